This is an optimization exercise on Yosys and OpenROAD, whose aim is small area and a short achievable clock period, not a production implementation. RTL that was checked went through simulation tests only; none was proved equivalent to the original. Order is by start time. A run may have started before the one above it ended, and the first run may already hold edits. Not every run is shown, and edits may drop behaviour that the tests do not exercise. Function not checked in runs 1 and 3: the RTL went through the layout flow alone. Power figures rest on the tool's default switching activity, not on a simulated workload.

$ cat design/flow/config.mk
export PLATFORM = sky130hd
export DESIGN_NAME = trail_stack
export DESIGN_NICKNAME = trail_stack
export VERILOG_FILES = /design/flow/design.v
export SDC_FILE = /design/flow/constraint.sdc
export NUM_CORES = 4
export LEC_CHECK = 0
export CAP_MARGIN = 20
export CORE_MARGIN = 2
export CORE_UTILIZATION = 40
export SLEW_MARGIN = 20
$ cat design/flow/constraint.sdc
create_clock -name core_clock -period 5.5 [get_ports {clock}]
set_input_delay 1.1000 -clock core_clock [delete_from_list [all_inputs] [get_ports {clock}]]
set_output_delay 1.1000 -clock core_clock [all_outputs]
set_load 0.01 [all_outputs]
$ cat design/flow/design.v
module trail_stack #(
    parameter int DATA_W = 32,
    parameter int DEPTH  = 64,
    parameter int LEVELS = 16
) (
    input  logic                          clock,
    input  logic                          reset,
    input  logic                          push,
    input  logic [DATA_W-1:0]             push_data,
    input  logic                          pop,
    output logic [DATA_W-1:0]             pop_data,
    output logic                          pop_valid,
    output logic [DATA_W-1:0]             top,
    input  logic                          mark,
    input  logic                          backtrack,
    input  logic [$clog2(LEVELS+1)-1:0]   bt_level,
    output logic                          unwind_valid,
    output logic [DATA_W-1:0]             unwind_data,
    output logic                          busy,
    output logic [$clog2(DEPTH+1)-1:0]    size,
    output logic [$clog2(LEVELS+1)-1:0]   level,
    output logic                          full,
    output logic                          empty,
    output logic                          err_overflow,
    output logic                          err_underflow
);
    localparam int SW = $clog2(DEPTH + 1);
    localparam int LW = $clog2(LEVELS + 1);
    logic [DATA_W-1:0] slot [1:DEPTH-1];
    logic [DATA_W-1:0] top_q;
    logic [SW-1:0]     marks [1:LEVELS];
    logic [SW-1:0]     target;
    logic [LW-1:0]     tgt_level;
    logic [DEPTH:0]    sz_oh;      
    logic [DATA_W-1:0] rd;         
    logic [SW-1:0]     mark_rd;    
    assign top   = top_q;
    assign empty = size == '0;
    assign full  = size[SW-1];
    always_comb
        for (int k = 0; k <= DEPTH; k++) sz_oh[k] = size == SW'(k);
    always_comb begin
        rd = '0;
        for (int k = 1; k < DEPTH; k++) rd = rd | ({DATA_W{sz_oh[k+1]}} & slot[k]);
    end
    always_comb begin
        mark_rd = '0;
        for (int l = 1; l <= LEVELS; l++)
            if (bt_level == LW'(l)) mark_rd = marks[l];
    end
    always_ff @(posedge clock)
        for (int k = 1; k < DEPTH; k++)
            if (sz_oh[k]) slot[k] <= top_q;
    logic bt_go, do_rep, do_push, do_pop, unw_step;
    always_comb begin
        bt_go    = !busy && backtrack && bt_level < level;
        do_rep   = !busy && !bt_go && push && pop && !empty;
        do_push  = !busy && !bt_go && push && !(pop && !empty) && !full;
        do_pop   = !busy && !bt_go && !push && pop && !empty;
        unw_step = busy && size > target;
    end
    always_ff @(posedge clock) begin
        pop_valid <= 1'b0;
        unwind_valid <= 1'b0;
        if (!busy) begin
            target <= mark_rd;
            tgt_level <= bt_level;
        end
        if (reset) begin
            busy <= 1'b0;
            size <= '0;
            level <= '0;
            top_q <= '0;
            pop_data <= '0;
            unwind_data <= '0;
            err_overflow <= 1'b0;
            err_underflow <= 1'b0;
        end else begin
            if (do_push || do_rep) top_q <= push_data;
            else if (do_pop || unw_step) top_q <= rd;
            if (do_pop || do_rep) begin
                pop_data <= top_q;
                pop_valid <= 1'b1;
            end
            if (unw_step) begin
                unwind_data <= top_q;
                unwind_valid <= 1'b1;
            end
            if (do_push) size <= size + 1'b1;
            else if (do_pop || unw_step) size <= size - 1'b1;
            if (busy) begin
                if (!unw_step) begin
                    busy <= 1'b0;
                    level <= tgt_level;
                end
            end else if (bt_go) begin
                busy <= 1'b1;
            end else begin
                if (backtrack) err_underflow <= 1'b1;
                if (push && !(pop && !empty) && full) err_overflow <= 1'b1;
                if (!push && pop && empty) err_underflow <= 1'b1;
                if (mark) begin
                    if (level == LW'(LEVELS)) err_overflow <= 1'b1;
                    else begin
                        marks[level + 1'b1] <= size;
                        level <= level + 1'b1;
                    end
                end
            end
        end
    end
endmodule
$ cat design/flow/run.sh
#!/bin/bash
# synth_recipe.tcl (not shown) runs the flow's synth.tcl, then flattens the netlist and writes it again
# the make line also repeats each setting of config.mk as NAME=value (left out here)
make -C /OpenROAD-flow-scripts/flow DESIGN_CONFIG=/design/flow/config.mk WORK_HOME=/design/flow/orfs CLKGATE_MAP_FILE= SYNTH_SCRIPT=/design/flow/synth_recipe.tcl finish
==> metrics.md, run 1 <==
| Metric | Value |
|---|---|
| Status | `timing/DRC/antenna clean` |
| Slowest cell on the critical path | `or4b_1` |
| Type of element capturing the critical path | `primary output` |
| Path type of the worst setup path | `flop to primary output` |
| Async SR Flop Fraction | `0%` |
| Max-slew violation total from the final report | `0` |
| Count of standard-cell rows | `166` |
| Remaining DRCs | `0` |
| Actual transition at the worst max-transition pin | `1.21 ns` |
| Die Span Y | `458 um` |
| Effective utilization at floorplan | `40.2%` |
| Die boundary width | `458 um` |
| Final Critical Period | `4.94 ns` |
| Critical hold path startpoint | `pop_data[5]$_SDFFE_PP0P_` |
| Cell at the root of the clock tree | `clkbuf_16` |
| WL per Instance | `38.1 um` |
| Power density relative to cell area | `428 nW/um^2` |
| Die Area | `209000 um^2` |
| Number of clock sinks | `2253` |
| Kind of launch point of the worst setup path | `flop` |
| Netlist area before placement | `82300 um^2` |
| Total overflow reported by the global router | `0` |
| EDFF count, synth | `2140` |
| Fin nets | `5221` |
| Worst max-slew margin expressed relative to the limit | `19.2%` |
| Count of input and output buffers | `157` |
| Setup repair after global routing missed its margin | `no` |
| CTS Buffer Depth | `3` |
| Power consumption | `41500 uW` |
| Routed vias | `52800` |
| Routed wire length | `306 mm` |
| Buffers & Inverters on Critical Path | `2` |
| Worst Hold Depth | `2` |
| Total of max-cap violations | `0` |
| Post-synth top area share | `78.1%` |
| Antenna violations before repair | `8` |
| Post_cts resized | `0` |
| GRT Total Usage | `28.5%` |
| Final count of negative-setup-slack endpoints | `0` |
| Layout overhead on the synthesized area | `18.0%` |
| Via density per instance | `6.57` |
| Leading post-synthesis cells by cell area | `edfxtp_1 (78%), a22oi_1 (7.4%), dfxtp_1 (2.7%)` |
| Placeable core area | `205000 um^2` |
| Final clock skew | `0.0807 ns` |
| Gate Count Post-Synth | `4712` |
| Cell class contributing the biggest share of worst-path delay | `simple AND/OR/NAND/NOR gates` |
| Sequential-to-total area share from yosys stat | `80.8%` |
| Dominant cell by count in the synthesized netlist | `edfxtp_1` |
| CTS H-tree lvls | `4` |
| Yosys warns | `2` |
| Pre-CTS setup slack | `1.01 ns` |
| Critical register-to-register path endpoint | `top_q[23]$_SDFFE_PP0P_` |
| First-pass GRT wire length | `414 mm` |
| Initial DRC Count | `10800` |
| Largest net degree at the start of global routing | `68` |
| CTS Hold Bufs | `0` |
| Ports | `158` |
| Number of buffers inserted by post-CTS setup repair | `0` |
| Share of layout cells above drive strength 1 | `14.9%` |
| Worst min-delay path category | `flop to flop` |
| Post-DP HPWL | `175 mm` |
| Mean instance size in the synthesized netlist | `17.5 um^2` |
| Worst-path maximum fanout | `9` |
| Worst-skew pair later-pin latency | `0.88 ns` |
| Clock buffers created by TritonCTS | `215` |
| Hold worst-path end | `pop_data[5]$_SDFFE_PP0P_` |
| Reported leakage power | `0.0314 uW` |
| TritonCTS clock tree | `done` |
| Number of nets with antenna violations after detailed routing | `0` |
| Main flop type after synthesis | `edfxtp_1` |
| Data required time at the worst endpoint | `4.40 ns` |
| Distinct cell type count after synthesis | `76` |
| Length of the first detailed-routing pass in iterations | `6` |
| Max Freq | `202 MHz` |
| Arrival time of data at the critical path endpoint | `3.84 ns` |
| Clock transition at the registers of the reported paths | `0.06 ns` |
| IR Drop Worst-Case VDD | `360 uV` |
| R2r worst-path depth | `10` |
| Critical-path cell list | `inv_1 > ha_1 > or4b_1 > nor2_1 > clkdlybuf4s50_1` |
| Number of global-route vias before repair | `49600` |
| Number of synthesized register bits | `2253` |
| Delay contributed by the slowest stage of the critical path | `0.87 ns` |
| Post-Synthesis Net Count | `4777` |
| Leading cell types by count after synthesis | `edfxtp_1 (2140), a22oi_1 (816), nand2_1 (223)` |
| Area leader, netlist | `edfxtp_1` |
| Setup TNS | `0 ns` |
| Internal reg-to-reg setup slack | `0.99 ns` |
| Beginning of the worst register-to-register path | `size[6]$_SDFFE_PP0P_` |
| Fin. Hold Viols | `0` |
| Share of the clock period used by the worst path after layout | `89.9%` |
| Final setup slack of the worst path | `0.557 ns` |
| Final weighted congestion of routability-driven global placement | `0.885` |
[logic make-up after synthesis]
logic type | synth area share, %
flops | 80.8
compound gates | 10.8
simple gates | 5.87
buf+inv | 1.53
mux | 0.570
fa+ha+maj | 0.334
xor+xnor | 0.0851
[registers in the layout, indices dropped and copies added, names as in the netlist]
signal         count
busy               1
err_overflow       1
err_underflow      1
level              5
marks            112
pop_data          32
pop_valid          1
size               7
slot            2016
target             7
tgt_level          5
top_q             32
unwind_data       32
unwind_valid       1
[worst max path at each step]
stage                    startpoint                      to  slack, ns  cells past startpoint
2_1_floorplan  size[1]$_SDFFE_PP0P_   top_q[6]$_SDFFE_PP0P_       1.83                     11
3_3_place_gp   size[2]$_SDFFE_PP0P_   top_q[2]$_SDFFE_PP0P_       0.72                      9
3_5_place_dp            bt_level[1]  top_q[26]$_SDFFE_PP0P_       1.01                     12
4_1_cts        size[0]$_SDFFE_PP0P_                   empty       0.59                      5
5_1_grt        size[0]$_SDFFE_PP0P_                   empty       0.47                      5
6_report       size[0]$_SDFFE_PP0P_                   empty       0.56                      5
[stage by stage]
stage	area [um^2]	utilization [%]	hold slack [ns]	std cells
finish	97100	47.4	0.457	8035
global route	97100	47.4	0.474	8033
CTS	97100	47.4	0.458	8033
detailed placement	90000	44.0	0.448	7627
global placement	90000	44.0	0.444	7626
floorplan	82300	-	0.481	4712
[placed cells by master, fill, tap and decap left out, drive strengths merged, types with 32 or more instances in the layout]
master,count
dfxtp,113
edfxtp,2140
and3,112
o21ai,32
nor3,38
nand3,81
nor2,156
a22oi,816
a221oi,38
clkdlybuf4s50,156
nand2,224
mux2i,39
nand4,148
buf,345
a22o,41
clkinv,110
clkbuf,262
a21oi,69
a2111oi,37
[area by class of cell]
type	count	area (um^2)
clock buffer	262	5600
clock inverter	144	1470
inverter	21	78.8
antenna	2	5.00
multi-input combinational	2164	15100
sequential	2253	66600
timing repair buffer	501	4910
tap	2688	3360
fill	17000	108000
[layer usage]
metal | share of wire (%) | vias up | global-route usage, %
met5 | 0 | - | 0
met1 | 37 | 27100 | 39.3
met4 | 5.3 | 0 | 12.5
met2 | 45 | 4395 | 43.3
li1 | - | 20400 | -
met3 | 13 | 798 | 6.34
[power by group]
part	total [uW]	switching, uW	internal (uW)
Combinational	5550	4220	1330
Sequential	21100	533	20500
Clock	14900	6660	8240
[worst min-delay path, cell delays in order (launching register included)]
cell and delay (ns):
dfxtp_1 0.31, nand2_1 0.05, a21oi_1 0.05
==> inputs of run 2 (changes only) <==
--- a/design/flow/design.v
+++ b/design/flow/design.v
@@ -35,10 +35,9 @@
     logic [DATA_W-1:0] rd;         
     logic [SW-1:0]     mark_rd;    
     assign top   = top_q;
-    assign empty = size == '0;
+    logic [SW-1:0]     size_n;
+    assign empty = sz_oh[0];
     assign full  = size[SW-1];
-    always_comb
-        for (int k = 0; k <= DEPTH; k++) sz_oh[k] = size == SW'(k);
     always_comb begin
         rd = '0;
         for (int k = 1; k < DEPTH; k++) rd = rd | ({DATA_W{sz_oh[k+1]}} & slot[k]);
@@ -58,6 +57,9 @@
         do_push  = !busy && !bt_go && push && !(pop && !empty) && !full;
         do_pop   = !busy && !bt_go && !push && pop && !empty;
         unw_step = busy && size > target;
+        if (do_push) size_n = size + 1'b1;
+        else if (do_pop || unw_step) size_n = size - 1'b1;
+        else size_n = size;
     end
     always_ff @(posedge clock) begin
         pop_valid <= 1'b0;
@@ -69,6 +71,7 @@
         if (reset) begin
             busy <= 1'b0;
             size <= '0;
+            sz_oh <= (DEPTH+1)'(1);
             level <= '0;
             top_q <= '0;
             pop_data <= '0;
@@ -86,8 +89,9 @@
                 unwind_data <= top_q;
                 unwind_valid <= 1'b1;
             end
-            if (do_push) size <= size + 1'b1;
-            else if (do_pop || unw_step) size <= size - 1'b1;
+            size <= size_n;
+            if (do_push) sz_oh <= {sz_oh[DEPTH-1:0], 1'b0};
+            else if (do_pop || unw_step) sz_oh <= {1'b0, sz_oh[DEPTH:1]};
             if (busy) begin
                 if (!unw_step) begin
                     busy <= 1'b0;
--- a/design/flow/config.mk
+++ b/design/flow/config.mk
@@ -8,4 +8,7 @@
 export CAP_MARGIN = 20
 export CORE_MARGIN = 2
 export CORE_UTILIZATION = 40
+export CTS_CLUSTER_DIAMETER = 80
+export CTS_CLUSTER_SIZE = 30
+export SETUP_SLACK_MARGIN = 2.8
 export SLEW_MARGIN = 20
==> metrics.md, run 2 <==
| Metric | Value |
|---|---|
| Ports | `158 (unchanged)` |
| CTS H-tree lvls | `3 (was 4)` |
| Fin nets | `4965 (was 5221)` |
| Path type of the worst setup path | `primary input to flop (was flop to primary output)` |
| Number of nets with antenna violations after detailed routing | `0 (unchanged)` |
| Count of input and output buffers | `157 (unchanged)` |
| Clock buffers created by TritonCTS | `94 (was 215)` |
| Main flop type after synthesis | `edfxtp_1 (unchanged)` |
| Leading cell types in the layout, fill and taps excluded | `edfxtp_1 (2140), a22oi_1 (371), a221oi_1 (296) (was edfxtp_1 (2140), a22oi_1 (816), buf_4 (284))` |
| Non-filler cells, final | `7789 (was 8035)` |
| Post-Place Cells | `7471 (was 7627)` |
| First-pass GRT wire length | `406 mm (was 414 mm)` |
| Type of element capturing the critical path | `flop (was primary output)` |
| Final clock skew | `0.0474 ns (was 0.0807 ns)` |
| Placeable core area | `209000 um^2 (was 205000 um^2)` |
| Mux cell area share after synthesis | `1.51% (was 0.570%)` |
| Clock transition at the registers of the reported paths | `0.11 ns (was 0.06 ns)` |
| Kind of launch point of the worst setup path | `primary input (was flop)` |
| Parity-gate share of the synthesized area counting xor and xnor cells | `0.0729% (was 0.0851%)` |
| Total overflow reported by the global router | `0 (unchanged)` |
| Actual transition at the worst max-transition pin | `1.14 ns (was 1.21 ns)` |
| Final Critical Period | `3.07 ns (was 4.94 ns)` |
| Worst-path maximum fanout | `6 (was 9)` |
| WL per Instance | `38.6 um (was 38.1 um)` |
| Routed wire length | `301 mm (was 306 mm)` |
| Initial DRC Count | `9364 (was 10800)` |
| Worst min-delay path category | `flop to flop (unchanged)` |
| Critical hold path startpoint | `unwind_data[29]$_SDFFE_PP0P_ (was pop_data[5]$_SDFFE_PP0P_)` |
| Largest reg by FF count | `slot (unchanged)` |
| Share of the synthesized area in compound gates (AO/OA/AOI/OAI) | `12.3% (was 10.8%)` |
| Data required time at the worst endpoint | `6.19 ns (was 4.40 ns)` |
| Netlist area before placement | `84100 um^2 (was 82300 um^2)` |
| Count of standard-cell rows | `168 (was 166)` |
| Share of layout cells above drive strength 1 | `13.6% (was 14.9%)` |
| Fin. Hold Viols | `0 (unchanged)` |
| Number of clock sinks | `2318 (was 2253)` |
| Remaining DRCs | `0 (unchanged)` |
| Antenna violations before repair | `6 (was 8)` |
| Final count of negative-setup-slack endpoints | `0 (unchanged)` |
| Internal reg-to-reg setup slack | `2.44 ns (was 0.99 ns)` |
| Power density relative to cell area | `356 nW/um^2 (was 428 nW/um^2)` |
| Worst-skew pair later-pin latency | `0.79 ns (was 0.88 ns)` |
| Max reg flops | `2016 (unchanged)` |
| Max-slew violation total from the final report | `0 (unchanged)` |
| Die Span Y | `462 um (was 458 um)` |
| Share of the clock period used by the worst path after layout | `55.8% (was 89.9%)` |
| Reported leakage power | `0.0308 uW (was 0.0314 uW)` |
| Distinct cell type count after synthesis | `69 (was 76)` |
| Cell at the root of the clock tree | `clkbuf_16 (unchanged)` |
| Post-synth top area share | `76.4% (was 78.1%)` |
| Most common cell after layout, fill and taps aside | `edfxtp_1 (unchanged)` |
| Post-DP HPWL | `149 mm (was 175 mm)` |
| IR Drop Worst-Case VDD | `263 uV (was 360 uV)` |
| Mean instance size in the synthesized netlist | `18.0 um^2 (was 17.5 um^2)` |
| Status | `timing/DRC/antenna clean (unchanged)` |
| Delay contributed by the slowest stage of the critical path | `0.41 ns (was 0.87 ns)` |
| Final weighted congestion of routability-driven global placement | `0.829 (was 0.885)` |
| Number of synthesized register bits | `2318 (was 2253)` |
| Total of max-cap violations | `0 (unchanged)` |
| Worst max-slew margin expressed relative to the limit | `24.3% (was 19.2%)` |
| Registers with the most flip-flops | `slot x2016, marks x112, sz_oh x65 (was slot x2016, marks x112)` |
| Largest net degree at the start of global routing | `70 (was 68)` |
| GRT Total Usage | `27.1% (was 28.5%)` |
| Leading cell types by count after synthesis | `edfxtp_1 (2140), a22oi_1 (371), a221oi_1 (296) (was edfxtp_1 (2140), a22oi_1 (816), nand2_1 (223))` |
| CTS Buffer Depth | `3 (unchanged)` |
| Critical-path cell list | `clkdlybuf4s15_1 > ha_2 > nand2_1 > a21oi_2 > a31oi_4 > nor3_4 > inv_4 > ha_4 > nor2b_4 > o31a_1 > o21ai_1 > nand2b_1 > or4_1 > a31oi_1 (was inv_1 > ha_1 > or4b_1 > nor2_1 > clkdlybuf4s50_1)` |
| Gate Count Post-Synth | `4665 (was 4712)` |
| Arrival time of data at the critical path endpoint | `3.77 ns (was 3.84 ns)` |
| Post-Synthesis Net Count | `4730 (was 4777)` |
| Cell class contributing the biggest share of worst-path delay | `simple AND/OR/NAND/NOR gates (unchanged)` |
| Effective utilization at floorplan | `40.2% (about the same)` |
| Die boundary width | `462 um (was 458 um)` |
| Slowest cell on the critical path | `or4_1 (was or4b_1)` |
| Setup repair after global routing missed its margin | `yes (was no)` |
| Async SR Flop Fraction | `0% (unchanged)` |
| Dominant combinational cell family by area after synthesis | `compound AO/OA/AOI/OAI gates (unchanged)` |
| Adder and majority gate portion of the synthesized area | `0.336% (was 0.335%)` |
| Yosys warns | `2 (unchanged)` |
| Sequential-to-total area share from yosys stat | `80.7% (was 80.8%)` |
| Area leader, netlist | `edfxtp_1 (unchanged)` |
| Crit. Startpoint | `bt_level[3] (was size[0]$_SDFFE_PP0P_)` |
| Routed vias | `52100 (was 52800)` |
| TritonCTS clock tree | `done (unchanged)` |
| Die Area | `214000 um^2 (was 209000 um^2)` |
| Leading post-synthesis cells by cell area | `edfxtp_1 (76%), dfxtp_1 (4.2%), a22oi_1 (3.3%) (was edfxtp_1 (78%), a22oi_1 (7.4%), dfxtp_1 (2.7%))` |
| Fraction of the mapped netlist area in simple logic gates | `3.47% (was 5.87%)` |
| Buffers & Inverters on Critical Path | `2 (unchanged)` |
| Max Freq | `326 MHz (was 202 MHz)` |
| EDFF count, synth | `2140 (unchanged)` |
| Number of global-route vias before repair | `48100 (was 49600)` |
| Via density per instance | `6.69 (was 6.57)` |
| Dominant cell by count in the synthesized netlist | `edfxtp_1 (unchanged)` |
| Setup TNS | `0 ns (unchanged)` |
| Layout overhead on the synthesized area | `13.6% (was 18.0%)` |
| Length of the first detailed-routing pass in iterations | `8 (was 6)` |
| Beginning of the worst register-to-register path | `level[1]$_SDFFE_PP0P_ (was size[6]$_SDFFE_PP0P_)` |
[run 2: cell count changes in the layout (fill, tap and decap cells not counted), sizes merged, moves of 74 or more]
cell           previous run  this run
a22o                     41       295
a22oi                   816       371
and3                    112         1
dlygate4sd2               0        86
clkinv                  110        11
mux2i                    39       113
clkbuf                  262       154
clkdlybuf4s50           156        35
nand2                   224        94
a221oi                   38       296
[run 2: power by group]
part	internal (uW)	switching [uW]	leakage [uW]
clock network	3460	5470	0.00142
registers	20600	258	0.0211
logic	1420	2770	0.00825
[run 2: worst min-delay path, cell delays in order, from the launching register on]
cell and delay [ns]:
dfxtp_1 0.32, nand2_1 0.05, a21oi_1 0.05
[run 2: final cells by class]
class,instances,area (um^2)
sequential,2318,68200
fill,17700,114000
inverter,24,96.3
multi-input combinational,1992,15400
clock buffer,144,2620
timing repair buffer,470,5290
clock inverter,32,318
tap,2805,3510
antenna,4,10.0
[run 2: metal layers]
layer / vias up / part of all wire (%) / track usage, %
li1: 20000 / - / -
met1: 27400 / 37 / 37.2
met2: 3977 / 45 / 42.6
met3: 696 / 13 / 5.23
met4: 4 / 4.8 / 10.3
met5: - / 0.0090 / 0
[run 2: path summary, 6_finish.rpt]
kind | to | depth (start not counted)
worst min-delay path | unwind_data[29]$_SDFFE_PP0P_ | 2
worst min register to register | unwind_data[29]$_SDFFE_PP0P_ | 2
worst max register to register | size[6]$_SDFFE_PP0P_ | 14
worst max-delay path | size[6]$_SDFFE_PP0P_ | 14
[run 2: kinds of logic after synthesis]
kind of cell               Yosys count
AOI/OAI and AO/OA                 1268
xor gates and xnor gates             7
adders and majority gates           22
buffers and inverters              355
DFF                               2318
muxes                              125
and+or+nand+nor                    570
[run 2: metrics by stage]
stage	power, uW	setup slack, ns	cell area, um^2	utilization (%)	hold WS, ns
finish	34000	2.43	95500	45.6	0.456
global placement	24300	0.815	90000	43.0	0.442
detailed placement	24400	0.849	90000	43.0	0.446
CTS	33700	2.47	94600	45.2	0.457
global route	34800	2.29	95500	45.6	0.477
floorplan	22800	1.83	84500	-	0.481
[run 2: timing repair]
item                       4_1_cts  5_1_grt
cloned                          17       13
hold endpoints to repair         0        0
setup endpoints to repair      383      196
resized for setup              320       78
hold buffers                     0        0
setup buffers                   66       42
pin swaps                       13       29
==> inputs of run 3 (changes only) <==
--- a/design/flow/design.v
+++ b/design/flow/design.v
@@ -34,6 +34,8 @@
     logic [DEPTH:0]    sz_oh;      
     logic [DATA_W-1:0] rd;         
     logic [SW-1:0]     mark_rd;    
+    logic [LEVELS-1:0] lvl_gt;     
+    logic [LEVELS-1:0] tgt_gt;     
     assign top   = top_q;
     logic [SW-1:0]     size_n;
     assign empty = sz_oh[0];
@@ -42,6 +44,8 @@
         rd = '0;
         for (int k = 1; k < DEPTH; k++) rd = rd | ({DATA_W{sz_oh[k+1]}} & slot[k]);
     end
+    always_comb
+        for (int v = 0; v < LEVELS; v++) tgt_gt[v] = tgt_level > LW'(v);
     always_comb begin
         mark_rd = '0;
         for (int l = 1; l <= LEVELS; l++)
@@ -50,9 +54,12 @@
     always_ff @(posedge clock)
         for (int k = 1; k < DEPTH; k++)
             if (sz_oh[k]) slot[k] <= top_q;
+    always_ff @(posedge clock)
+        for (int l = 1; l <= LEVELS; l++)
+            if ((l == 1 ? 1'b1 : lvl_gt[(l == 1) ? 0 : l-2]) && !lvl_gt[l-1]) marks[l] <= size;
     logic bt_go, do_rep, do_push, do_pop, unw_step;
     always_comb begin
-        bt_go    = !busy && backtrack && bt_level < level;
+        bt_go    = !busy && backtrack && !bt_level[LW-1] && lvl_gt[bt_level[LW-2:0]];
         do_rep   = !busy && !bt_go && push && pop && !empty;
         do_push  = !busy && !bt_go && push && !(pop && !empty) && !full;
         do_pop   = !busy && !bt_go && !push && pop && !empty;
@@ -73,6 +80,7 @@
             size <= '0;
             sz_oh <= (DEPTH+1)'(1);
             level <= '0;
+            lvl_gt <= '0;
             top_q <= '0;
             pop_data <= '0;
             unwind_data <= '0;
@@ -96,6 +104,7 @@
                 if (!unw_step) begin
                     busy <= 1'b0;
                     level <= tgt_level;
+                    lvl_gt <= tgt_gt;
                 end
             end else if (bt_go) begin
                 busy <= 1'b1;
@@ -106,8 +115,8 @@
                 if (mark) begin
                     if (level == LW'(LEVELS)) err_overflow <= 1'b1;
                     else begin
-                        marks[level + 1'b1] <= size;
                         level <= level + 1'b1;
+                        lvl_gt <= {lvl_gt[LEVELS-2:0], 1'b1};
                     end
                 end
             end
==> design/flow/flow/run.sh (new file) <==
#!/bin/bash
# The standard layout, with plain buffers (not delay cells) on the ports.
set -euo pipefail
export BUFFER_PORTS_ARGS="-buffer_cell sky130_fd_sc_hd__buf_2"
bash standard.sh > standard.log 2>&1
==> design/flow/standard.sh (new file) <==
#!/bin/bash
# synth_recipe.tcl (not shown) runs the flow's synth.tcl, then flattens the netlist and writes it again
# the make line also repeats each setting of config.mk as NAME=value (left out here)
make -C /OpenROAD-flow-scripts/flow DESIGN_CONFIG=/design/flow/config.mk WORK_HOME=/design/flow/orfs CLKGATE_MAP_FILE= SYNTH_SCRIPT=/design/flow/synth_recipe.tcl "${@:-finish}"
--- a/design/flow/config.mk
+++ b/design/flow/config.mk
@@ -8,7 +8,7 @@
 export CAP_MARGIN = 20
 export CORE_MARGIN = 2
 export CORE_UTILIZATION = 40
-export CTS_CLUSTER_DIAMETER = 80
-export CTS_CLUSTER_SIZE = 30
-export SETUP_SLACK_MARGIN = 2.8
+export CTS_CLUSTER_DIAMETER = 70
+export CTS_CLUSTER_SIZE = 24
+export SETUP_SLACK_MARGIN = 2.9
 export SLEW_MARGIN = 20
removed: design/flow/run.sh
==> metrics.md, run 3 <==
| Metric | Value |
|---|---|
| Net Sw Power | `8720 uW (was 8500 uW)` |
| Largest net degree at the start of global routing | `67 (was 70)` |
| Setup TNS | `0 ns (unchanged)` |
| Crit. Startpoint | `bt_level[1] (was bt_level[3])` |
| Power consumption | `35100 uW (was 34000 uW)` |
| Utilization after layout | `46.2% (was 45.6%)` |
| Die boundary width | `467 um (was 462 um)` |
| Dominant combinational cell family by area after synthesis | `compound AO/OA/AOI/OAI gates (unchanged)` |
| Arrival time of data at the critical path endpoint | `3.51 ns (was 3.77 ns)` |
| Total overflow reported by the global router | `0 (unchanged)` |
| Routed vias | `55200 (was 52100)` |
| Length of the first detailed-routing pass in iterations | `7 (was 8)` |
| Fin. Hold Viols | `0 (unchanged)` |
| Die Span Y | `467 um (was 462 um)` |
| Data required time at the worst endpoint | `6.22 ns (was 6.19 ns)` |
| Worst-skew pair later-pin latency | `0.84 ns (was 0.79 ns)` |
| First-pass GRT wire length | `423 mm (was 406 mm)` |
| Critical hold path startpoint | `err_overflow$_SDFFE_PP0P_ (was unwind_data[29]$_SDFFE_PP0P_)` |
| Number of synthesized register bits | `2334 (was 2318)` |
| Yosys warns | `3 (was 2)` |
| Kind of launch point of the worst setup path | `primary input (unchanged)` |
| Share of total power consumed by net switching | `24.8% (was 25.0%)` |
| Leading post-synthesis cells by cell area | `edfxtp_1 (75%), a221oi_1 (4.9%), a22o_1 (4.9%) (was edfxtp_1 (76%), dfxtp_1 (4.2%), a22oi_1 (3.3%))` |
| Fin nets | `5180 (was 4965)` |
| GRT Total Usage | `27.9% (was 27.1%)` |
| TritonCTS clock tree | `done (unchanged)` |
| Routed wire length | `318 mm (was 301 mm)` |
| Largest reg by FF count | `slot (unchanged)` |
| Number of nets with antenna violations after detailed routing | `0 (unchanged)` |
| Antenna violations before repair | `15 (was 6)` |
| Clock buffers created by TritonCTS | `121 (was 94)` |
| Area leader, netlist | `edfxtp_1 (unchanged)` |
| Number of global-route vias before repair | `50100 (was 48100)` |
| Share of the clock period used by the worst path after layout | `50.8% (was 55.8%)` |
| Remaining DRCs | `0 (unchanged)` |
| Worst min-delay path category | `flop to flop (unchanged)` |
| Distinct cell type count after synthesis | `79 (was 69)` |
| Internal reg-to-reg setup slack | `2.74 ns (was 2.44 ns)` |
| Main flop type after synthesis | `edfxtp_1 (unchanged)` |
| Count of cell instances traversed by the critical path | `13 (was 14)` |
| Path type of the worst setup path | `primary input to flop (unchanged)` |
| Critical-path cell list | `buf_12 > mux4_2 > nor2_2 > nand4b_1 > and3_4 > inv_8 > ha_4 > a21o_1 > a21oi_2 > o21bai_1 > a21oi_2 > xnor2_1 > a31o_2 (was clkdlybuf4s15_1 > ha_2 > nand2_1 > a21oi_2 > a31oi_4 > nor3_4 > inv_4 > ha_4 > nor2b_4 > o31a_1 > o21ai_1 > nand2b_1 > or4_1 > a31oi_1)` |
| Mux cell area share after synthesis | `0.159% (was 1.51%)` |
| Die Area | `218000 um^2 (was 214000 um^2)` |
| Max Freq | `358 MHz (was 326 MHz)` |
| Reported leakage power | `0.0315 uW (was 0.0308 uW)` |
| Buffers & Inverters on Critical Path | `2 (unchanged)` |
| Delay contributed by the slowest stage of the critical path | `0.51 ns (was 0.41 ns)` |
| EDFF count, synth | `2140 (unchanged)` |
| Worst-path maximum fanout | `6 (unchanged)` |
| Gate power share | `10.3% (was 12.3%)` |
| Critical register-to-register path endpoint | `size[5]$_SDFFE_PP0P_ (was size[6]$_SDFFE_PP0P_)` |
| Clock transition at the registers of the reported paths | `0.09 ns (was 0.11 ns)` |
| Critical path capture point | `size[5]$_SDFFE_PP0P_ (was size[6]$_SDFFE_PP0P_)` |
| Effective utilization at floorplan | `40.3% (was 40.2%)` |
| Leading cell types in the layout, fill and taps excluded | `edfxtp_1 (2140), a221oi_1 (476), a22o_1 (475) (was edfxtp_1 (2140), a22oi_1 (371), a221oi_1 (296))` |
| Registers with the most flip-flops | `slot x2016, marks x112, sz_oh x65 (unchanged)` |
| Worst Hold Depth | `2 (unchanged)` |
| Actual transition at the worst max-transition pin | `1.08 ns (was 1.14 ns)` |
| Share of layout cells above drive strength 1 | `18.3% (was 13.6%)` |
| Ports | `158 (unchanged)` |
| Power density relative to cell area | `358 nW/um^2 (was 356 nW/um^2)` |
| Status | `timing/DRC/antenna clean (unchanged)` |
| Slowest cell on the critical path | `mux4_2 (was or4_1)` |
| Total of max-cap violations | `0 (unchanged)` |
| Count of input and output buffers | `157 (unchanged)` |
| Final Critical Period | `2.80 ns (was 3.07 ns)` |
| Most repeated library cell on the critical path | `a21oi_2` |
| Placeable core area | `213000 um^2 (was 209000 um^2)` |
| Dominant cell by count in the synthesized netlist | `edfxtp_1 (unchanged)` |
| Cell at the root of the clock tree | `clkbuf_16 (unchanged)` |
| Async SR Flop Fraction | `0% (unchanged)` |
| Layout overhead on the synthesized area | `14.6% (was 13.6%)` |
| WL per Instance | `39.5 um (was 38.6 um)` |
| Sequential-to-total area share from yosys stat | `79.6% (was 80.7%)` |
| Number of clock sinks | `2334 (was 2318)` |
| Max reg flops | `2016 (unchanged)` |
| CTS Buffer Depth | `3 (unchanged)` |
| Leading cell types by count after synthesis | `edfxtp_1 (2140), a221oi_1 (476), a22o_1 (475) (was edfxtp_1 (2140), a22oi_1 (371), a221oi_1 (296))` |
| Most common cell after layout, fill and taps aside | `edfxtp_1 (unchanged)` |
| Post-Route M1 WL | `117 mm (was 112 mm)` |
| Final weighted congestion of routability-driven global placement | `0.853 (was 0.829)` |
| Smallest hold slack | `0.449 ns (was 0.456 ns)` |
| Final count of negative-setup-slack endpoints | `0 (unchanged)` |
| Gate Count Post-Synth | `4883 (was 4665)` |
| CTS H-tree lvls | `3 (unchanged)` |
| Initial DRC Count | `10200 (was 9364)` |
| Beginning of the worst register-to-register path | `lvl_gt[12]$_SDFFE_PP0P_ (was level[1]$_SDFFE_PP0P_)` |
| Setup repair after global routing missed its margin | `yes (unchanged)` |
| Post-Place Cells | `7694 (was 7471)` |
| Share of the synthesized area in compound gates (AO/OA/AOI/OAI) | `13.8% (was 12.3%)` |
| Post-DP HPWL | `165 mm (was 149 mm)` |
| Via density per instance | `6.86 (was 6.69)` |
| Met2 layer wire length in the routed design | `142 mm (was 137 mm)` |
| Adder and majority gate portion of the synthesized area | `0.228% (was 0.336%)` |
| Post-synth top area share | `75.0% (was 76.4%)` |
| Fraction of the mapped netlist area in simple logic gates | `4.21% (was 3.47%)` |
| R2r worst-path depth | `12 (was 14)` |
| IR Drop Worst-Case VDD | `280 uV (was 263 uV)` |
| Type of element capturing the critical path | `flop (unchanged)` |
| Mean instance size in the synthesized netlist | `17.5 um^2 (was 18.0 um^2)` |
| Count of standard-cell rows | `169 (was 168)` |
| Internal cell power | `26400 uW (was 25500 uW)` |
| Non-filler cells, final | `8043 (was 7789)` |
| Total met3 wirelength after detailed routing | `43.4 mm (was 38.4 mm)` |
| Cell class contributing the biggest share of worst-path delay | `compound AO/OA/AOI/OAI gates (was simple AND/OR/NAND/NOR gates)` |
| Parity-gate share of the synthesized area counting xor and xnor cells | `0.0409% (was 0.0729%)` |
| Highest routing layer actually used | `met5 (unchanged)` |
| Max-slew violation total from the final report | `0 (unchanged)` |
| Sequential group share of total power | `59.5% (was 61.4%)` |
| Final clock skew | `0.0449 ns (was 0.0474 ns)` |
| Worst max-slew margin expressed relative to the limit | `28.0% (was 24.3%)` |
| Netlist area before placement | `85600 um^2 (was 84100 um^2)` |
| Post-Synthesis Net Count | `4941 (was 4730)` |
| Part of the power in the clock network | `30.2% (was 26.3%)` |
run 3: power groups by stage:
stage               logic (uW)  registers [uW]  clock network (uW)
finish                    3620           20900               10600
global route              3770           20900               11200
CTS                       3360           20900               10600
detailed placement        2570           21400                   0
global placement          2500           21400                   0
floorplan                  790           21800                   0
run 3: cell families after synthesis:
group,count (synthesis)
xor+xnor,4
mux,11
simple gates,691
compound gates,1410
buf+inv,418
fa+ha+maj,15
flops,2334
run 3: worst register-to-register path: cells and delay by family, from the launching register on:
family / cells / cell delay [ns]
AO/OA/AOI/OAI: 5 / 0.85
flip-flops: 1 / 0.37
multiplexers: 1 / 0.48
XOR/XNOR: 1 / 0.08
AND/OR/NAND/NOR: 3 / 0.61
buffers and inverters: 1 / 0.07
adder cells (fa/ha/maj): 1 / 0.21
run 3: worst min path at each step:
stage	slack [ns]	end
final	0.45	err_overflow$_SDFFE_PP0P_
after global routing	0.48	err_overflow$_SDFFE_PP0P_
after detailed placement	0.44	err_overflow$_SDFFE_PP0P_
after global placement	0.43	err_overflow$_SDFFE_PP0P_
after floorplan	0.47	err_overflow$_SDFFE_PP0P_
after CTS	0.45	err_overflow$_SDFFE_PP0P_
run 3: repair_timing:
item                       4_1_cts  5_1_grt
gates cloned                    26        7
hold buffers                     0        0
gates resized for setup        188       77
setup endpoints to repair      230      156
pin swaps                       16       26
setup buffers                   57       35
run 3: per-stage QoR:
stage	cell area [um^2]	worst slack, ns
finish	98200	2.70
global route	98200	2.64
CTS	97200	2.76
detailed placement	91200	1.18
global placement	91200	1.23
floorplan	86100	1.93
run 3: final cells by class:
class / instances / area, um^2
multi-input combinational: 2136 / 16900
sequential: 2334 / 68500
tap: 2821 / 3530
timing repair buffer: 506 / 5180
antenna: 4 / 10.0
inverter: 22 / 90.1
clock inverter: 47 / 634
clock buffer: 172 / 3330
fill: 18000 / 114000
timing repair inverter: 1 / 6.26
run 3: per-layer routing:
layer | up-vias | global-route usage [%]
met4 | 12 | 10.8
li1 | 21100 | -
met2 | 4454 | 43.0
met1 | 28900 | 38.9
met3 | 725 | 5.99
met5 | - | 0
==> inputs of run 4 (changes only) <==
--- a/design/flow/design.v
+++ b/design/flow/design.v
@@ -37,7 +37,6 @@
     logic [LEVELS-1:0] lvl_gt;     
     logic [LEVELS-1:0] tgt_gt;     
     assign top   = top_q;
-    logic [SW-1:0]     size_n;
     assign empty = sz_oh[0];
     assign full  = size[SW-1];
     always_comb begin
@@ -57,16 +56,15 @@
     always_ff @(posedge clock)
         for (int l = 1; l <= LEVELS; l++)
             if ((l == 1 ? 1'b1 : lvl_gt[(l == 1) ? 0 : l-2]) && !lvl_gt[l-1]) marks[l] <= size;
-    logic bt_go, do_rep, do_push, do_pop, unw_step;
+    logic          go;
+    logic [SW-1:0] size_p1, size_m1;
+    logic bt_go, do_rep, do_push, do_pop;
     always_comb begin
         bt_go    = !busy && backtrack && !bt_level[LW-1] && lvl_gt[bt_level[LW-2:0]];
         do_rep   = !busy && !bt_go && push && pop && !empty;
         do_push  = !busy && !bt_go && push && !(pop && !empty) && !full;
         do_pop   = !busy && !bt_go && !push && pop && !empty;
-        unw_step = busy && size > target;
-        if (do_push) size_n = size + 1'b1;
-        else if (do_pop || unw_step) size_n = size - 1'b1;
-        else size_n = size;
+        go       = busy && size > target;
     end
     always_ff @(posedge clock) begin
         pop_valid <= 1'b0;
@@ -78,6 +76,8 @@
         if (reset) begin
             busy <= 1'b0;
             size <= '0;
+            size_p1 <= SW'(1);
+            size_m1 <= '1;
             sz_oh <= (DEPTH+1)'(1);
             level <= '0;
             lvl_gt <= '0;
@@ -88,20 +88,28 @@
             err_underflow <= 1'b0;
         end else begin
             if (do_push || do_rep) top_q <= push_data;
-            else if (do_pop || unw_step) top_q <= rd;
+            else if (do_pop || go) top_q <= rd;
             if (do_pop || do_rep) begin
                 pop_data <= top_q;
                 pop_valid <= 1'b1;
             end
-            if (unw_step) begin
+            if (go) begin
                 unwind_data <= top_q;
                 unwind_valid <= 1'b1;
             end
-            size <= size_n;
-            if (do_push) sz_oh <= {sz_oh[DEPTH-1:0], 1'b0};
-            else if (do_pop || unw_step) sz_oh <= {1'b0, sz_oh[DEPTH:1]};
+            if (do_push) begin
+                size <= size_p1;
+                size_p1 <= size_p1 + 1'b1;
+                size_m1 <= size;
+                sz_oh <= {sz_oh[DEPTH-1:0], 1'b0};
+            end else if (do_pop || go) begin
+                size <= size_m1;
+                size_p1 <= size;
+                size_m1 <= size_m1 - 1'b1;
+                sz_oh <= {1'b0, sz_oh[DEPTH:1]};
+            end
             if (busy) begin
-                if (!unw_step) begin
+                if (!go) begin
                     busy <= 1'b0;
                     level <= tgt_level;
                     lvl_gt <= tgt_gt;
==> metrics.md, run 4 <==
| Metric | Value |
|---|---|
| Non-filler cells, final | `8115 (was 8043)` |
| Post-synth top area share | `75.5% (was 75.0%)` |
| Registers with the most flip-flops | `slot x2016, marks x112, sz_oh x65 (unchanged)` |
| Ports | `158 (unchanged)` |
| Most repeated library cell on the critical path | `o21ai_0 (was a21oi_2)` |
| Fin nets | `5244 (was 5180)` |
| Layout overhead on the synthesized area | `17.1% (was 14.6%)` |
| Die Area | `216000 um^2 (was 218000 um^2)` |
| Reported leakage power | `0.0324 uW (was 0.0315 uW)` |
| Setup repair after global routing missed its margin | `yes (unchanged)` |
| Highest routing layer actually used | `met5 (unchanged)` |
| Worst-path maximum fanout | `34 (was 6)` |
| Final clock skew | `0.0444 ns (was 0.0449 ns)` |
| Share of layout cells above drive strength 1 | `19.6% (was 18.3%)` |
| Sequential-to-total area share from yosys stat | `80.4% (was 79.6%)` |
| Yosys warns | `3 (unchanged)` |
| Power density relative to cell area | `383 nW/um^2 (was 358 nW/um^2)` |
| Initial DRC Count | `11400 (was 10200)` |
| R2r worst-path depth | `8 (was 12)` |
| Routed vias | `55900 (was 55200)` |
| Largest reg by FF count | `slot (unchanged)` |
| Leading post-synthesis cells by cell area | `edfxtp_1 (76%), a221oi_1 (5.1%), a22o_1 (5.0%) (was edfxtp_1 (75%), a221oi_1 (4.9%), a22o_1 (4.9%))` |
| Post-Route M1 WL | `117 mm (about the same)` |
| Power consumption | `38200 uW (was 35100 uW)` |
| Most common cell after layout, fill and taps aside | `edfxtp_1 (unchanged)` |
| Worst max-slew margin expressed relative to the limit | `13.2% (was 28.0%)` |
| Effective utilization at floorplan | `40.2% (was 40.3%)` |
| Type of element capturing the critical path | `flop (unchanged)` |
| Fin. Hold Viols | `0 (unchanged)` |
| Antenna violations before repair | `14 (was 15)` |
| Data required time at the worst endpoint | `6.21 ns (was 6.22 ns)` |
| Remaining DRCs | `0 (unchanged)` |
| Post-Synthesis Net Count | `4836 (was 4941)` |
| Max Freq | `368 MHz (was 358 MHz)` |
| First-pass GRT wire length | `434 mm (was 423 mm)` |
| Count of input and output buffers | `157 (unchanged)` |
| Via density per instance | `6.88 (was 6.86)` |
| Final count of negative-setup-slack endpoints | `0 (unchanged)` |
| Die Span Y | `465 um (was 467 um)` |
| Placeable core area | `212000 um^2 (was 213000 um^2)` |
| CTS H-tree lvls | `4 (was 3)` |
| Routed wire length | `335 mm (was 318 mm)` |
| Total met3 wirelength after detailed routing | `54.0 mm (was 43.4 mm)` |
| Number of synthesized register bits | `2348 (was 2334)` |
| Final weighted congestion of routability-driven global placement | `0.882 (was 0.853)` |
| Total of max-cap violations | `0 (unchanged)` |
| GRT Total Usage | `29.1% (was 27.9%)` |
| Number of nets with antenna violations after detailed routing | `0 (unchanged)` |
| Worst min-delay path category | `flop to flop (unchanged)` |
| Distinct cell type count after synthesis | `66 (was 79)` |
| Setup TNS | `0 ns (unchanged)` |
| Length of the first detailed-routing pass in iterations | `10 (was 7)` |
| TritonCTS clock tree | `done (unchanged)` |
| Cell class contributing the biggest share of worst-path delay | `compound AO/OA/AOI/OAI gates (unchanged)` |
| Path type of the worst setup path | `flop to flop (was primary input to flop)` |
| Mean instance size in the synthesized netlist | `17.8 um^2 (was 17.5 um^2)` |
| Number of global-route vias before repair | `49900 (was 50100)` |
| Slowest cell on the critical path | `nor4_4 (was mux4_2)` |
| Buffers & Inverters on Critical Path | `1 (was 2)` |
| Post-DP HPWL | `164 mm (was 165 mm)` |
| Smallest hold slack | `0.456 ns (was 0.449 ns)` |
| Netlist area before placement | `85100 um^2 (was 85600 um^2)` |
| Max-slew violation total from the final report | `0 (unchanged)` |
| Actual transition at the worst max-transition pin | `1.30 ns (was 1.08 ns)` |
| Share of the clock period used by the worst path after layout | `49.3% (was 50.8%)` |
| Max reg flops | `2016 (unchanged)` |
| Count of standard-cell rows | `169 (unchanged)` |
| Cell at the root of the clock tree | `clkbuf_16 (unchanged)` |
| Critical-path cell list | `buf_12 > a22o_1 > a221oi_1 > nand4_1 > nor4_4 > o21ai_0 > o21ai_0 > o21ai_1 (was buf_12 > mux4_2 > nor2_2 > nand4b_1 > and3_4 > inv_8 > ha_4 > a21o_1 > a21oi_2 > o21bai_1 > a21oi_2 > xnor2_1 > a31o_2)` |
| Arrival time of data at the critical path endpoint | `3.42 ns (was 3.51 ns)` |
| Clock buffers created by TritonCTS | `130 (was 121)` |
| IR Drop Worst-Case VDD | `320 uV (was 280 uV)` |
| Total overflow reported by the global router | `0 (unchanged)` |
| Worst Hold Depth | `2 (unchanged)` |
| Gate Count Post-Synth | `4782 (was 4883)` |
| Die boundary width | `465 um (was 467 um)` |
| Worst-skew pair later-pin latency | `0.83 ns (was 0.84 ns)` |
| Met2 layer wire length in the routed design | `146 mm (was 142 mm)` |
| Delay contributed by the slowest stage of the critical path | `0.58 ns (was 0.51 ns)` |
| Count of cell instances traversed by the critical path | `8 (was 13)` |
| Final Critical Period | `2.71 ns (was 2.80 ns)` |
| Main flop type after synthesis | `edfxtp_1 (unchanged)` |
| Async SR Flop Fraction | `0% (unchanged)` |
| Clock transition at the registers of the reported paths | `0.10 ns (was 0.09 ns)` |
| Leading cell types by count after synthesis | `edfxtp_1 (2140), a221oi_1 (491), a22o_1 (483) (was edfxtp_1 (2140), a221oi_1 (476), a22o_1 (475))` |
| WL per Instance | `41.3 um (was 39.5 um)` |
| CTS Buffer Depth | `3 (unchanged)` |
| Area leader, netlist | `edfxtp_1 (unchanged)` |
| Kind of launch point of the worst setup path | `flop (was primary input)` |
| Largest net degree at the start of global routing | `118 (was 67)` |
| EDFF count, synth | `2140 (unchanged)` |
| Post-Place Cells | `7631 (was 7694)` |
| Status | `timing/DRC/antenna clean (unchanged)` |
| Number of clock sinks | `2348 (was 2334)` |
| Leading cell types in the layout, fill and taps excluded | `edfxtp_1 (2140), a22o_1 (483), a221oi_1 (477) (was edfxtp_1 (2140), a221oi_1 (476), a22o_1 (475))` |
| Dominant cell by count in the synthesized netlist | `edfxtp_1 (unchanged)` |
-- run 4: changes by cell type after synthesis, moves of 29 or more --
cell,before,now
nor4_1,74,40
and3_1,69,6
buf_2,41,10
mux2i_1,8,82
a221o_1,63,2
a222oi_1,32,65
o21ai_0,40,131
a2111oi_2,29,0
nor2_1,60,167
a211oi_1,6,42
a31oi_1,70,9
nand2_1,228,134
-- run 4: report_power, final --
| part | switching [uW] | leakage, uW | internal [uW] |
|---|---|---|---|
| Clock | 6030 | 0.00202 | 4970 |
| Sequential | 783 | 0.0218 | 21000 |
| Combinational | 3710 | 0.00854 | 1700 |
| Total | 10500 | 0.0324 | 27600 |
-- run 4: worst reg2reg max path: cells and delay by family, from the launching register on --
family	cells	cell delay, ns
AOI/OAI and AO/OA	5	0.96
and+or+nand+nor	2	0.81
buffers and inverters	1	0.31
DFF	1	0.55
-- run 4: cells by family after synthesis --
kind of cell | count (synthesis) | share of synthesized area, %
flops | 2348 | 80.4
compound gates | 1375 | 13.2
simple gates | 567 | 3.25
buf+inv | 380 | 1.76
mux | 93 | 1.14
fa+ha+maj | 11 | 0.162
xor+xnor | 8 | 0.0823
-- run 4: final timing paths --
check	from	end	slack, ns
hold / removal	unwind_data[28]$_SDFFE_PP0P_	unwind_data[28]$_SDFFE_PP0P_	0.46
setup / recovery	sz_oh[63]$_SDFFE_PP0P_	top_q[11]$_SDFFE_PP0P_	2.79
setup reg to reg	sz_oh[63]$_SDFFE_PP0P_	top_q[11]$_SDFFE_PP0P_	2.79
hold reg to reg	unwind_data[28]$_SDFFE_PP0P_	unwind_data[28]$_SDFFE_PP0P_	0.46
-- run 4: what timing repair did --
| action | CTS | global route |
|---|---|---|
| pin swaps | 16 | 26 |
| setup endpoints to repair | 214 | 172 |
| cloned | 38 | 6 |
| resized for setup | 238 | 106 |
| hold buffers | 0 | 0 |
| setup buffers | 97 | 107 |
-- run 4: layout make-up --
cell class	count	area, um^2
Sequential cell	2348	68800
Inverter	20	80.1
Antenna cell	14	35.0
Multi-Input combinational cell	2057	15900
Tap cell	2821	3530
Fill cell	17700	112000
Clock inverter	59	676
Timing Repair Buffer	633	7170
Clock buffer	163	3500
-- run 4: metal layers --
layer  GRT usage [%]  up-vias
met1            40.2    28800
met5               0        -
met4            11.9       12
li1                -    20900
met3            7.54      905
met2            43.9     5259
-- run 4: stage by stage --
step                util, %  worst slack, ns  instance area (um^2)
global route           47.0             2.80                 99600
CTS                    46.2             2.79                 97900
detailed placement     42.7             1.37                 90400
floorplan                 -             2.13                 85200
global placement       42.7             1.44                 90400
finish                 47.0             2.79                 99600
==> inputs of run 5 (changes only) <==
--- a/design/flow/config.mk
+++ b/design/flow/config.mk
@@ -7,7 +7,7 @@
 export LEC_CHECK = 0
 export CAP_MARGIN = 20
 export CORE_MARGIN = 2
-export CORE_UTILIZATION = 40
+export CORE_UTILIZATION = 62
 export CTS_CLUSTER_DIAMETER = 70
 export CTS_CLUSTER_SIZE = 24
 export SETUP_SLACK_MARGIN = 2.9
==> metrics.md, run 5 <==
| Metric | Value |
|---|---|
| Post-Route M1 WL | `109 mm (was 117 mm)` |
| CTS Buffer Depth | `3 (unchanged)` |
| Area leader, netlist | `edfxtp_1 (unchanged)` |
| Setup repair after global routing missed its margin | `yes (unchanged)` |
| Gate Count Post-Synth | `4782 (unchanged)` |
| Netlist area before placement | `85100 um^2 (unchanged)` |
| Reported leakage power | `0.0323 uW (was 0.0324 uW)` |
| Path type of the worst setup path | `flop to flop (unchanged)` |
| Layout overhead on the synthesized area | `15.3% (was 17.1%)` |
| IR Drop Worst-Case VDD | `342 uV (was 320 uV)` |
| Adder and majority gate portion of the synthesized area | `0.162% (unchanged)` |
| First-pass GRT wire length | `422 mm (was 434 mm)` |
| Registers with the most flip-flops | `slot x2016, marks x112, sz_oh x65 (unchanged)` |
| Die Span Y | `374 um (was 465 um)` |
| Ports | `158 (unchanged)` |
| Total met3 wirelength after detailed routing | `57.0 mm (was 54.0 mm)` |
| Met2 layer wire length in the routed design | `140 mm (was 146 mm)` |
| Initial DRC Count | `11900 (was 11400)` |
| Pre-CTS setup slack | `0.821 ns (was 1.37 ns)` |
| Distinct cell type count after synthesis | `66 (unchanged)` |
| Number of global-route vias before repair | `50400 (was 49900)` |
| Cell at the root of the clock tree | `clkbuf_16 (unchanged)` |
| Final count of negative-setup-slack endpoints | `0 (unchanged)` |
| Via density per instance | `8.00 (was 6.88)` |
| Count of input and output buffers | `157 (unchanged)` |
| Antenna violations before repair | `31 (was 14)` |
| Clock buffers created by TritonCTS | `130 (unchanged)` |
| Remaining DRCs | `0 (unchanged)` |
| Total of max-cap violations | `0 (unchanged)` |
| Power density relative to cell area | `389 nW/um^2 (was 383 nW/um^2)` |
| CTS Hold Bufs | `0 (unchanged)` |
| Leading post-synthesis cells by cell area | `edfxtp_1 (76%), a221oi_1 (5.1%), a22o_1 (5.0%) (unchanged)` |
| Main flop type after synthesis | `edfxtp_1 (unchanged)` |
| Kind of launch point of the worst setup path | `flop (unchanged)` |
| Routed vias | `56600 (was 55900)` |
| Worst min-delay path category | `flop to flop (unchanged)` |
| Actual transition at the worst max-transition pin | `1.20 ns (was 1.30 ns)` |
| Setup TNS | `0 ns (unchanged)` |
| Status | `timing/DRC/antenna clean (unchanged)` |
| Power consumption | `38200 uW (about the same)` |
| Most common cell after layout, fill and taps aside | `edfxtp_1 (unchanged)` |
| Total overflow reported by the global router | `0 (unchanged)` |
| Dominant cell by count in the synthesized netlist | `edfxtp_1 (unchanged)` |
| Length of the first detailed-routing pass in iterations | `13 (was 10)` |
| Number of clock sinks | `2348 (unchanged)` |
| Effective utilization at floorplan | `62.7% (was 40.2%)` |
| Share of the synthesized area in compound gates (AO/OA/AOI/OAI) | `13.2% (unchanged)` |
| Leading cell types by count after synthesis | `edfxtp_1 (2140), a221oi_1 (491), a22o_1 (483) (unchanged)` |
| Largest reg by FF count | `slot (unchanged)` |
| Clock transition at the registers of the reported paths | `0.09 ns (was 0.10 ns)` |
| WL per Instance | `46.3 um (was 41.3 um)` |
| Highest routing layer actually used | `met5 (unchanged)` |
| Final Critical Period | `2.67 ns (was 2.71 ns)` |
| GRT Total Usage | `44.3% (was 29.1%)` |
| Count of standard-cell rows | `135 (was 169)` |
| Fill cells | `8301 (was 17700)` |
| Post-Synthesis Net Count | `4836 (unchanged)` |
| Data required time at the worst endpoint | `6.17 ns (was 6.21 ns)` |
| Largest net degree at the start of global routing | `90 (was 118)` |
| EDFF count, synth | `2140 (unchanged)` |
| Fraction of the mapped netlist area in simple logic gates | `3.25% (unchanged)` |
| Fin. Hold Viols | `0 (unchanged)` |
| Utilization after layout | `72.3% (was 47.0%)` |
| Smallest hold slack | `0.454 ns (was 0.456 ns)` |
| Max Freq | `375 MHz (was 368 MHz)` |
| Leading cell types in the layout, fill and taps excluded | `edfxtp_1 (2140), a22o_1 (483), a221oi_1 (482) (was edfxtp_1 (2140), a22o_1 (483), a221oi_1 (477))` |
| Final setup slack of the worst path | `2.83 ns (was 2.79 ns)` |
| Dominant combinational cell family by area after synthesis | `compound AO/OA/AOI/OAI gates (unchanged)` |
| Number of nets with antenna violations after detailed routing | `0 (unchanged)` |
| Post-DP HPWL | `158 mm (was 164 mm)` |
| Final weighted congestion of routability-driven global placement | `0.872 (was 0.882)` |
| Placeable core area | `136000 um^2 (was 212000 um^2)` |
| Final clock skew | `0.0328 ns (was 0.0444 ns)` |
| Mean instance size in the synthesized netlist | `17.8 um^2 (unchanged)` |
| Max reg flops | `2016 (unchanged)` |
| Yosys warns | `3 (unchanged)` |
| Worst max-slew margin expressed relative to the limit | `19.9% (was 13.2%)` |
| CTS H-tree lvls | `4 (unchanged)` |
| Fin nets | `5232 (was 5244)` |
| Worst-skew pair later-pin latency | `0.82 ns (was 0.83 ns)` |
| Async SR Flop Fraction | `0% (unchanged)` |
| Share of layout cells above drive strength 1 | `19.3% (was 19.6%)` |
| Parity-gate share of the synthesized area counting xor and xnor cells | `0.0823% (unchanged)` |
| Worst-path maximum fanout | `30 (was 34)` |
| Arrival time of data at the critical path endpoint | `3.34 ns (was 3.42 ns)` |
| Max-slew violation total from the final report | `0 (unchanged)` |
| Sequential-to-total area share from yosys stat | `80.4% (unchanged)` |
| Share of the clock period used by the worst path after layout | `48.5% (was 49.3%)` |
| Type of element capturing the critical path | `flop (unchanged)` |
| Routed wire length | `327 mm (was 335 mm)` |
| Post-synth top area share | `75.5% (unchanged)` |
| TritonCTS clock tree | `done (unchanged)` |
| Mux cell area share after synthesis | `1.14% (unchanged)` |
| Number of synthesized register bits | `2348 (unchanged)` |
| Die Area | `140000 um^2 (was 216000 um^2)` |
| Die boundary width | `374 um (was 465 um)` |
run 5: layer usage:
metal | track usage [%] | vias to the layer above
met5 | 0 | -
li1 | - | 20900
met3 | 12.4 | 1145
met4 | 21.1 | 44
met2 | 64.6 | 5978
met1 | 62.4 | 28500
run 5: what timing repair did:
item,CTS,global route
pin swaps,10,46
gates cloned,31,17
endpoints found under the setup margin,235,191
resized for setup,179,109
setup buffers,76,105
run 5: critical path: stages, from the launching register on:
cell,delay [ns]
dfxtp_4,0.52
buf_12,0.29
buf_4,0.27
a22o_1,0.22
a221oi_1,0.25
nand4_1,0.25
nor4_4,0.39
o21ai_0,0.14
o21ai_0,0.08
o21ai_0,0.08
run 5: logic make-up after synthesis:
kind of cell	count (synthesis)
fa+ha+maj	11
buf+inv	380
flops	2348
mux	93
simple gates	567
xor+xnor	8
compound gates	1375
run 5: cell type report:
class / count / area, um^2 / area share [%]
diodes: 14 / 35.0 / 0.0357
repair buffers: 618 / 6850 / 6.98
well taps: 1781 / 2230 / 2.27
clock buffers: 172 / 3720 / 3.79
multi-input cells: 2060 / 15800 / 16.1
flip-flops and latches: 2348 / 68800 / 70.1
inverters: 20 / 82.6 / 0.0841
clock inverters: 58 / 654 / 0.667
run 5: worst paths after layout:
path	slack, ns	to	cells past startpoint	from
min reg2reg	0.45	unwind_data[31]$_SDFFE_PP0P_	2	unwind_data[31]$_SDFFE_PP0P_
max	2.83	top_q[7]$_SDFFE_PP0P_	9	sz_oh[20]$_SDFFE_PP0P_
max reg2reg	2.83	top_q[7]$_SDFFE_PP0P_	9	sz_oh[20]$_SDFFE_PP0P_
min	0.45	unwind_data[31]$_SDFFE_PP0P_	2	unwind_data[31]$_SDFFE_PP0P_
run 5: power breakdown:
part	internal, uW	total, uW	switching [uW]	leakage, uW
logic	1610	5130	3520	0.00839
registers	21000	21800	862	0.0218
clock network	5320	11200	5890	0.00212
total	27900	38200	10300	0.0323
run 5: stage by stage:
stage               instances  area (um^2)
finish                   7071        98200
global route             7061        98100
CTS                      6935        96100
detailed placement       6598        89200
global placement         6598        89200
floorplan                4782        85200
==> inputs of run 6 (changes only) <==
--- a/design/flow/config.mk
+++ b/design/flow/config.mk
@@ -8,7 +8,7 @@
 export CAP_MARGIN = 20
 export CORE_MARGIN = 2
 export CORE_UTILIZATION = 62
-export CTS_CLUSTER_DIAMETER = 70
-export CTS_CLUSTER_SIZE = 24
-export SETUP_SLACK_MARGIN = 2.9
+export CTS_CLUSTER_DIAMETER = 60
+export CTS_CLUSTER_SIZE = 28
+export SETUP_SLACK_MARGIN = 2.8
 export SLEW_MARGIN = 20
==> metrics.md, run 6 <==
| Metric | Value |
|---|---|
| Total overflow reported by the global router | `0 (unchanged)` |
| Length of the first detailed-routing pass in iterations | `9 (was 13)` |
| Area of the multi-input gates | `15600 um^2 (was 15800 um^2)` |
| Mean instance size in the synthesized netlist | `17.8 um^2 (unchanged)` |
| First-pass GRT wire length | `404 mm (was 422 mm)` |
| Power density relative to cell area | `402 nW/um^2 (was 389 nW/um^2)` |
| Worst min-delay path category | `flop to flop (unchanged)` |
| Gate Count Post-Synth | `4782 (unchanged)` |
| Post-Synthesis Net Count | `4836 (unchanged)` |
| Count of input and output buffers | `157 (unchanged)` |
| Reported leakage power | `0.0316 uW (was 0.0323 uW)` |
| Final clock skew | `0.0466 ns (was 0.0328 ns)` |
| Registers with the most flip-flops | `slot x2016, marks x112, sz_oh x65 (unchanged)` |
| Arrival time of data at the critical path endpoint | `3.45 ns (was 3.34 ns)` |
| Final Critical Period | `2.74 ns (was 2.67 ns)` |
| Number of global-route vias before repair | `49300 (was 50400)` |
| Total of max-cap violations | `0 (unchanged)` |
| Buffers & Inverters on Critical Path | `1 (was 2)` |
| Fill cells | `8538 (was 8301)` |
| Status | `timing/DRC/antenna clean (unchanged)` |
| Area leader, netlist | `edfxtp_1 (unchanged)` |
| Delay contributed by the slowest stage of the critical path | `0.58 ns (was 0.52 ns)` |
| Distinct cell type count after synthesis | `66 (unchanged)` |
| Internal cell power | `28300 uW (was 27900 uW)` |
| Sequential group share of total power | `56.8% (was 57.2%)` |
| Cell at the root of the clock tree | `clkbuf_16 (unchanged)` |
| Worst max-slew margin expressed relative to the limit | `24.1% (was 19.9%)` |
| Mux cell area share after synthesis | `1.14% (unchanged)` |
| Count of standard-cell rows | `135 (unchanged)` |
| Via density per instance | `7.85 (was 8.00)` |
| Die boundary width | `374 um (unchanged)` |
| Post-DP HPWL | `160 mm (was 158 mm)` |
| Most common cell after layout, fill and taps aside | `edfxtp_1 (unchanged)` |
| Leading post-synthesis cells by cell area | `edfxtp_1 (76%), a221oi_1 (5.1%), a22o_1 (5.0%) (unchanged)` |
| Routed vias | `54600 (was 56600)` |
| Dominant cell by count in the synthesized netlist | `edfxtp_1 (unchanged)` |
| Largest net degree at the start of global routing | `94 (was 90)` |
| Actual transition at the worst max-transition pin | `1.14 ns (was 1.20 ns)` |
| Initial DRC Count | `10400 (was 11900)` |
| CTS Buffer Depth | `3 (unchanged)` |
| Parity-gate share of the synthesized area counting xor and xnor cells | `0.0823% (unchanged)` |
| Fraction of the mapped netlist area in simple logic gates | `3.25% (unchanged)` |
| Netlist area before placement | `85100 um^2 (unchanged)` |
| Placed cell areas | `89300 um^2 (was 89200 um^2)` |
| Part of the power in the clock network | `31.9% (was 29.4%)` |
| Type of element capturing the critical path | `flop (unchanged)` |
| Share of the clock period used by the worst path after layout | `49.8% (was 48.5%)` |
| Yosys warns | `3 (unchanged)` |
| Max Freq | `365 MHz (was 375 MHz)` |
| Post-route cell area | `96500 um^2 (was 98200 um^2)` |
| Setup repair after global routing missed its margin | `yes (unchanged)` |
| Leading cell types in the layout, fill and taps excluded | `edfxtp_1 (2140), a221oi_1 (484), a22o_1 (483) (was edfxtp_1 (2140), a22o_1 (483), a221oi_1 (482))` |
| Critical hold path startpoint | `unwind_data[31]$_SDFFE_PP0P_ (unchanged)` |
| Post-synth top area share | `75.5% (unchanged)` |
| Final count of negative-setup-slack endpoints | `0 (unchanged)` |
| Adder and majority gate portion of the synthesized area | `0.162% (unchanged)` |
| Max reg flops | `2016 (unchanged)` |
| Main flop type after synthesis | `edfxtp_1 (unchanged)` |
| Utilization after layout | `71.1% (was 72.3%)` |
| Number of clock sinks | `2348 (unchanged)` |
| GRT Total Usage | `42.1% (was 44.3%)` |
| Gate power share | `11.3% (was 13.4%)` |
| Area of all sequential standard cells | `68700 um^2 (was 68800 um^2)` |
| Clock transition at the registers of the reported paths | `0.10 ns (was 0.09 ns)` |
| TritonCTS clock tree | `done (unchanged)` |
| Max-slew violation total from the final report | `0 (unchanged)` |
| Number of nets with antenna violations after detailed routing | `0 (unchanged)` |
| Slowest cell on the critical path | `dfxtp_4 (unchanged)` |
| Fin. Hold Viols | `0 (unchanged)` |
| Leading cell types by count after synthesis | `edfxtp_1 (2140), a221oi_1 (491), a22o_1 (483) (unchanged)` |
| CTS H-tree lvls | `4 (unchanged)` |
| Remaining DRCs | `0 (unchanged)` |
| Fin nets | `5095 (was 5232)` |
| Net Sw Power | `10500 uW (was 10300 uW)` |
| Worst-skew pair later-pin latency | `0.83 ns (was 0.82 ns)` |
| Ports | `158 (unchanged)` |
| Share of the synthesized area in compound gates (AO/OA/AOI/OAI) | `13.2% (unchanged)` |
| Antenna violations before repair | `17 (was 31)` |
| Placeable core area | `136000 um^2 (unchanged)` |
| Smallest hold slack | `0.456 ns (was 0.454 ns)` |
| Async SR Flop Fraction | `0% (unchanged)` |
| Critical-path cell list | `buf_4 > a22o_1 > a221oi_1 > nand4_1 > nor4_1 > o21ai_0 > o21ai_0 > o21ai_0 (was buf_12 > buf_4 > a22o_1 > a221oi_1 > nand4_1 > nor4_4 > o21ai_0 > o21ai_0 > o21ai_0)` |
| Dominant combinational cell family by area after synthesis | `compound AO/OA/AOI/OAI gates (unchanged)` |
| WL per Instance | `43.7 um (was 46.3 um)` |
| Die Area | `140000 um^2 (unchanged)` |
| Sequential-to-total area share from yosys stat | `80.4% (unchanged)` |
| Routed wire length | `304 mm (was 327 mm)` |
| Data required time at the worst endpoint | `6.21 ns (was 6.17 ns)` |
| Worst-path maximum fanout | `27 (was 30)` |
| Clock buffers created by TritonCTS | `143 (was 130)` |
| Effective utilization at floorplan | `62.7% (unchanged)` |
| EDFF count, synth | `2140 (unchanged)` |
| Cell class contributing the biggest share of worst-path delay | `compound AO/OA/AOI/OAI gates (unchanged)` |
| Largest reg by FF count | `slot (unchanged)` |
| Share of total power consumed by net switching | `27.0% (was 26.9%)` |
| Kind of launch point of the worst setup path | `flop (unchanged)` |
| Final weighted congestion of routability-driven global placement | `0.864 (was 0.872)` |
| Most repeated library cell on the critical path | `o21ai_0 (unchanged)` |
| Crit. Startpoint | `sz_oh[7]$_SDFFE_PP0P_ (was sz_oh[20]$_SDFFE_PP0P_)` |
| Die Span Y | `374 um (unchanged)` |
| Number of synthesized register bits | `2348 (unchanged)` |
| Path type of the worst setup path | `flop to flop (unchanged)` |
| IR Drop Worst-Case VDD | `354 uV (was 342 uV)` |
| Beginning of the worst register-to-register path | `sz_oh[7]$_SDFFE_PP0P_ (was sz_oh[20]$_SDFFE_PP0P_)` |
| Share of layout cells above drive strength 1 | `17.5% (was 19.3%)` |
| Power consumption | `38800 uW (was 38200 uW)` |
| Setup TNS | `0 ns (unchanged)` |
| Layout overhead on the synthesized area | `13.4% (was 15.3%)` |
-- run 6: logic make-up after synthesis --
logic type / after synthesis
buffers and inverters: 380
adder cells (fa/ha/maj): 11
flip-flops: 2348
AND/OR/NAND/NOR: 567
AO/OA/AOI/OAI: 1375
multiplexers: 93
XOR/XNOR: 8
-- run 6: timing repair --
action / 4_1_cts / 5_1_grt
hold buffers: 0 / 0
setup buffers: 16 / 21
resized for setup: 106 / 61
gates cloned: 24 / 4
pin swaps: 6 / 12
setup endpoints to repair: 196 / 163
-- run 6: final timing paths --
kind,end,slack (ns),depth (start not counted)
worst max-delay path,top_q[18]$_SDFFE_PP0P_,2.76,8
worst min-delay path,unwind_data[31]$_SDFFE_PP0P_,0.46,2
worst max register to register,top_q[18]$_SDFFE_PP0P_,2.76,8
worst min register to register,unwind_data[31]$_SDFFE_PP0P_,0.46,2
-- run 6: power by group through the flow --
stage                     clock (uW)  sequential, uW  combinational (uW)
after floorplan                    0           22200                1650
after global routing           13000           22000                4490
after detailed placement           0           22400                3730
final                          12400           22000                4380
after CTS                      12400           22000                4010
after global placement             0           22300                3700
-- run 6: per-layer routing --
metal,track usage (%),wire (um),vias to the layer above
li1,-,-,20700
met1,60.2,107000,28000
met2,63.0,135000,5045
met3,11.0,46900,858
met4,16.0,15100,14
met5,0,85,-
-- run 6: layout make-up --
cell class / instances / share of cell area [%]
Clock buffer: 164 / 4.07
Antenna cell: 13 / 0.0337
Sequential cell: 2348 / 71.2
Tap cell: 1781 / 2.31
Inverter: 20 / 0.0894
Timing Repair Buffer: 470 / 4.77
Clock inverter: 104 / 1.32
Multi-Input combinational cell: 2058 / 16.2
-- run 6: worst min-delay path, delay by kind of cell (launching register included) --
kind	cells	cell delay [ns]
AO/OA/AOI/OAI	1	0.05
flip-flops	1	0.31
AND/OR/NAND/NOR	1	0.05
-- run 6: per-stage QoR --
| step | cells | setup WS (ns) |
|---|---|---|
| detailed placement | 6612 | 1.07 |
| global placement | 6612 | 1.13 |
| floorplan | 4782 | 2.13 |
| global route | 6950 | 2.74 |
| finish | 6958 | 2.76 |
| CTS | 6920 | 2.70 |
==> inputs of run 7 (changes only) <==
--- a/design/flow/design.v
+++ b/design/flow/design.v
@@ -39,9 +39,17 @@
     assign top   = top_q;
     assign empty = sz_oh[0];
     assign full  = size[SW-1];
-    always_comb begin
-        rd = '0;
-        for (int k = 1; k < DEPTH; k++) rd = rd | ({DATA_W{sz_oh[k+1]}} & slot[k]);
+    localparam int NG = (DEPTH - 1) / 3;
+    logic [NG-1:0] rd_n [DATA_W];
+    for (genvar b = 0; b < DATA_W; b++) begin : g_rd
+        for (genvar g = 0; g < NG; g++) begin : g_grp
+            trail_stack_aoi222 u_aoi (
+                .a0(slot[3*g+1][b]), .s0(sz_oh[3*g+2]),
+                .a1(slot[3*g+2][b]), .s1(sz_oh[3*g+3]),
+                .a2(slot[3*g+3][b]), .s2(sz_oh[3*g+4]),
+                .y(rd_n[b][g]));
+        end
+        assign rd[b] = ~&rd_n[b];
     end
     always_comb
         for (int v = 0; v < LEVELS; v++) tgt_gt[v] = tgt_level > LW'(v);
@@ -131,3 +139,9 @@
         end
     end
 endmodule
+module trail_stack_aoi222 (
+    input  logic a0, s0, a1, s1, a2, s2,
+    output logic y
+);
+    assign y = ~(a0 & s0 | a1 & s1 | a2 & s2);
+endmodule
--- a/design/flow/config.mk
+++ b/design/flow/config.mk
@@ -8,7 +8,8 @@
 export CAP_MARGIN = 20
 export CORE_MARGIN = 2
 export CORE_UTILIZATION = 62
-export CTS_CLUSTER_DIAMETER = 60
-export CTS_CLUSTER_SIZE = 28
+export CTS_CLUSTER_DIAMETER = 70
+export CTS_CLUSTER_SIZE = 24
 export SETUP_SLACK_MARGIN = 2.8
 export SLEW_MARGIN = 20
+export SYNTH_HIERARCHICAL = 1
==> metrics.md, run 7 <==
| Metric | Value |
|---|---|
| Actual transition at the worst max-transition pin | `1.09 ns (was 1.14 ns)` |
| Reported leakage power | `0.0296 uW (was 0.0316 uW)` |
| Power density relative to cell area | `389 nW/um^2 (was 402 nW/um^2)` |
| Worst max-slew margin expressed relative to the limit | `27.3% (was 24.1%)` |
| Total of max-cap violations | `0 (unchanged)` |
| Type of element capturing the critical path | `flop (unchanged)` |
| Non-filler cells, final | `6506 (was 6958)` |
| Final weighted congestion of routability-driven global placement | `0.820 (was 0.864)` |
| Setup TNS | `0 ns (unchanged)` |
| Worst min-delay path category | `flop to flop (unchanged)` |
| Final clock skew | `0.0249 ns (was 0.0466 ns)` |
| Post-synth top area share | `77.8% (was 75.5%)` |
| CTS Hold Bufs | `0 (unchanged)` |
| Max-slew violation total from the final report | `0 (unchanged)` |
| Fin. Hold Viols | `0 (unchanged)` |
| Count of standard-cell rows | `133 (was 135)` |
| Max reg flops | `2016 (unchanged)` |
| Final count of negative-setup-slack endpoints | `0 (unchanged)` |
| Setup repair after global routing missed its margin | `no (was yes)` |
| Number of global-route vias before repair | `43600 (was 49300)` |
| TritonCTS clock tree | `done (unchanged)` |
| Number of clock sinks | `2348 (unchanged)` |
| Area leader, netlist | `edfxtp_1 (unchanged)` |
| Critical-path cell list | `buf_4 > a222oi_1 > nand4_1 > or4_1 > nor4_1 > o31ai_1 (was buf_4 > a22o_1 > a221oi_1 > nand4_1 > nor4_1 > o21ai_0 > o21ai_0 > o21ai_0)` |
| Distinct cell type count after synthesis | `64 (was 66)` |
| Via density per instance | `7.21 (was 7.85)` |
| Worst-path maximum fanout | `22 (was 27)` |
| Sequential-to-total area share from yosys stat | `82.9% (was 80.4%)` |
| Die Span Y | `369 um (was 374 um)` |
| Async SR Flop Fraction | `0% (unchanged)` |
| Gate Count Post-Synth | `4278 (was 4782)` |
| Die Area | `136000 um^2 (was 140000 um^2)` |
| Ports | `158 (unchanged)` |
| Dominant cell by count in the synthesized netlist | `edfxtp_1 (unchanged)` |
| Share of layout cells above drive strength 1 | `15.1% (was 17.5%)` |
| Post-Synthesis Net Count | `4332 (was 4836)` |
| Largest net degree at the start of global routing | `104 (was 94)` |
| Leading post-synthesis cells by cell area | `edfxtp_1 (78%), a222oi_1 (8.2%), dfxtp_1 (5.0%) (was edfxtp_1 (76%), a221oi_1 (5.1%), a22o_1 (5.0%))` |
| Count of input and output buffers | `157 (unchanged)` |
| Initial DRC Count | `8534 (was 10400)` |
| Main flop type after synthesis | `edfxtp_1 (unchanged)` |
| Routed vias | `46900 (was 54600)` |
| Total overflow reported by the global router | `0 (unchanged)` |
| Arrival time of data at the critical path endpoint | `3.36 ns (was 3.45 ns)` |
| Number of nets with antenna violations after detailed routing | `0 (unchanged)` |
| Leading cell types by count after synthesis | `edfxtp_1 (2140), a222oi_1 (676), dfxtp_1 (208) (was edfxtp_1 (2140), a221oi_1 (491), a22o_1 (483))` |
| Path type of the worst setup path | `flop to flop (unchanged)` |
| WL per Instance | `33.2 um (was 43.7 um)` |
| Most common cell after layout, fill and taps aside | `edfxtp_1 (unchanged)` |
| Worst-skew pair later-pin latency | `0.79 ns (was 0.83 ns)` |
| Layout overhead on the synthesized area | `11.9% (was 13.4%)` |
| Data required time at the worst endpoint | `6.15 ns (was 6.21 ns)` |
| Post-DP HPWL | `112 mm (was 160 mm)` |
| Number of synthesized register bits | `2348 (unchanged)` |
| Netlist area before placement | `82600 um^2 (was 85100 um^2)` |
| Status | `timing/DRC/antenna clean (unchanged)` |
| Kind of launch point of the worst setup path | `flop (unchanged)` |
| Cell at the root of the clock tree | `clkbuf_16 (unchanged)` |
| CTS Buffer Depth | `3 (unchanged)` |
| Fin nets | `4708 (was 5095)` |
| Final Critical Period | `2.71 ns (was 2.74 ns)` |
| GRT Total Usage | `30.8% (was 42.1%)` |
| Leading cell types in the layout, fill and taps excluded | `edfxtp_1 (2140), a222oi_1 (676), nand2_1 (175) (was edfxtp_1 (2140), a221oi_1 (484), a22o_1 (483))` |
| Mean instance size in the synthesized netlist | `19.3 um^2 (was 17.8 um^2)` |
| Clock transition at the registers of the reported paths | `0.09 ns (was 0.10 ns)` |
| CTS H-tree lvls | `4 (unchanged)` |
| Remaining DRCs | `0 (unchanged)` |
| Length of the first detailed-routing pass in iterations | `11 (was 9)` |
| Placeable core area | `132000 um^2 (was 136000 um^2)` |
| First-pass GRT wire length | `304 mm (was 404 mm)` |
| Max Freq | `369 MHz (was 365 MHz)` |
| Clock buffers created by TritonCTS | `132 (was 143)` |
| Effective utilization at floorplan | `62.6% (was 62.7%)` |
| Yosys warns | `12 (was 3)` |
| Routed wire length | `216 mm (was 304 mm)` |
| Fill cells | `8405 (was 8538)` |
| Delay contributed by the slowest stage of the critical path | `0.69 ns (was 0.58 ns)` |
| Slowest cell on the critical path | `or4_1 (was dfxtp_4)` |
| IR Drop Worst-Case VDD | `330 uV (was 354 uV)` |
| Share of the clock period used by the worst path after layout | `49.2% (was 49.8%)` |
| Largest reg by FF count | `slot (unchanged)` |
| EDFF count, synth | `2140 (unchanged)` |
| Post-Place Cells | `6213 (was 6612)` |
| Die boundary width | `369 um (was 374 um)` |
| Antenna violations before repair | `9 (was 17)` |
| Registers with the most flip-flops | `slot x2016, marks x112, sz_oh x65 (unchanged)` |
run 7: cell count changes in the layout (fill, tap and decap cells not counted), moves of 31 or more:
| cell | before | now |
|---|---|---|
| a222oi_1 | 65 | 676 |
| a22o_1 | 483 | 4 |
| a221oi_1 | 484 | 9 |
| buf_4 | 213 | 88 |
| o21ai_0 | 118 | 30 |
| nand3_1 | 22 | 66 |
| nand2_1 | 133 | 175 |
| o31ai_1 | 2 | 33 |
run 7: power by group:
part / internal [uW] / switching (uW) / total [uW]
Clock: 5050 / 5710 / 10800
Sequential: 21000 / 891 / 21900
Combinational: 998 / 2260 / 3260
Total: 27100 / 8860 / 35900
run 7: cell type report:
cell class	instances	area, um^2	area share, %
Clock inverter	64	599	0.649
Clock buffer	164	3680	3.98
Inverter	19	71.3	0.0772
Antenna cell	3	7.51	0.00812
Sequential cell	2348	68700	74.4
Multi-Input combinational cell	1817	14000	15.1
Tap cell	1755	2200	2.38
Timing Repair Buffer	336	3170	3.43
run 7: worst max-delay path: cells and delay by family (launching register included):
family                 cells  cell delay [ns]
flip-flops                 1             0.51
AO/OA/AOI/OAI              2             0.47
buffers and inverters      1             0.34
AND/OR/NAND/NOR            3             1.24
run 7: kinds of logic (layout without fill, tap and decap cells):
| family | count (synthesis) | count (layout) | synth area share [%] |
|---|---|---|---|
| simple gates | 705 | 707 | 4.30 |
| xor+xnor | 1 | 1 | 0.0106 |
| mux | 91 | 91 | 1.13 |
| buf+inv | 118 | 583 | 0.647 |
| compound gates | 1004 | 1007 | 10.9 |
| other cells | 0 | 3 | 0 |
| flops | 2348 | 2348 | 82.9 |
| fa+ha+maj | 11 | 11 | 0.167 |
run 7: final timing paths:
check                                     from                           end  slack, ns  cells past startpoint
hold / removal    unwind_data[26]$_SDFFE_PP0P_  unwind_data[26]$_SDFFE_PP0P_       0.45                      2
hold reg to reg   unwind_data[26]$_SDFFE_PP0P_  unwind_data[26]$_SDFFE_PP0P_       0.45                      2
setup / recovery        sz_oh[55]$_SDFFE_PP0P_         top_q[0]$_SDFFE_PP0P_       2.79                      6
setup reg to reg        sz_oh[55]$_SDFFE_PP0P_         top_q[0]$_SDFFE_PP0P_       2.79                      6
run 7: Yosys stat by module, one instance, submodules excluded:
| module | times used | cells inside |
|---|---|---|
| trail_stack | 1 | 3606 |
| trail_stack_aoi222 | 672 | 1 |
run 7: metrics by stage:
step / utilization [%] / setup slack (ns) / power, uW / instance area (um^2) / hold WS, ns
global route: 70.1 / 2.77 / 37000 / 92400 / 0.471
floorplan: - / 2.35 / 23600 / 82700 / 0.454
CTS: 69.6 / 2.80 / 35900 / 91700 / 0.456
detailed placement: 65.6 / 1.16 / 25200 / 86400 / 0.444
finish: 70.1 / 2.79 / 35900 / 92400 / 0.453
global placement: 65.6 / 1.21 / 25100 / 86400 / 0.439
run 7: per-layer routing:
| metal | global-route usage, % | share of wire (%) |
|---|---|---|
| met4 | 7.33 | 2.1 |
| met5 | 0 | 0.0060 |
| met3 | 5.42 | 11 |
| met2 | 47.8 | 47 |
| met1 | 46.2 | 40 |
run 7: repair_timing:
item,in CTS,in global routing
resized for setup,109,70
pin swaps,23,23
setup endpoints to repair,198,134
endpoints found under the hold margin,0,0
cloned,14,3
setup buffers,18,27
==> inputs of run 8 (changes only) <==
--- a/design/flow/config.mk
+++ b/design/flow/config.mk
@@ -8,8 +8,8 @@
 export CAP_MARGIN = 20
 export CORE_MARGIN = 2
 export CORE_UTILIZATION = 62
-export CTS_CLUSTER_DIAMETER = 70
-export CTS_CLUSTER_SIZE = 24
+export CTS_CLUSTER_DIAMETER = 72
+export CTS_CLUSTER_SIZE = 28
 export SETUP_SLACK_MARGIN = 2.8
 export SLEW_MARGIN = 20
 export SYNTH_HIERARCHICAL = 1
==> metrics.md, run 8 <==
| Metric | Value |
|---|---|
| Status | `timing/DRC/antenna clean (unchanged)` |
| Total of max-cap violations | `0 (unchanged)` |
| Max Freq | `371 MHz (was 369 MHz)` |
| Async SR Flop Fraction | `0% (unchanged)` |
| Leading post-synthesis cells by cell area | `edfxtp_1 (78%), a222oi_1 (8.2%), dfxtp_1 (5.0%) (unchanged)` |
| Path type of the worst setup path | `primary input to flop (was flop to flop)` |
| Number of clock sinks | `2348 (unchanged)` |
| Fill cells | `8436 (was 8405)` |
| Utilization after layout | `69.7% (was 70.1%)` |
| Area leader, netlist | `edfxtp_1 (unchanged)` |
| Leading cell types in the layout, fill and taps excluded | `edfxtp_1 (2140), a222oi_1 (676), nand2_1 (175) (unchanged)` |
| Die Area | `136000 um^2 (unchanged)` |
| Worst-skew pair later-pin latency | `0.77 ns (was 0.79 ns)` |
| Actual transition at the worst max-transition pin | `1.09 ns (about the same)` |
| Clock buffers created by TritonCTS | `116 (was 132)` |
| CTS Buffer Depth | `3 (unchanged)` |
| Most common cell after layout, fill and taps aside | `edfxtp_1 (unchanged)` |
| Smallest hold slack | `0.456 ns (was 0.453 ns)` |
| Fin. Hold Viols | `0 (unchanged)` |
| Worst-path maximum fanout | `26 (was 22)` |
| Registers with the most flip-flops | `slot x2016, marks x112, sz_oh x65 (unchanged)` |
| Sequential-to-total area share from yosys stat | `82.9% (unchanged)` |
| Ports | `158 (unchanged)` |
| EDFF count, synth | `2140 (unchanged)` |
| Cell at the root of the clock tree | `clkbuf_16 (unchanged)` |
| First-pass GRT wire length | `302 mm (was 304 mm)` |
| Length of the first detailed-routing pass in iterations | `11 (unchanged)` |
| Number of synthesized register bits | `2348 (unchanged)` |
| Clock transition at the registers of the reported paths | `0.10 ns (was 0.09 ns)` |
| Count of standard-cell rows | `133 (unchanged)` |
| Number of nets with antenna violations after detailed routing | `0 (unchanged)` |
| Max-slew violation total from the final report | `0 (unchanged)` |
| GRT Total Usage | `30.5% (was 30.8%)` |
| TritonCTS clock tree | `done (unchanged)` |
| Power density relative to cell area | `385 nW/um^2 (was 389 nW/um^2)` |
| Final weighted congestion of routability-driven global placement | `0.820 (unchanged)` |
| Routed wire length | `214 mm (was 216 mm)` |
| IR Drop Worst-Case VDD | `371 uV (was 330 uV)` |
| CTS H-tree lvls | `3 (was 4)` |
| Number of global-route vias before repair | `43500 (was 43600)` |
| Via density per instance | `7.16 (was 7.21)` |
| Distinct cell type count after synthesis | `64 (unchanged)` |
| Reported leakage power | `0.0293 uW (was 0.0296 uW)` |
| Final Critical Period | `2.69 ns (was 2.71 ns)` |
| Placeable core area | `132000 um^2 (unchanged)` |
| Total overflow reported by the global router | `0 (unchanged)` |
| Die Span Y | `369 um (unchanged)` |
| Dominant cell by count in the synthesized netlist | `edfxtp_1 (unchanged)` |
| Power consumption | `35400 uW (was 35900 uW)` |
| Count of input and output buffers | `157 (unchanged)` |
| Layout overhead on the synthesized area | `11.3% (was 11.9%)` |
| Final clock skew | `0.0302 ns (was 0.0249 ns)` |
| Initial DRC Count | `8706 (was 8534)` |
| Post-synth top area share | `77.8% (unchanged)` |
| Gate Count Post-Synth | `4278 (unchanged)` |
| Final count of negative-setup-slack endpoints | `0 (unchanged)` |
| Largest reg by FF count | `slot (unchanged)` |
| Share of layout cells above drive strength 1 | `14.8% (was 15.1%)` |
| Share of the clock period used by the worst path after layout | `49.0% (was 49.2%)` |
| Worst min-delay path category | `flop to flop (unchanged)` |
| Max reg flops | `2016 (unchanged)` |
| Routed vias | `46500 (was 46900)` |
| Setup TNS | `0 ns (unchanged)` |
| Largest net degree at the start of global routing | `104 (unchanged)` |
| Arrival time of data at the critical path endpoint | `3.36 ns (about the same)` |
| Effective utilization at floorplan | `62.6% (unchanged)` |
| Yosys warns | `12 (unchanged)` |
| Data required time at the worst endpoint | `6.17 ns (was 6.15 ns)` |
| Kind of launch point of the worst setup path | `primary input (was flop)` |
| Leading cell types by count after synthesis | `edfxtp_1 (2140), a222oi_1 (676), dfxtp_1 (208) (unchanged)` |
| Worst max-slew margin expressed relative to the limit | `27.3% (about the same)` |
| Type of element capturing the critical path | `flop (unchanged)` |
| Post-DP HPWL | `112 mm (unchanged)` |
| Post-Synthesis Net Count | `4332 (unchanged)` |
| Remaining DRCs | `0 (unchanged)` |
| Main flop type after synthesis | `edfxtp_1 (unchanged)` |
| Fin nets | `4683 (was 4708)` |
| WL per Instance | `32.9 um (was 33.2 um)` |
| Netlist area before placement | `82600 um^2 (unchanged)` |
| Mean instance size in the synthesized netlist | `19.3 um^2 (unchanged)` |
| Setup repair after global routing missed its margin | `yes (was no)` |
| Die boundary width | `369 um (unchanged)` |
| Antenna violations before repair | `9 (unchanged)` |
## run 8: logic make-up (layout without fill, tap and decap cells)
family,after synthesis,after routing,synth area share (%)
multiplexers,91,91,1.13
other,0,2,0
flip-flops,2348,2348,82.9
AO/OA/AOI/OAI,1004,1007,10.9
XOR/XNOR,1,1,0.0106
buffers and inverters,118,566,0.647
adder cells (fa/ha/maj),11,11,0.167
AND/OR/NAND/NOR,705,707,4.30
## run 8: layout make-up
class | instances | area, um^2 | area share, %
well taps | 1755 | 2200 | 2.39
clock inverters | 82 | 972 | 1.06
flip-flops and latches | 2348 | 68700 | 74.8
inverters | 19 | 71.3 | 0.0776
repair buffers | 327 | 2990 | 3.25
diodes | 2 | 5.00 | 0.00545
multi-input cells | 1817 | 13900 | 15.2
clock buffers | 138 | 3020 | 3.28
## run 8: critical path, stage by stage
cell and delay, ns:
buf_12 0.14, mux4_2 0.51, mux2i_1 0.13, and4bb_4 0.25
nor3_4 0.24, a21o_4 0.28, buf_4 0.16, buf_8 0.19
nor2_1 0.06, a221o_1 0.28
## run 8: layer usage
metal	part of all wire [%]	track usage, %	up-vias
met2	47	47.6	2424
met4	2.2	7.10	0
li1	-	-	19700
met3	9.9	5.19	254
met1	41	45.8	24000
met5	0	0	-
## run 8: where the power goes
part | internal, uW | leakage (uW) | total [uW] | switching, uW
clock | 4410 | 0.00191 | 10300 | 5850
sequential | 21000 | 0.0218 | 21900 | 914
combinational | 975 | 0.00556 | 3180 | 2200
total | 26400 | 0.0293 | 35400 | 8970
## run 8: what timing repair did
item / 4_1_cts / 5_1_grt
gates resized for setup: 104 / 64
gates cloned: 12 / 5
setup buffers: 18 / 18
endpoints found under the setup margin: 200 / 112
hold buffers: 0 / 0
pin swaps: 21 / 29
## run 8: Yosys stat by module (local to each module, per instance)
module	cells	times used	cell area, um^2
trail_stack	3606	1	75800
trail_stack_aoi222	1	672	10.0
## run 8: worst paths after layout
path | start | end | slack, ns | cells after the start
hold / removal | unwind_data[25]$_SDFFE_PP0P_ | unwind_data[25]$_SDFFE_PP0P_ | 0.46 | 2
setup / recovery | bt_level[0] | size_p1[0]$_SDFFE_PP1P_ | 2.81 | 10
hold reg to reg | unwind_data[25]$_SDFFE_PP0P_ | unwind_data[25]$_SDFFE_PP0P_ | 0.46 | 2
setup reg to reg | sz_oh[31]$_SDFFE_PP0P_ | top_q[10]$_SDFFE_PP0P_ | 2.83 | 5
## run 8: stage by stage
step / instances / instance area [um^2] / setup slack (ns)
detailed placement: 6213 / 86400 / 1.16
global route: 6486 / 91900 / 2.78
global placement: 6213 / 86400 / 1.21
CTS: 6463 / 91300 / 2.77
floorplan: 4278 / 82700 / 2.35
finish: 6488 / 91900 / 2.81
==> inputs of run 9 (changes only) <==
--- a/design/flow/config.mk
+++ b/design/flow/config.mk
@@ -8,8 +8,8 @@
 export CAP_MARGIN = 20
 export CORE_MARGIN = 2
 export CORE_UTILIZATION = 62
-export CTS_CLUSTER_DIAMETER = 72
-export CTS_CLUSTER_SIZE = 28
-export SETUP_SLACK_MARGIN = 2.8
+export CTS_CLUSTER_DIAMETER = 70
+export CTS_CLUSTER_SIZE = 24
+export SETUP_SLACK_MARGIN = 3.0
 export SLEW_MARGIN = 20
 export SYNTH_HIERARCHICAL = 1
==> metrics.md, run 9 <==
| Metric | Value |
|---|---|
| Status | `timing/DRC/antenna clean (unchanged)` |
| Final clock skew | `0.0357 ns (was 0.0302 ns)` |
| Length of the first detailed-routing pass in iterations | `9 (was 11)` |
| Via density per instance | `7.45 (was 7.16)` |
| Data required time at the worst endpoint | `6.14 ns (was 6.17 ns)` |
| Most common cell after layout, fill and taps aside | `edfxtp_1 (unchanged)` |
| CTS Hold Bufs | `0 (unchanged)` |
| CTS Buffer Depth | `3 (unchanged)` |
| Path type of the worst setup path | `flop to flop (was primary input to flop)` |
| Ports | `158 (unchanged)` |
| Share of total power consumed by net switching | `25.3% (was 25.4%)` |
| Die Area | `136000 um^2 (unchanged)` |
| Antenna violations before repair | `10 (was 9)` |
| Worst-path maximum fanout | `7 (was 26)` |
| Setup repair after global routing missed its margin | `yes (unchanged)` |
| Registers with the most flip-flops | `slot x2016, marks x112, sz_oh x65 (unchanged)` |
| Leading post-synthesis cells by cell area | `edfxtp_1 (78%), a222oi_1 (8.2%), dfxtp_1 (5.0%) (unchanged)` |
| Largest net degree at the start of global routing | `96 (was 104)` |
| Critical-path cell list | `inv_2 > ha_4 > o21ai_2 > a21oi_1 > o31ai_2 > buf_4 > a21oi_4 > buf_12 > a21o_4 > buf_12 > buf_16 > mux2i_4 > a211oi_2 (was buf_12 > mux4_2 > mux2i_1 > and4bb_4 > nor3_4 > a21o_4 > buf_4 > buf_8 > nor2_1 > a221o_1)` |
| Reported leakage power | `0.0319 uW (was 0.0293 uW)` |
| Slowest cell on the critical path | `a211oi_2 (was mux4_2)` |
| Layout overhead on the synthesized area | `18.7% (was 11.3%)` |
| Most repeated library cell on the critical path | `buf_12` |
| Share of layout cells above drive strength 1 | `22.4% (was 14.8%)` |
| Sequential-to-total area share from yosys stat | `82.9% (unchanged)` |
| Async SR Flop Fraction | `0% (unchanged)` |
| Max reg flops | `2016 (unchanged)` |
| Die boundary width | `369 um (unchanged)` |
| Routed vias | `50400 (was 46500)` |
| Net Sw Power | `9430 uW (was 8970 uW)` |
| IR Drop Worst-Case VDD | `316 uV (was 371 uV)` |
| TritonCTS clock tree | `done (unchanged)` |
| Clock transition at the registers of the reported paths | `0.10 ns (about the same)` |
| First-pass GRT wire length | `347 mm (was 302 mm)` |
| Worst max-slew margin expressed relative to the limit | `25.6% (was 27.3%)` |
| Max-slew violation total from the final report | `0 (unchanged)` |
| Count of standard-cell rows | `133 (unchanged)` |
| Type of element capturing the critical path | `flop (unchanged)` |
| Area leader, netlist | `edfxtp_1 (unchanged)` |
| Number of synthesized register bits | `2348 (unchanged)` |
| GRT Total Usage | `36.0% (was 30.5%)` |
| Routed wire length | `253 mm (was 214 mm)` |
| Final count of negative-setup-slack endpoints | `0 (unchanged)` |
| Distinct cell type count after synthesis | `64 (unchanged)` |
| Delay contributed by the slowest stage of the critical path | `0.47 ns (was 0.51 ns)` |
| Part of the power in the clock network | `29.5% (was 29.0%)` |
| Cell at the root of the clock tree | `clkbuf_16 (unchanged)` |
| WL per Instance | `37.4 um (was 32.9 um)` |
| Final Critical Period | `2.86 ns (was 2.69 ns)` |
| Worst min-delay path category | `flop to flop (unchanged)` |
| Initial DRC Count | `10600 (was 8706)` |
| Sequential group share of total power | `58.2% (was 62.0%)` |
| Number of clock sinks | `2348 (unchanged)` |
| Yosys warns | `12 (unchanged)` |
| Count of input and output buffers | `157 (unchanged)` |
| Number of nets with antenna violations after detailed routing | `0 (unchanged)` |
| Post-Synthesis Net Count | `4332 (unchanged)` |
| Gate Count Post-Synth | `4278 (unchanged)` |
| Total overflow reported by the global router | `0 (unchanged)` |
| Internal cell power | `27900 uW (was 26400 uW)` |
| Total of max-cap violations | `0 (unchanged)` |
| EDFF count, synth | `2140 (unchanged)` |
| Post-DP HPWL | `110 mm (was 112 mm)` |
| Main flop type after synthesis | `edfxtp_1 (unchanged)` |
| Netlist area before placement | `82600 um^2 (unchanged)` |
| Placeable core area | `132000 um^2 (unchanged)` |
| Mean instance size in the synthesized netlist | `19.3 um^2 (unchanged)` |
| Dominant cell by count in the synthesized netlist | `edfxtp_1 (unchanged)` |
| Remaining DRCs | `0 (unchanged)` |
| Worst-skew pair later-pin latency | `0.80 ns (was 0.77 ns)` |
| Largest reg by FF count | `slot (unchanged)` |
| Die Span Y | `369 um (unchanged)` |
| Arrival time of data at the critical path endpoint | `3.51 ns (was 3.36 ns)` |
| Fin. Hold Viols | `0 (unchanged)` |
| CTS H-tree lvls | `4 (was 3)` |
| Leading cell types in the layout, fill and taps excluded | `edfxtp_1 (2140), a222oi_1 (676), buf_4 (201) (was edfxtp_1 (2140), a222oi_1 (676), nand2_1 (175))` |
| Post-synth top area share | `77.8% (unchanged)` |
| Max Freq | `349 MHz (was 371 MHz)` |
| Clock buffers created by TritonCTS | `130 (was 116)` |
| Share of the clock period used by the worst path after layout | `52.1% (was 49.0%)` |
| Leading cell types by count after synthesis | `edfxtp_1 (2140), a222oi_1 (676), dfxtp_1 (208) (unchanged)` |
| Smallest hold slack | `0.456 ns (about the same)` |
| Power density relative to cell area | `381 nW/um^2 (was 385 nW/um^2)` |
| Effective utilization at floorplan | `62.6% (unchanged)` |
| Final weighted congestion of routability-driven global placement | `0.812 (was 0.820)` |
| Actual transition at the worst max-transition pin | `1.12 ns (was 1.09 ns)` |
| Setup TNS | `0 ns (unchanged)` |
| Gate power share | `12.3% (was 9.0%)` |
| Fin nets | `4972 (was 4683)` |
| Number of global-route vias before repair | `46500 (was 43500)` |
| Kind of launch point of the worst setup path | `flop (was primary input)` |
run 9: final timing paths:
check | from | slack (ns) | end | cells after the start
max | target[2]$_DFFE_PN_ | 2.64 | sz_oh[50]$_SDFFE_PP0P_ | 13
min | unwind_data[5]$_SDFFE_PP0P_ | 0.46 | unwind_data[5]$_SDFFE_PP0P_ | 2
max reg2reg | target[2]$_DFFE_PN_ | 2.64 | sz_oh[50]$_SDFFE_PP0P_ | 13
min reg2reg | unwind_data[5]$_SDFFE_PP0P_ | 0.46 | unwind_data[5]$_SDFFE_PP0P_ | 2
run 9: layout make-up:
type                            count  area [um^2]
Antenna cell                        2         5.00
Tap cell                         1755         2200
Fill cell                        7571        33800
Sequential cell                  2348        68800
Multi-Input combinational cell   1823        15100
Clock inverter                     58          698
Clock buffer                      161         3620
Timing Repair Buffer              596         7510
Inverter                           19         75.1
run 9: repair_timing:
item | 4_1_cts | 5_1_grt
gates resized for setup | 395 | 166
setup buffers | 201 | 73
endpoints found under the setup margin | 214 | 185
cloned | 52 | 11
pin swaps | 131 | 97
run 9: metrics by stage:
stage                     total power, uW  std cells  cell area, um^2  worst slack, ns  utilization, %
after floorplan                     23600       4278            82700             2.35               -
after global placement              25100       6204            86300             1.26            65.5
after detailed placement            25200       6204            86300             1.19            65.5
after CTS                           36900       6676            96300             2.85            73.0
after global routing                38200       6761            98000             2.65            74.3
final                               37300       6762            98000             2.64            74.3
run 9: worst max-delay path: cells and delay by family (launching register included):
kind / cells / cell delay, ns
flops: 1 / 0.40
mux: 1 / 0.19
fa+ha+maj: 1 / 0.21
buf+inv: 5 / 0.73
compound gates: 6 / 1.18
run 9: cell families after synthesis:
group | synth area share [%]
compound gates | 10.9
xor+xnor | 0.0106
fa+ha+maj | 0.167
buf+inv | 0.647
flops | 82.9
mux | 1.13
simple gates | 4.30
run 9: power by group through the flow:
stage / Sequential [uW] / Clock (uW) / Combinational (uW)
after floorplan: 22500 / 0 / 1090
after global placement: 22500 / 0 / 2610
after detailed placement: 22500 / 0 / 2650
after CTS: 21800 / 11000 / 4090
after global routing: 21800 / 11700 / 4730
final: 21700 / 11000 / 4590
run 9: routing by layer:
layer / GRT usage [%] / up-vias / part of all wire [%]
li1: - / 20300 / -
met1: 51.8 / 25800 / 37
met2: 54.4 / 3756 / 46
met3: 9.22 / 529 / 14
met4: 12.0 / 10 / 3.4
met5: 0 / - / 0.023
run 9: modules after synthesis, one instance, submodules excluded:
module / cells inside / flops+latches
trail_stack_aoi222: 1 / 0
trail_stack: 3606 / 2348
==> inputs of run 10 (changes only) <==
--- a/design/flow/config.mk
+++ b/design/flow/config.mk
@@ -7,9 +7,9 @@
 export LEC_CHECK = 0
 export CAP_MARGIN = 20
 export CORE_MARGIN = 2
-export CORE_UTILIZATION = 62
-export CTS_CLUSTER_DIAMETER = 70
-export CTS_CLUSTER_SIZE = 24
-export SETUP_SLACK_MARGIN = 3.0
+export CORE_UTILIZATION = 68
+export CTS_CLUSTER_DIAMETER = 72
+export CTS_CLUSTER_SIZE = 28
+export SETUP_SLACK_MARGIN = 2.8
 export SLEW_MARGIN = 20
 export SYNTH_HIERARCHICAL = 1
==> metrics.md, run 10 <==
| Metric | Value |
|---|---|
| GRT Total Usage | `33.2% (was 36.0%)` |
| Max Freq | `366 MHz (was 349 MHz)` |
| Max reg flops | `2016 (unchanged)` |
| Fin. Hold Viols | `0 (unchanged)` |
| Actual transition at the worst max-transition pin | `1.15 ns (was 1.12 ns)` |
| Antenna violations before repair | `11 (was 10)` |
| Reported leakage power | `0.0293 uW (was 0.0319 uW)` |
| CTS Hold Bufs | `0 (unchanged)` |
| Most common cell after layout, fill and taps aside | `edfxtp_1 (unchanged)` |
| Max-slew violation total from the final report | `0 (unchanged)` |
| Share of the clock period used by the worst path after layout | `49.7% (was 52.1%)` |
| Netlist area before placement | `82600 um^2 (unchanged)` |
| Via density per instance | `7.50 (was 7.45)` |
| Fill cells | `6853 (was 7571)` |
| Dominant cell by count in the synthesized netlist | `edfxtp_1 (unchanged)` |
| Non-filler cells, final | `6347 (was 6762)` |
| Arrival time of data at the critical path endpoint | `3.36 ns (was 3.51 ns)` |
| Count of input and output buffers | `157 (unchanged)` |
| First-pass GRT wire length | `303 mm (was 347 mm)` |
| Worst max-slew margin expressed relative to the limit | `23.1% (was 25.6%)` |
| Power density relative to cell area | `381 nW/um^2 (about the same)` |
| Setup TNS | `0 ns (unchanged)` |
| Die Span Y | `352 um (was 369 um)` |
| Initial DRC Count | `10200 (was 10600)` |
| Internal reg-to-reg setup slack | `2.82 ns (was 2.64 ns)` |
| Share of layout cells above drive strength 1 | `15.0% (was 22.4%)` |
| Mean instance size in the synthesized netlist | `19.3 um^2 (unchanged)` |
| Distinct cell type count after synthesis | `64 (unchanged)` |
| TritonCTS clock tree | `done (unchanged)` |
| Main flop type after synthesis | `edfxtp_1 (unchanged)` |
| Type of element capturing the critical path | `flop (unchanged)` |
| Leading cell types in the layout, fill and taps excluded | `edfxtp_1 (2140), a222oi_1 (676), nand2_1 (175) (was edfxtp_1 (2140), a222oi_1 (676), buf_4 (201))` |
| Final clock skew | `0.0418 ns (was 0.0357 ns)` |
| Data required time at the worst endpoint | `6.13 ns (was 6.14 ns)` |
| Post-DP HPWL | `112 mm (was 110 mm)` |
| Die Area | `124000 um^2 (was 136000 um^2)` |
| Area leader, netlist | `edfxtp_1 (unchanged)` |
| Post-Synthesis Net Count | `4332 (unchanged)` |
| Largest net degree at the start of global routing | `96 (unchanged)` |
| Number of global-route vias before repair | `44600 (was 46500)` |
| Status | `timing/DRC/antenna clean (unchanged)` |
| Worst-skew pair later-pin latency | `0.76 ns (was 0.80 ns)` |
| Total overflow reported by the global router | `0 (unchanged)` |
| Leading post-synthesis cells by cell area | `edfxtp_1 (78%), a222oi_1 (8.2%), dfxtp_1 (5.0%) (unchanged)` |
| Routed vias | `47600 (was 50400)` |
| CTS H-tree lvls | `3 (was 4)` |
| Sequential-to-total area share from yosys stat | `82.9% (unchanged)` |
| Count of standard-cell rows | `127 (was 133)` |
| Number of nets with antenna violations after detailed routing | `0 (unchanged)` |
| Length of the first detailed-routing pass in iterations | `10 (was 9)` |
| Registers with the most flip-flops | `slot x2016, marks x112, sz_oh x65 (unchanged)` |
| Layout overhead on the synthesized area | `11.0% (was 18.7%)` |
| Yosys warns | `12 (unchanged)` |
| Gate Count Post-Synth | `4278 (unchanged)` |
| Path type of the worst setup path | `primary input to flop (was flop to flop)` |
| Total of max-cap violations | `0 (unchanged)` |
| Worst min-delay path category | `flop to flop (unchanged)` |
| Setup repair after global routing missed its margin | `yes (unchanged)` |
| CTS Buffer Depth | `3 (unchanged)` |
| Clock transition at the registers of the reported paths | `0.10 ns (about the same)` |
| Largest reg by FF count | `slot (unchanged)` |
| Async SR Flop Fraction | `0% (unchanged)` |
| Post-Place Cells | `6070 (was 6204)` |
| Final Critical Period | `2.74 ns (was 2.86 ns)` |
| Effective utilization at floorplan | `68.7% (was 62.6%)` |
| Smallest hold slack | `0.456 ns (about the same)` |
| Number of synthesized register bits | `2348 (unchanged)` |
| Pre-CTS setup slack | `1.18 ns (was 1.19 ns)` |
| Number of clock sinks | `2348 (unchanged)` |
| Cell at the root of the clock tree | `clkbuf_16 (unchanged)` |
| Worst-path maximum fanout | `8 (was 7)` |
| Fin nets | `4703 (was 4972)` |
| Die boundary width | `352 um (was 369 um)` |
| WL per Instance | `34.2 um (was 37.4 um)` |
| Remaining DRCs | `0 (unchanged)` |
| Final weighted congestion of routability-driven global placement | `0.856 (was 0.812)` |
| Final setup slack of the worst path | `2.76 ns (was 2.64 ns)` |
| Post-synth top area share | `77.8% (unchanged)` |
| Kind of launch point of the worst setup path | `primary input (was flop)` |
| Placeable core area | `120000 um^2 (was 132000 um^2)` |
| IR Drop Worst-Case VDD | `433 uV (was 316 uV)` |
| Final count of negative-setup-slack endpoints | `0 (unchanged)` |
| Ports | `158 (unchanged)` |
| Routed wire length | `217 mm (was 253 mm)` |
| Clock buffers created by TritonCTS | `107 (was 130)` |
| EDFF count, synth | `2140 (unchanged)` |
| Leading cell types by count after synthesis | `edfxtp_1 (2140), a222oi_1 (676), dfxtp_1 (208) (unchanged)` |
==> run 10: cells by family (layout without fill, tap and decap cells) <==
logic type | after synthesis | after routing | synth area share, %
other | 0 | 4 | 0
adder cells (fa/ha/maj) | 11 | 11 | 0.167
buffers and inverters | 118 | 564 | 0.647
flip-flops | 2348 | 2348 | 82.9
AO/OA/AOI/OAI | 1004 | 1009 | 10.9
AND/OR/NAND/NOR | 705 | 707 | 4.30
multiplexers | 91 | 91 | 1.13
XOR/XNOR | 1 | 1 | 0.0106
==> run 10: power by group <==
group | leakage (uW) | total, uW | switching, uW | internal, uW
Clock | 0.00172 | 9670 | 5510 | 4160
Sequential | 0.0218 | 22000 | 947 | 21000
Combinational | 0.00574 | 3270 | 2260 | 1010
Total | 0.0293 | 34900 | 8720 | 26200
==> run 10: per-stage QoR <==
step | util, % | power [uW] | cell area (um^2)
6_report | 76.3 | 34900 | 91700
3_3_place_gp | 71.7 | 25000 | 86200
4_1_cts | 75.5 | 34700 | 90700
5_1_grt | 76.3 | 35800 | 91600
2_1_floorplan | - | 23600 | 82700
3_5_place_dp | 71.7 | 25200 | 86200
==> run 10: worst paths after layout <==
kind                                              startpoint                           end  cells past startpoint
worst min register to register  unwind_data[21]$_SDFFE_PP0P_  unwind_data[21]$_SDFFE_PP0P_                      2
worst max-delay path                             bt_level[0]        sz_oh[31]$_SDFFE_PP0P_                     11
worst max register to register        sz_oh[29]$_SDFFE_PP0P_        top_q[21]$_SDFFE_PP0P_                      6
worst min-delay path            unwind_data[21]$_SDFFE_PP0P_  unwind_data[21]$_SDFFE_PP0P_                      2
==> run 10: what timing repair did <==
action	4_1_cts	5_1_grt
setup buffers	28	34
gates resized for setup	111	70
pin swaps	15	29
endpoints found under the hold margin	0	0
cloned	13	7
endpoints found under the setup margin	186	146
==> run 10: layout make-up <==
| class | instances | area (um^2) | share of cell area [%] |
|---|---|---|---|
| well taps | 1612 | 2020 | 2.20 |
| clock inverters | 55 | 719 | 0.785 |
| repair buffers | 354 | 3260 | 3.56 |
| inverters | 19 | 71.3 | 0.0778 |
| multi-input cells | 1819 | 14000 | 15.3 |
| flip-flops and latches | 2348 | 68700 | 75.0 |
| clock buffers | 136 | 2820 | 3.08 |
| diodes | 4 | 10.0 | 0.0109 |
==> run 10: Yosys stat by module (local to each module, per instance) <==
module | copies in the design | cell area (um^2)
trail_stack_aoi222 | 672 | 10.0
trail_stack | 1 | 75800
==> run 10: critical path: stages <==
cell and delay, ns:
buf_16 0.09, mux4_2 0.50, mux2i_1 0.14, and4bb_4 0.25, nor3_4 0.18, buf_6 0.13
a21o_4 0.20, buf_6 0.17, buf_16 0.14, mux2i_1 0.09, a211oi_1 0.36
==> run 10: layer usage <==
metal,vias to the layer above,part of all wire [%],global-route usage (%)
met5,-,0.0060,0
li1,19700,-,-
met2,3223,47,51.5
met4,2,2.4,8.04
met3,347,13,6.33
met1,24300,38,50.0

afterwards: timing with drivers on the ports:
How much do the figures lean on ideal ports? The routed layouts below were timed once more, with nothing changed but the port constraints.
Step 1 sets driving cells, clkbuf_16 on the clock port and buf_2 on the other inputs (assumed; they add their load-dependent delay and slew).
Step 2 moves the port delays by t, midway between the first and last clock arrival at a register: inputs arrive t later, outputs are due t later. That takes back most of the time a late clock gives input paths.
a / b / c = ideal ports / drivers / drivers and shift; a / b = the first two.
run | t, ns | setup slack, ns | pins driven straight from the clock port
run 1 | 0.929 | 0.557 / 0.467 / 0.888 | 1
run 2 | 0.868 | 2.429 / 2.437 / 1.640 | 1
run 3 | 0.899 | 2.704 / 2.728 / 1.829 | 1
run 4 | 0.901 | 2.786 / 2.783 / 1.882 | 1
run 5 | 0.882 | 2.831 / 2.754 / 1.936 | 1
run 6 | 0.895 | 2.760 / 2.680 / 1.957 | 1
run 7 | 0.865 | 2.792 / 2.752 / 1.983 | 1
run 8 | 0.842 | 2.806 / 2.781 / 1.981 | 1
run 9 | 0.863 | 2.637 / 2.552 / 1.688 | 1
run 10 | 0.818 | 2.764 / 2.701 / 1.883 | 1
After both steps setup and hold are still met in every run listed. For run 9, which loses most, drivers alone change the setup slack by -0.085 ns; drivers and shift together by -0.949 ns.
